Background: an optimization exercise with open tools, aiming at small area, a short achievable clock period and few clock cycles per item. Do not read the settings as production practice.
Function was checked by simulation only, so behaviour that the tests miss may differ from the original.
The runs stand in the order in which they began. Some may have run side by side, so a run need not build on the results above it, and the first need not be the original design.
Not every run is shown, and edits may drop behaviour that the tests do not exercise.
Power figures rest on the tool's default switching activity, not on a simulated workload.

--- design.v ---
package sbus_pkg;
    typedef struct packed {
        logic                                          write;
        logic [6-1:0]                       addr;
        logic [4-1:0][32-1:0]  data;
    } sbus_cmd_t;
    typedef struct packed {
        logic                                          write;
        logic [4-1:0][32-1:0]  data;
    } sbus_rsp_t;
    typedef struct packed {
        logic                    addr_phase;
        logic                    write;
        logic                    beat;
        logic [32-1:0] data;
    } sbus_bus_t;
    typedef struct packed {
        logic                    wait_st;  
        logic [32-1:0] data;
    } sbus_slv_t;
    typedef enum logic [2:0] {
        IDLE, REQ, ADDR, WAIT, WRITE, READ, FINISH, RESP
    } mst_state_t;
    typedef enum logic [1:0] {
        SL_IDLE, SL_WAIT, SL_BEAT
    } slv_state_t;
endpackage
`timescale 1ns/10ps
module burst_master (
    input  logic                clk,
    input  logic                rst_n,
    input  logic                cmd_valid,
    input  sbus_pkg::sbus_cmd_t cmd,
    output logic                cmd_ready,
    output logic                rsp_valid,
    output sbus_pkg::sbus_rsp_t rsp,
    input  logic                rsp_ready,
    output logic                req,
    input  logic                ack,
    output sbus_pkg::sbus_bus_t bus_out,
    input  sbus_pkg::sbus_slv_t slv_in
);
    sbus_pkg::mst_state_t state;
    sbus_pkg::mst_state_t next_state;
    sbus_pkg::sbus_cmd_t cmd_q;
    logic [4-1:0][32-1:0] rd_buf;
    logic [2-1:0] cnt;
    logic last_beat;
    assign last_beat = (cnt == 2'(4 - 1));
    always_ff @(posedge clk or negedge rst_n) begin
        if (!rst_n) begin
            state <= sbus_pkg::IDLE;
            cnt   <= '0;
        end else begin
            state <= next_state;
            if (state == sbus_pkg::WRITE || state == sbus_pkg::READ) begin
                cnt <= cnt + 1'b1;  
            end else begin
                cnt <= '0;
            end
        end
    end
    always_ff @(posedge clk) begin
        if (cmd_valid && cmd_ready) begin
            cmd_q <= cmd;
        end
        if (state == sbus_pkg::READ) begin
            rd_buf[cnt] <= slv_in.data;
        end
    end
    always_comb begin
        next_state = state;
        case (state)
            sbus_pkg::IDLE: begin
                if (cmd_valid) begin
                    next_state = sbus_pkg::REQ;
                end
            end
            sbus_pkg::REQ: begin
                if (ack) begin
                    next_state = sbus_pkg::ADDR;
                end
            end
            sbus_pkg::ADDR: begin
                next_state = sbus_pkg::WAIT;
            end
            sbus_pkg::WAIT: begin
                if (!slv_in.wait_st) begin
                    next_state = cmd_q.write ? sbus_pkg::WRITE : sbus_pkg::READ;
                end
            end
            sbus_pkg::WRITE, sbus_pkg::READ: begin
                if (last_beat) begin
                    next_state = sbus_pkg::FINISH;
                end
            end
            sbus_pkg::FINISH: begin
                next_state = sbus_pkg::RESP;
            end
            sbus_pkg::RESP: begin
                if (rsp_ready) begin
                    next_state = sbus_pkg::IDLE;
                end
            end
            default: begin
                next_state = sbus_pkg::IDLE;
            end
        endcase
    end
    always_comb begin
        bus_out = '0;
        case (state)
            sbus_pkg::ADDR: begin
                bus_out.addr_phase = 1'b1;
                bus_out.write      = cmd_q.write;
                bus_out.data       = 32'(cmd_q.addr);
            end
            sbus_pkg::WRITE: begin
                bus_out.beat  = 1'b1;
                bus_out.write = 1'b1;
                bus_out.data  = cmd_q.data[cnt];
            end
            sbus_pkg::READ: begin
                bus_out.beat = 1'b1;  
            end
            default: begin
                bus_out = '0;
            end
        endcase
    end
    assign req       = (state == sbus_pkg::REQ) || (state == sbus_pkg::ADDR) || (state == sbus_pkg::WAIT) ||
                       (state == sbus_pkg::WRITE) || (state == sbus_pkg::READ);
    assign cmd_ready = (state == sbus_pkg::IDLE);
    assign rsp_valid = (state == sbus_pkg::RESP);
    assign rsp.write = cmd_q.write;
    assign rsp.data  = rd_buf;
endmodule
`timescale 1ns/10ps
module bus_arbiter (
    input  logic                                         clk,
    input  logic                                         rst_n,
    input  logic [3-1:0]                 req,
    output logic [3-1:0]                 ack,
    input  logic [3*(3 + 32)-1:0]     mst_bus,
    output sbus_pkg::sbus_bus_t                          slv_bus
);
    logic                   busy;   
    logic [2-1:0] owner;  
    logic [2-1:0] pick;
    logic                   found;
    always_comb begin : rr_pick
        int idx;
        found = 1'b0;
        pick  = owner;
        for (int k = 1; k <= 3; k++) begin
            idx = (int'(owner) + k) % 3;
            if (!found && req[idx]) begin
                found = 1'b1;
                pick  = 2'(idx);
            end
        end
    end
    always_ff @(posedge clk or negedge rst_n) begin
        if (!rst_n) begin
            busy  <= 1'b0;
            owner <= 2'(3 - 1);  
        end else if (busy) begin
            if (!req[owner]) begin
                busy <= 1'b0;  
            end
        end else if (found) begin
            busy  <= 1'b1;
            owner <= pick;
        end
    end
    always_comb begin
        for (int i = 0; i < 3; i++) begin
            ack[i] = busy && (owner == 2'(i)) && req[i];
        end
    end
    assign slv_bus = busy ? mst_bus[owner*(3 + 32) +: (3 + 32)] : '0;
endmodule
`timescale 1ns/10ps
module burst_slave_mem (
    input  logic                clk,
    input  logic                rst_n,
    input  sbus_pkg::sbus_bus_t bus_in,
    output sbus_pkg::sbus_slv_t slv_out
);
    sbus_pkg::slv_state_t state;
    logic [32-1:0] mem [64];
    logic [6-1:0] base;
    logic [6-1:0] addr_k;
    logic                    write_q;
    logic [2-1:0] wait_cnt;
    logic [2-1:0] beat_cnt;
    logic                    last_beat;
    logic                    wr_en;
    assign addr_k    = base + 6'(beat_cnt);  
    assign last_beat = (beat_cnt == 2'(4 - 1));
    assign wr_en     = (state == sbus_pkg::SL_BEAT) && write_q && bus_in.beat;
    always_ff @(posedge clk or negedge rst_n) begin
        if (!rst_n) begin
            state    <= sbus_pkg::SL_IDLE;
            base     <= '0;
            write_q  <= 1'b0;
            wait_cnt <= '0;
            beat_cnt <= '0;
        end else begin
            case (state)
                sbus_pkg::SL_IDLE: begin
                    if (bus_in.addr_phase) begin
                        base     <= bus_in.data[6-1:0];
                        write_q  <= bus_in.write;
                        wait_cnt <= 2'(2);
                        beat_cnt <= '0;
                        state    <= sbus_pkg::SL_WAIT;
                    end
                end
                sbus_pkg::SL_WAIT: begin
                    if (wait_cnt == '0) begin
                        state <= sbus_pkg::SL_BEAT;
                    end else begin
                        wait_cnt <= wait_cnt - 1'b1;
                    end
                end
                sbus_pkg::SL_BEAT: begin
                    beat_cnt <= beat_cnt + 1'b1;
                    if (last_beat) begin
                        state <= sbus_pkg::SL_IDLE;
                    end
                end
                default: begin
                    state <= sbus_pkg::SL_IDLE;
                end
            endcase
        end
    end
    always_ff @(posedge clk or negedge rst_n) begin
        if (!rst_n) begin
            for (int i = 0; i < 64; i++) begin
                mem[i] <= '0;
            end
        end else if (wr_en) begin
            mem[addr_k] <= bus_in.data;
        end
    end
    assign slv_out.wait_st = (state == sbus_pkg::SL_WAIT) && (wait_cnt != '0);
    assign slv_out.data    = (state == sbus_pkg::SL_BEAT && !write_q) ? mem[addr_k] : '0;
endmodule
`timescale 1ns/10ps
module sbus_top (
    input  logic                                         clk,
    input  logic                                         rst_n,
    input  logic [3-1:0]                 cmd_valid,
    input  logic [3*(1 + 6 + 4*32)-1:0]     cmd,
    output logic [3-1:0]                 cmd_ready,
    output logic [3-1:0]                 rsp_valid,
    output logic [3*(1 + 4*32)-1:0]     rsp,
    input  logic [3-1:0]                 rsp_ready
);
    logic [3-1:0] req;
    logic [3-1:0] ack;
    logic [3*(3 + 32)-1:0] mst_bus;  
    sbus_pkg::sbus_bus_t                         slv_bus;
    sbus_pkg::sbus_slv_t                         slv_resp;  
    for (genvar i = 0; i < 3; i++) begin : g_mst
        burst_master u_master (
            .clk       (clk),
            .rst_n     (rst_n),
            .cmd_valid (cmd_valid[i]),
            .cmd       (cmd[i*(1 + 6 + 4*32) +: (1 + 6 + 4*32)]),
            .cmd_ready (cmd_ready[i]),
            .rsp_valid (rsp_valid[i]),
            .rsp       (rsp[i*(1 + 4*32) +: (1 + 4*32)]),
            .rsp_ready (rsp_ready[i]),
            .req       (req[i]),
            .ack       (ack[i]),
            .bus_out   (mst_bus[i*(3 + 32) +: (3 + 32)]),
            .slv_in    (slv_resp)
        );
    end
    bus_arbiter u_arbiter (
        .clk     (clk),
        .rst_n   (rst_n),
        .req     (req),
        .ack     (ack),
        .mst_bus (mst_bus),
        .slv_bus (slv_bus)
    );
    burst_slave_mem u_slave (
        .clk     (clk),
        .rst_n   (rst_n),
        .bus_in  (slv_bus),
        .slv_out (slv_resp)
    );
endmodule
--- run.sh ---
#!/bin/bash
# synth_recipe.tcl (not shown) runs the flow's synth.tcl, then flattens the netlist and writes it again
# the make line also repeats each setting of config.mk as NAME=value (left out here)
make -C /OpenROAD-flow-scripts/flow DESIGN_CONFIG=/design/flow/config.mk WORK_HOME=/design/flow/orfs CLKGATE_MAP_FILE= SYNTH_SCRIPT=/design/flow/synth_recipe.tcl finish
--- config.mk ---
export PLATFORM = sky130hd
export DESIGN_NAME = sbus_top
export DESIGN_NICKNAME = sbus_top
export VERILOG_FILES = /design/flow/design.v
export SDC_FILE = /design/flow/constraint.sdc
export NUM_CORES = 4
export LEC_CHECK = 0
export CAP_MARGIN = 30
export CORE_MARGIN = 2
export CORE_UTILIZATION = 30
export SLEW_MARGIN = 30
--- constraint.sdc ---
create_clock -name core_clock -period 7.5 [get_ports {clk}]
set_input_delay 1.5000 -clock core_clock [delete_from_list [all_inputs] [get_ports {clk}]]
set_output_delay 1.5000 -clock core_clock [all_outputs]
set_load 0.01 [all_outputs]
==> flow_summary_export.csv, run 1 <==
group,metric,value,unit
run_status,outcome,"complete, no violations",
sta,tns,0,ns
layout,synthToLayoutAreaGrowth,21.7,%
clocking,clockBufferDepth,4,
sta,hold_viol_final,0,
worst_hold_path,worstHoldPathCells,2,
sta,fmax,149,MHz
logic_synthesis,ys_seq_area_frac,0.603,
power,irDropWorstVdd,0.000793,V
logic_synthesis,syn_inst,12100,
worst_hold_path,hold_path.class,"flop to flop",
logic_synthesis,synth_fp_nets,12600,
layout,layout_commonest_cell,"nand2_1",
sta,rsz0062_at_grt,"false",
grt,track_usage,0.291,
critical_path,worstSetupPathType,"flop to flop",
logic_synthesis,syn_area_per_cell,10.4,um2
clocking,tritoncts,"built",
die,fp.dieH,651,um
placed_design,portBuffers,805,
logic_synthesis,synth-edff-count,789,
layout,fill_cells,41400,
critical_path,cp_common_cell,"o22ai_1",
die,dieWidth,651,um
clocking,cts_root_buf,"clkbuf_16",
clocking,numClockSinks,2868,
grt,grt_pass1_vias,101000,
grt,overflow,0,
run,drv_cap,0,
placed_design,dpl_cell_area,0.142,mm2
sta,slew_headroom,0.144,
die,placementRows,237,
sta,fin_crit_sh,0.894,
grt,grt_max_degree,170,
die,top_level_ports,806,
clocking,post_cts_resize_count,0,
logic_synthesis,synth-seq-cells,2868,
critical_path,crit_slowest_cell,"o31ai_4",
logic_synthesis,synth_top_area_cell,"dfrtp_1",
critical_path,required,8.16,ns
grt,antenna_found_initial,99,
critical_path,critPathArrivalTime,7.36,ns
critical_path,cp_max_fo,47,
logic_synthesis,ys_warn_count,4,
critical_path,reg2regPathDepth,13,
logic_synthesis,synth.top_cells.by_area,"dfrtp_1 41%, edfxtp_1 19%, o21ai_0 8.5%",
placed_design,gp_congestion,1.07,
critical_path,path_cells,"ha_4 -> fa_4 -> buf_4 -> nand2b_1 -> o22ai_4 -> buf_16 -> buf_12 -> nand2_1 -> o22ai_1 -> nor4_1 -> nand4_1 -> o31ai_4 -> o22ai_1",
sta,finalMaxSlewViolations,0,
detailed_routing,ant_nets,0,
logic_synthesis,async_flop_share,0.725,
clocking,htree_levels,5,
logic_synthesis,syn-cell-area,0.126,mm2
layout,final_cell_mix,"2270 x nand2_1, 2140 x o21ai_0, 2070 x dfrtp_1",
die,dieArea,0.424,mm2
logic_synthesis,synth_top_area_frac,0.414,
layout,drive_gt1_frac,0.110,
die,core,0.417,mm2
clocking,cts_buffers,312,
critical_path,cp-start-kind,"flop",
detailed_routing,routed_wl,641000,um
clocking,postCtsHoldBufs,0,
critical_path,crit_family,"simple AND/OR/NAND/NOR gates",
die,start_util,0.301,
power,power_density,397,mW/mm2
layout,design_area,0.153,mm2
detailed_routing,vias,111000,
sta,worst_slew_pin_slew,1.28,ns
grt,grt_pass1_wl,864000,um
layout,register_area,0.0757,mm2
layout,multi_input_area,0.0456,mm2
detailed_routing,wire_per_inst,34.9,um
logic_synthesis,ys.flop_type,"dfrtp_1",
sta,setup_viol_count_final,0,
sta,fin_crit,6.70,ns
logic_synthesis,synth_cell_type_count,91,
critical_path,path_depth,13,
clocking,cts_setup_buffers,0,
critical_path,critPathCaptureType,"flop",
detailed_routing,dr.pass1.iters,10,
detailed_routing,drc_errors,0,
critical_path,critPathBufInv,3,
clocking,clk_pin_slew_worst_paths,0.07,ns
placed_design,dp_hpwl,426000,um
detailed_routing,avgViaCountPerCell,6.06,
detailed_routing,drt_iter0_drc,19700,
power,p_leak,61.1,nW
clocking,clk_latency,0.99,ns
sta,clock_skew,0.0852,ns
layout,final_nets,13000,
critical_path,slowest_delay,0.97,ns
## sequential cells by signal (all words and copies together) (netlist names)
register and cells:
u_slave.write_q 1, g_mst.u_master.cmd_q 405, u_arbiter.owner 2, g_mst.u_master.state 9, u_slave.mem 2048, g_mst.u_master.rd_buf 384
u_slave.wait_cnt 2, u_arbiter.busy 1, g_mst.u_master.cnt 6, u_slave.beat_cnt 2, u_slave.base 6, u_slave.state 2
## per-layer routing
metal / GRT usage / vias to the layer above / share of wire
met4: 0.179 / 46 / 0.075
met1: 0.370 / 55300 / 0.37
met5: 0.00509 / - / 0.00093
met2: 0.402 / 9167 / 0.40
met3: 0.128 / 2196 / 0.15
li1: - / 44700 / -
## kinds of logic (layout without fill, tap and decap cells)
logic type / after synthesis / in the layout / synth area share
muxes: 367 / 367 / 0.0393
buffers and inverters: 1581 / 2292 / 0.0488
adders and majority gates: 28 / 28 / 0.00285
other: 0 / 76 / 0
AOI/OAI and AO/OA: 3806 / 3806 / 0.185
xor gates and xnor gates: 6 / 6 / 0.000538
DFF: 2868 / 2868 / 0.603
and+or+nand+nor: 3462 / 3462 / 0.121
## worst min-delay path, stage by stage, from the launching register on
cell and delay, ns:
dfrtp_1 0.34, nand2_1 0.04, o21ai_0 0.06
## cells in the mapped netlist (all sizes together) (22+ instances only)
library cell	instances
a2111oi	60
a211oi	38
a21oi	116
a221o	40
a221oi	113
a22o	109
a22oi	337
a31oi	53
a32oi	52
and2	22
and3	246
and4	32
buf	187
clkbuf	968
dfrtp	2078
edfxtp	789
ha	27
inv	425
mux2	35
mux2i	234
mux4	98
nand2	2348
nand3	304
nand4	124
nor2	137
nor2b	22
nor3	95
nor4	37
o2111ai	23
o211ai	31
o21ai	2153
o22ai	437
o31ai	23
o32ai	54
or4	23
## final timing paths
kind / from / endpoint / slack, ns
worst max-delay path: u_slave.beat_cnt[0]$_DFFE_PN0P_ / g_mst[1].u_master.rd_buf[86]$_DFFE_PN_ / 0.80
worst min-delay path: u_slave.mem[34][17]$_DFFE_PN0P_ / u_slave.mem[34][17]$_DFFE_PN0P_ / 0.47
worst max register to register: u_slave.beat_cnt[0]$_DFFE_PN0P_ / g_mst[1].u_master.rd_buf[86]$_DFFE_PN_ / 0.80
worst min register to register: u_slave.mem[34][17]$_DFFE_PN0P_ / u_slave.mem[34][17]$_DFFE_PN0P_ / 0.47
max in group asynchronous: rst_n / u_slave.mem[60][9]$_DFFE_PN0P_ / 5.00
min in group asynchronous: rst_n / u_slave.mem[43][7]$_DFFE_PN0P_ / 0.53
## cell type report
type,instances,area share
diodes,76,0.00124
inverters,426,0.0105
repair buffers,1307,0.0817
multi-input cells,7669,0.298
clock buffers,457,0.0595
flip-flops and latches,2868,0.495
well taps,5497,0.0450
clock inverters,102,0.00849
## power breakdown
group          switching [mW]  internal [mW]
Clock                    6.83           9.29
Sequential               1.02           17.8
Combinational            19.3           6.54
## per-stage QoR
| stage | setup WS (ns) | cells | power (mW) | util | hold slack, ns |
|---|---|---|---|---|---|
| 3_5_place_dp | 1.16 | 17800 | 43.6 | 0.341 | 0.462 |
| 3_3_place_gp | 0.832 | 17700 | 43.1 | 0.339 | 0.453 |
| 6_report | 0.795 | 18400 | 60.7 | 0.367 | 0.474 |
| 5_1_grt | 0.849 | 18300 | 61.2 | 0.366 | 0.487 |
| 2_1_floorplan | 0.834 | 12100 | 28.9 | - | 0.442 |
| 4_1_cts | 1.19 | 18300 | 59.5 | 0.366 | 0.476 |
Testbench counts, summed over its fixed seeds: cycles 10,614, items 960.
==> run 2: changes to the inputs <==
==> design.v (replaced) <==
`timescale 1ns/10ps
module sbus_top (
    input  logic                                         clk,
    input  logic                                         rst_n,
    input  logic [3-1:0]                 cmd_valid,
    input  logic [3*(1 + 6 + 4*32)-1:0]     cmd,
    output logic [3-1:0]                 cmd_ready,
    output logic [3-1:0]                 rsp_valid,
    output logic [3*(1 + 4*32)-1:0]     rsp,
    input  logic [3-1:0]                 rsp_ready
);
    localparam int NM    = 3;
    localparam int DW    = 32;
    localparam int AW    = 6;
    localparam int BL    = 4;
    localparam int CW    = (1 + 6 + 4*32);
    localparam int RW    = (1 + 4*32);
    localparam int DEPTH = 64;
    localparam int ROWS  = DEPTH / BL;
    logic [NM-1:0] busy;    
    logic [NM-1:0] grant;   
    logic [NM-1:0] acc;
    logic [NM-1:0] take;
    logic [NM-1:0] free_n;  
    logic [NM-1:0] grant_d;
    assign acc       = cmd_valid & grant;
    assign take      = rsp_ready & busy;
    assign free_n    = ~(acc | (busy & ~take));
    assign cmd_ready = grant;
    assign rsp_valid = busy;
    logic [NM-1:0] last;    
    always_comb begin
        grant_d = '0;
        for (int k = 1; k <= NM; k++) begin
            for (int i = 0; i < NM; i++) begin
                if (last[(i + NM - k) % NM] && grant_d == '0 && free_n[i]) begin
                    grant_d[i] = 1'b1;
                end
            end
        end
    end
    always_ff @(posedge clk or negedge rst_n) begin
        if (!rst_n) begin
            busy  <= '0;
            grant <= NM'(1);
            last  <= NM'(1) << (NM - 1);
        end else begin
            busy  <= ~free_n;
            grant <= grant_d;
            if (grant_d != '0) begin
                last <= grant_d;
            end
        end
    end
    logic          s_wr;
    logic [AW-1:0] s_addr;
    logic [BL*DW-1:0] s_data;
    logic          s_acc;
    always_comb begin
        s_wr   = 1'b0;
        s_addr = '0;
        s_data = '0;
        for (int i = 0; i < NM; i++) begin
            if (grant[i]) begin
                s_wr   = s_wr   | cmd[i*CW + BL*DW + AW];
                s_addr = s_addr | cmd[i*CW + BL*DW +: AW];
                s_data = s_data | cmd[i*CW +: BL*DW];
            end
        end
    end
    assign s_acc = |acc;
    logic [1:0]    lo;
    logic [AW-3:0] hi, hi1;
    assign lo  = s_addr[1:0];
    assign hi  = s_addr[AW-1:2];
    assign hi1 = hi + 1'b1;
    logic [DW-1:0] mem [DEPTH];
    logic [DEPTH-1:0] vld;
    logic [AW-3:0] row  [BL];
    logic [DW-1:0] bank_rd [BL];
    logic [DW-1:0] bank_wd [BL];
    logic [DW-1:0] rd [BL];
    always_comb begin
        for (int j = 0; j < BL; j++) begin
            row[j]     = (j < lo) ? hi1 : hi;
            bank_rd[j] = mem[{row[j], 2'(j)}] & {DW{vld[{row[j], 2'(j)}]}};
            bank_wd[j] = s_data[((j - lo) & (BL - 1))*DW +: DW];
        end
        for (int k = 0; k < BL; k++) begin
            rd[k] = bank_rd[(lo + k) & (BL - 1)];
        end
    end
    always_ff @(posedge clk) begin
        if (s_acc && s_wr) begin
            for (int j = 0; j < BL; j++) begin
                mem[{row[j], 2'(j)}] <= bank_wd[j];
            end
        end
    end
    always_ff @(posedge clk or negedge rst_n) begin
        if (!rst_n) begin
            vld <= '0;
        end else if (s_acc && s_wr) begin
            for (int j = 0; j < BL; j++) begin
                vld[{row[j], 2'(j)}] <= 1'b1;
            end
        end
    end
    logic [NM-1:0]    r_wr;
    logic [BL*DW-1:0] r_data [NM];
    always_ff @(posedge clk) begin
        for (int i = 0; i < NM; i++) begin
            if (acc[i]) begin
                r_wr[i] <= s_wr;
                for (int k = 0; k < BL; k++) begin
                    r_data[i][k*DW +: DW] <= rd[k];
                end
            end
        end
    end
    always_comb begin
        for (int i = 0; i < NM; i++) begin
            rsp[i*RW +: RW] = {r_wr[i], r_data[i]};
        end
    end
endmodule
==> run 2 against run 1 <==
Net effect:
- clock-buffer cell count down 113
- die area down 18%
- sequential share of layout area up 8.7 points
- routed wire length down 34%
- synthesized cell count down 47%
- sequential cell count down 360
- non-clock buffer count down 62
- highest routed layer unchanged
==> flow_summary_export.csv, run 2 <==
group,metric,value,unit
run_status,outcome,"complete, no violations",
layout,finalNonFillerCells,12400,
die,dieArea,0.349,mm2
clocking,postCtsHoldBufs,0,
critical_path,crit_slowest_cell,"a222oi_1",
detailed_routing,wire_per_inst,34.0,um
logic_synthesis,synth.area.mux_share,0.0999,
logic_synthesis,synth.top_cells.by_area,"edfxtp_1 71%, mux2i_1 5.0%, mux4_2 4.6%",
run,drv_cap,0,
detailed_routing,drt_iter0_drc,9705,
detailed_routing,wl_met1,147000,um
sta,hold_viol_final,0,
logic_synthesis,synth_cell_type_count,80,
placed_design,dp_hpwl,298000,um
logic_synthesis,syn-cell-area,0.103,mm2
clocking,cts_buffers,268,
clocking,clockBufferDepth,4,
layout,final_nets,7951,
sta,slew_headroom,0.202,
grt,grt_pass1_vias,63600,
logic_synthesis,ys_seq_area_frac,0.726,
detailed_routing,ant_nets,0,
layout,largest_reg_flops,2048,
placed_design,portBuffers,805,
logic_synthesis,yosysMostFrequentCell,"edfxtp_1",
critical_path,cp_max_fo,78,
sta,fin_crit,7.00,ns
critical_path,cp_common_cell,"buf_4",
layout,drive_gt1_frac,0.163,
sta,fin_ws,0.499,ns
detailed_routing,dr.pass1.iters,13,
logic_synthesis,synth-xor-area-share,0.00144,
logic_synthesis,synthAdderAreaFrac,0.00206,
grt,antenna_found_initial,74,
clocking,clk_latency,0.87,ns
logic_synthesis,synth_fp_nets,6898,
placed_design,gp_congestion,0.933,
clocking,htree_levels,5,
layout,design_area,0.129,mm2
logic_synthesis,synth_compound_area_frac,0.0802,
sta,rsz0062_at_grt,"false",
critical_path,slowest_delay,0.88,ns
worst_hold_path,hold_path.class,"flop to flop",
logic_synthesis,syn_area_per_cell,16.0,um2
detailed_routing,vias,68400,
die,core,0.343,mm2
detailed_routing,routed-wl-met3,39200,um
layout,final_cell_mix,"2435 x edfxtp_1, 855 x nand2_1, 799 x clkdlybuf4s50_1",
grt,grt_max_degree,154,
logic_synthesis,synth_common_cells,"2435 x edfxtp_1, 860 x nand2_1, 511 x mux2i_1",
clocking,cts_setup_buffers,0,
sta,fin_crit_sh,0.934,
logic_synthesis,ys.flop_type,"edfxtp_1",
placed_design,place_inst,11800,
critical_path,worstSetupPathType,"input pin to flop",
placed_design,dpl_cell_area,0.120,mm2
detailed_routing,avgViaCountPerCell,5.52,
critical_path,path_cells,"clkdlybuf4s50_1 -> a222oi_1 -> buf_4 -> inv_1 -> ha_4 -> nor2b_1 -> a21oi_4 -> buf_12 -> buf_4 -> mux2i_1 -> mux2i_1 -> o22ai_1 -> nor4_2 -> buf_4 -> a221oi_1 -> a22oi_1",
logic_synthesis,ys_warn_count,6,
die,fp.dieH,591,um
logic_synthesis,synth_top_area_frac,0.708,
worst_hold_path,worstHoldPathCells,1,
detailed_routing,routed_wl,421000,um
grt,track_usage,0.234,
logic_synthesis,synth-edff-count,2435,
critical_path,required,8.09,ns
sta,fmax,143,MHz
placed_design,pre_cts_ws,-0.390,ns
grt,overflow,0,
logic_synthesis,async_flop_share,0.0291,
detailed_routing,drc_errors,0,
critical_path,cp-start-kind,"input pin",
critical_path,critPathArrivalTime,7.59,ns
critical_path,reg2regPathDepth,13,
layout,synthToLayoutAreaGrowth,24.8,%
layout,layout_commonest_cell,"edfxtp_1",
clocking,numClockSinks,2508,
grt,grt_pass1_wl,559000,um
detailed_routing,wl_met2,196000,um
logic_synthesis,syn_inst,6468,
clocking,tritoncts,"built",
die,top_level_ports,806,
sta,setup_viol_count_final,0,
die,start_util,0.301,
die,dieWidth,591,um
detailed_routing,topRoutingLayerUsed,"met5",
clocking,post_cts_resize_count,0,
die,placementRows,215,
clocking,clk_pin_slew_worst_paths,0.06,ns
logic_synthesis,synth_top_area_cell,"edfxtp_1",
sta,finalMaxSlewViolations,0,
logic_synthesis,synth-seq-cells,2508,
sta,worst_slew_pin_slew,1.20,ns
logic_synthesis,yosys.area_share.simple,0.0678,
sta,clock_skew,0.0755,ns
logic_synthesis,synth_comb_area_leader,"multiplexers",
critical_path,critPathCaptureType,"flop",
clocking,cts_root_buf,"clkbuf_16",
==> run 2: changes by cell type after synthesis, sizes merged, moves of 224 or more <==
cell,delta
clkbuf,-699
inv,-337
o22ai,-357
a22oi,-224
mux2i,+278
nand2,-1485
o21ai,-2061
dfrtp,-2007
edfxtp,+1646
==> run 2: worst paths after layout <==
| path | end | from | slack (ns) |
|---|---|---|---|
| min in group asynchronous | busy[1]$_DFF_PN0_ | rst_n | 0.66 |
| max in group asynchronous | grant[1]$_DFF_PN0_ | rst_n | 5.60 |
| hold / removal | vld[40]$_DFFE_PN0P_ | vld[40]$_DFFE_PN0P_ | 0.45 |
| hold reg to reg | vld[40]$_DFFE_PN0P_ | vld[40]$_DFFE_PN0P_ | 0.45 |
| setup / recovery | r_data[2][115]$_DFFE_PP_ | cmd[398] | 0.50 |
| setup reg to reg | r_data[2][73]$_DFFE_PP_ | grant[2]$_DFF_PN0_ | 1.05 |
==> run 2: cell families (layout without fill, tap and decap cells) <==
kind of cell             after synthesis  in the layout
AO/OA/AOI/OAI                       1078           1078
XOR/XNOR                              11             11
adder cells (fa/ha/maj)               17             17
buffers and inverters                553           1796
flip-flops                          2508           2508
multiplexers                         760            760
other                                  0            114
AND/OR/NAND/NOR                     1541           1541
==> run 2: layout make-up <==
cell class,count,area [um2]
Tap cell,4557,5700
Clock inverter,116,1120
Fill cell,31700,214000
Inverter,91,382
Multi-Input combinational cell,3407,26900
Timing Repair Buffer,1245,12100
Sequential cell,2508,75000
Clock buffer,344,7390
Antenna cell,114,285
==> run 2: stage by stage <==
stage           util  TNS, ns  hold slack (ns)
6_report       0.376        0            0.452
5_1_grt        0.376        0            0.465
4_1_cts        0.375        0            0.454
3_5_place_dp   0.350   -13.98            0.440
3_3_place_gp   0.350   -20.21            0.436
2_1_floorplan      -    -4.47            0.419
==> run 2: critical path: cells and delay by family <==
| family | cells | cell delay [ns] |
|---|---|---|
| AOI/OAI and AO/OA | 5 | 1.94 |
| adders and majority gates | 1 | 0.24 |
| buffers and inverters | 6 | 2.57 |
| muxes | 2 | 0.30 |
| and+or+nand+nor | 2 | 0.94 |
==> run 2: routing by layer <==
metal | GRT usage | vias to the layer above
li1 | - | 28000
met1 | 0.271 | 35400
met2 | 0.367 | 4111
met3 | 0.0574 | 832
met4 | 0.197 | 20
met5 | 0 | -
Testbench counts for the RTL of run 2, summed over its fixed seeds: cycles 1,290, items 960.
Power of run 2 is not shown: the default activity estimate is doubtful for this run.
==> run 3: changes to the inputs <==
--- a/design.v
+++ b/design.v
@@ -55,3 +55,2 @@
     logic          s_wr;
-    logic [AW-1:0] s_addr;
     logic [BL*DW-1:0] s_data;
@@ -60,3 +59,2 @@
         s_wr   = 1'b0;
-        s_addr = '0;
         s_data = '0;
@@ -65,3 +63,2 @@
                 s_wr   = s_wr   | cmd[i*CW + BL*DW + AW];
-                s_addr = s_addr | cmd[i*CW + BL*DW +: AW];
                 s_data = s_data | cmd[i*CW +: BL*DW];
@@ -71,17 +68,39 @@
     assign s_acc = |acc;
-    logic [1:0]    lo;
-    logic [AW-3:0] hi, hi1;
-    assign lo  = s_addr[1:0];
-    assign hi  = s_addr[AW-1:2];
-    assign hi1 = hi + 1'b1;
+    logic [1:0]      lo;
+    logic [ROWS-1:0] rsel [BL];  
+    always_comb begin
+        logic [1:0]      m_lo;
+        logic [AW-3:0]   m_hi;
+        logic [ROWS-1:0] m_dec;
+        lo = '0;
+        for (int j = 0; j < BL; j++) rsel[j] = '0;
+        for (int i = 0; i < NM; i++) begin
+            m_lo = cmd[i*CW + BL*DW +: 2];
+            m_hi = cmd[i*CW + BL*DW + 2 +: AW-2];
+            for (int r = 0; r < ROWS; r++) m_dec[r] = (m_hi == (AW-2)'(r));
+            if (grant[i]) lo = lo | m_lo;
+            for (int j = 0; j < BL; j++) begin
+                for (int r = 0; r < ROWS; r++) begin
+                    if (grant[i] && ((2'(j) < m_lo) ? m_dec[(r + ROWS - 1) % ROWS] : m_dec[r])) begin
+                        rsel[j][r] = 1'b1;
+                    end
+                end
+            end
+        end
+    end
     logic [DW-1:0] mem [DEPTH];
     logic [DEPTH-1:0] vld;
-    logic [AW-3:0] row  [BL];
-    logic [DW-1:0] bank_rd [BL];
-    logic [DW-1:0] bank_wd [BL];
-    logic [DW-1:0] rd [BL];
+    logic [DW-1:0]   bank_rd [BL];
+    logic [DW-1:0]   bank_wd [BL];
+    logic [DW-1:0]   rd [BL];
+    logic            wr_go;
+    assign wr_go = s_acc && s_wr;
     always_comb begin
         for (int j = 0; j < BL; j++) begin
-            row[j]     = (j < lo) ? hi1 : hi;
-            bank_rd[j] = mem[{row[j], 2'(j)}] & {DW{vld[{row[j], 2'(j)}]}};
+            bank_rd[j] = '0;
+            for (int r = 0; r < ROWS; r++) begin
+                if (rsel[j][r] && vld[r*BL + j]) begin
+                    bank_rd[j] = bank_rd[j] | mem[r*BL + j];
+                end
+            end
             bank_wd[j] = s_data[((j - lo) & (BL - 1))*DW +: DW];
@@ -93,5 +112,7 @@
     always_ff @(posedge clk) begin
-        if (s_acc && s_wr) begin
-            for (int j = 0; j < BL; j++) begin
-                mem[{row[j], 2'(j)}] <= bank_wd[j];
+        for (int j = 0; j < BL; j++) begin
+            for (int r = 0; r < ROWS; r++) begin
+                if (wr_go && rsel[j][r]) begin
+                    mem[r*BL + j] <= bank_wd[j];
+                end
             end
@@ -102,5 +123,9 @@
             vld <= '0;
-        end else if (s_acc && s_wr) begin
+        end else begin
             for (int j = 0; j < BL; j++) begin
-                vld[{row[j], 2'(j)}] <= 1'b1;
+                for (int r = 0; r < ROWS; r++) begin
+                    if (wr_go && rsel[j][r]) begin
+                        vld[r*BL + j] <= 1'b1;
+                    end
+                end
             end
==> flow/run.sh (new file) <==
#!/bin/bash
# The standard layout with two changes: the port buffers are buf_2 cells
# (the default pick is a slow delay buffer), and the resizer may swap a cell
# for one of another footprint, so it can upsize them and the logic.
set -euo pipefail
bash standard.sh MATCH_CELL_FOOTPRINT=0 "BUFFER_PORTS_ARGS=-buffer_cell sky130_fd_sc_hd__buf_2" finish > standard.log 2>&1
==> standard.sh (new file) <==
#!/bin/bash
# synth_recipe.tcl (not shown) runs the flow's synth.tcl, then flattens the netlist and writes it again
# the make line also repeats each setting of config.mk as NAME=value (left out here)
make -C /OpenROAD-flow-scripts/flow DESIGN_CONFIG=/design/flow/config.mk WORK_HOME=/design/flow/orfs CLKGATE_MAP_FILE= SYNTH_SCRIPT=/design/flow/synth_recipe.tcl "${@:-finish}"
--- a/config.mk
+++ b/config.mk
@@ -10,2 +10,3 @@
 export CORE_UTILIZATION = 30
+export SETUP_SLACK_MARGIN = 3.8
 export SLEW_MARGIN = 30
removed: run.sh
==> run 3 against run 2 <==
Net effect:
- fmax up 86%
- synthesized area shrank 4.4%
- utilization up 1.4 points
- routed wire length increased by 2.1%
- clock-buffer cell count decreased by 55
- largest cell class unchanged
==> flow_summary_export.csv, run 3 <==
group,metric,value,unit
logic_synthesis,synth-seq-cells,2508,
run,drv_cap,0,
logic_synthesis,syn-cell-area,0.0987,mm2
critical_path,required,8.14,ns
sta,hold_ws,0.469,ns
logic_synthesis,synth-edff-count,2435,
sta,clock_skew,0.0394,ns
die,dieArea,0.334,mm2
sta,fmax,266,MHz
logic_synthesis,synth.top_cells.by_area,"edfxtp_1 74%, a22oi_1 3.2%, a222oi_1 2.2%",
logic_synthesis,yosysMostFrequentCell,"edfxtp_1",
critical_path,path_cells,"buf_8 -> or3_4 -> nand4_1 -> a31oi_4 -> buf_12 -> buf_12 -> buf_4 -> a22oi_1 -> nand3_1 -> a221oi_2 -> and3_4 -> a32oi_4 -> buf_12",
grt,grt_pass1_vias,64300,
critical_path,cp_common_cell,"buf_12",
critical_path,path_depth,13,
detailed_routing,vias,69600,
sta,rsz0062_at_grt,"true",
layout,register_area,0.0750,mm2
power,power_density,410,mW/mm2
clocking,cts_buffers,238,
detailed_routing,drc_errors,0,
critical_path,critPathBufInv,5,
layout,synthToLayoutAreaGrowth,29.3,%
die,top_level_ports,806,
worst_hold_path,worstHoldPathCells,1,
die,fp.dieH,578,um
placed_design,portBuffers,805,
power,irDropWorstVdd,0.000320,V
clocking,htree_levels,4,
layout,final_cell_mix,"2435 x edfxtp_1, 790 x buf_2, 538 x buf_4",
logic_synthesis,syn_area_per_cell,16.7,um2
critical_path,slowest_delay,0.47,ns
logic_synthesis,synth_fp_nets,6338,
sta,slew_headroom,0.330,
power,p_leak,42.5,nW
logic_synthesis,synth_top_area_frac,0.741,
detailed_routing,ant_nets,0,
layout,multi_input_area,0.0265,mm2
sta,tns,0,ns
critical_path,reg2regPathDepth,13,
grt,grt_pass1_wl,563000,um
die,placementRows,210,
detailed_routing,avgViaCountPerCell,5.84,
logic_synthesis,syn_inst,5918,
logic_synthesis,synth_cell_type_count,91,
logic_synthesis,synth_top_area_cell,"edfxtp_1",
detailed_routing,dr.pass1.iters,13,
critical_path,crit_family,"simple AND/OR/NAND/NOR gates",
worst_hold_path,hold_path.class,"flop to flop",
die,start_util,0.301,
layout,final_nets,7731,
critical_path,cp_max_fo,14,
critical_path,critPathArrivalTime,4.40,ns
sta,fin_crit_sh,0.502,
power,finalPower,52.3,mW
critical_path,crit_slowest_cell,"or3_4",
sta,worst_slew_pin_slew,1.00,ns
logic_synthesis,ys_seq_area_frac,0.759,
logic_synthesis,async_flop_share,0.0291,
layout,layout_commonest_cell,"edfxtp_1",
logic_synthesis,ys_warn_count,7,
critical_path,cp-start-kind,"input pin",
clocking,clockBufferDepth,3,
clocking,tritoncts,"built",
detailed_routing,routed_wl,430000,um
sta,hold_viol_final,0,
clocking,clk_latency,0.90,ns
clocking,numClockSinks,2508,
critical_path,critPathCaptureType,"flop",
placed_design,dp_hpwl,283000,um
sta,fin_crit,3.76,ns
sta,setup_viol_count_final,0,
critical_path,worstSetupPathType,"input pin to flop",
grt,grt_max_degree,73,
die,dieWidth,578,um
grt,antenna_found_initial,49,
layout,fill_cells,29900,
clocking,clk_pin_slew_worst_paths,0.07,ns
detailed_routing,drt_iter0_drc,10700,
run_status,outcome,"complete, no violations",
placed_design,gp_congestion,0.931,
sta,finalMaxSlewViolations,0,
logic_synthesis,synth_common_cells,"2435 x edfxtp_1, 418 x a22oi_1, 242 x a221oi_1",
clocking,cts_root_buf,"clkbuf_16",
layout,largest_reg_flops,2048,
grt,track_usage,0.246,
layout,drive_gt1_frac,0.367,
detailed_routing,wire_per_inst,36.1,um
logic_synthesis,ys.flop_type,"edfxtp_1",
die,core,0.327,mm2
grt,overflow,0,
run 3: changes by cell type after synthesis, sizes merged, moves of 114 or more:
cell	delta
nand3	-114
and3	-116
o21ai	+146
a22o	+219
nand4	+118
mux4	-148
nand2	-668
mux2i	-474
a221oi	+148
a22oi	+305
a211oi	-138
run 3: worst paths after layout:
kind / end / slack [ns] / start
setup / recovery: r_data[2][10]$_DFFE_PP_ / 3.74 / cmd[263]
hold / removal: vld[14]$_DFFE_PN0P_ / 0.47 / vld[14]$_DFFE_PN0P_
setup reg to reg: r_data[0][17]$_DFFE_PP_ / 3.80 / grant[2]$_DFF_PN0_
hold reg to reg: vld[14]$_DFFE_PN0P_ / 0.47 / vld[14]$_DFFE_PN0P_
max in group asynchronous: vld[53]$_DFFE_PN0P_ / 5.71 / rst_n
min in group asynchronous: busy[2]$_DFF_PN0_ / 0.61 / rst_n
run 3: layout make-up:
class                           count  share of cell area
Sequential cell                  2508               0.587
Multi-Input combinational cell   2877               0.207
Timing Repair Buffer             1550              0.0941
Clock buffer                      289              0.0492
Tap cell                         4346              0.0426
Clock inverter                    162              0.0132
Inverter                          133             0.00543
Antenna cell                       50            0.000980
Timing Repair inverter              3            0.000118
run 3: what timing repair did:
action | 4_1_cts | 5_1_grt
gates cloned | 13 | 13
pin swaps | 165 | 113
hold buffers | 0 | 0
setup endpoints to repair | 4649 | 719
gates resized for setup | 548 | 281
setup buffers | 322 | 104
run 3: power by group:
group          switching (mW)  leakage [nW]  internal [mW]
logic                    13.9          15.5           5.25
clock network            5.33          3.88           6.91
registers               0.474          23.1           20.5
run 3: stage by stage:
step,std cells,area [um2],setup slack [ns],util
finish,11900,128000,3.74,0.390
global route,11900,128000,3.69,0.390
CTS,11700,125000,3.69,0.382
detailed placement,11000,111000,1.09,0.339
global placement,10900,111000,0.787,0.338
floorplan,5918,101000,1.91,-
run 3: metal layers:
metal,part of all wire,GRT usage,wire (um),vias up
met5,0.00025,0,108,-
met4,0.068,0.154,29400,14
met3,0.11,0.0598,48500,748
met2,0.45,0.375,192000,4925
met1,0.37,0.315,159000,36000
li1,-,-,-,27900
run 3: kinds of logic (layout without fill, tap and decap cells):
kind of cell,Yosys count,after routing,share of synthesized area
AO/OA/AOI/OAI,1826,1831,0.144
XOR/XNOR,4,4,0.000431
adder cells (fa/ha/maj),7,7,0.000887
buffers and inverters,541,2137,0.0230
flip-flops,2508,2508,0.759
multiplexers,135,135,0.0222
other,0,50,0
AND/OR/NAND/NOR,897,900,0.0504
Testbench counts for the RTL of run 3, summed over its fixed seeds: cycles 1,290, items 960.
==> run 4: changes to the inputs <==
--- a/config.mk
+++ b/config.mk
@@ -9,4 +9,4 @@
 export CORE_MARGIN = 2
-export CORE_UTILIZATION = 30
-export SETUP_SLACK_MARGIN = 3.8
+export CORE_UTILIZATION = 55
+export SETUP_SLACK_MARGIN = 3.9
 export SLEW_MARGIN = 30
==> run 4 against run 3 <==
Net effect:
- still clean
- sequential share of layout area increased by 1.1 points
- hold slack improved by 0.012 ns
- synthesized cell count unchanged
- first-iteration DRC count increased by 18%
==> flow_summary_export.csv, run 4 <==
group,metric,value,unit
grt,grt_busiest_layer,"met2",
run_status,outcome,"complete, no violations",
clocking,postCtsHoldBufs,0,
die,top_level_ports,806,
die,start_util,0.553,
grt,antenna_found_initial,78,
logic_synthesis,syn_inst,5918,
placed_design,place_inst,8913,
critical_path,slowest_delay,0.87,ns
detailed_routing,drt_iter0_drc,12600,
power,irDropWorstVdd,0.000338,V
worst_hold_path,hold_start,"vld[37]$_DFFE_PN0P_",
critical_path,critPathCaptureType,"flop",
logic_synthesis,synth_top_area_frac,0.741,
logic_synthesis,async_flop_share,0.0291,
sta,fin_ws,3.56,ns
die,fp.dieH,428,um
detailed_routing,vias,71200,
sta,slew_headroom,0.214,
sta,finalMaxSlewViolations,0,
critical_path,r2r_end,"r_data[1][43]$_DFFE_PP_",
grt,gr-usage-met2,0.626,
run,drv_cap,0,
layout,fin_util,0.703,
logic_synthesis,synth_cell_type_count,91,
critical_path,reg2regPathDepth,12,
critical_path,critPathArrivalTime,4.53,ns
logic_synthesis,synth_fp_nets,6338,
detailed_routing,routed_wl,415000,um
logic_synthesis,yosysMostFrequentCell,"edfxtp_1",
grt,grt_max_degree,130,
logic_synthesis,syn_area_per_cell,16.7,um2
power,finalPower,52.2,mW
sta,fin_crit,3.94,ns
layout,layout_commonest_cell,"edfxtp_1",
critical_path,rr_startpoint,"grant[2]$_DFF_PN0_",
clocking,cts_root_buf,"clkbuf_16",
critical_path,path_cells,"buf_16 -> o211ai_1 -> o22ai_4 -> a222oi_1 -> buf_4 -> nor2b_4 -> buf_12 -> buf_12 -> buf_4 -> a221oi_2 -> and4_4 -> a32oi_2",
layout,drive_gt1_frac,0.363,
grt,use_met3,0.169,
logic_synthesis,ys_warn_count,7,
grt,overflow,0,
sta,fin_crit_sh,0.525,
worst_hold_path,worstHoldPathCells,1,
detailed_routing,ant_nets,0,
layout,final_cell_mix,"2435 x edfxtp_1, 792 x buf_2, 380 x buf_4",
placed_design,dpl_cell_area,0.108,mm2
logic_synthesis,ys_seq_area_frac,0.759,
detailed_routing,dr.pass1.iters,12,
sta,worst_slew_pin_slew,1.18,ns
grt,met1_usage,0.575,
critical_path,crit_slowest_cell,"a222oi_1",
critical_path,crit_family,"compound AO/OA/AOI/OAI gates",
sta,clock_skew,0.0296,ns
power,power_density,416,mW/mm2
placed_design,pre_cts_ws,1.37,ns
critical_path,cp-start-kind,"input pin",
clocking,clockBufferDepth,3,
detailed_routing,wire_per_inst,42.3,um
critical_path,critPathBufInv,5,
worst_hold_path,hold_end,"vld[37]$_DFFE_PN0P_",
clocking,htree_levels,4,
logic_synthesis,synth-edff-count,2435,
logic_synthesis,synth.top_cells.by_area,"edfxtp_1 74%, a22oi_1 3.2%, a222oi_1 2.2%",
placed_design,gp_congestion,1.18,
die,dieArea,0.183,mm2
logic_synthesis,synth-seq-cells,2508,
detailed_routing,drc_errors,0,
critical_path,rrSetupSlack,3.69,ns
sta,fmax,254,MHz
placed_design,dp_hpwl,263000,um
grt,grt_pass1_wl,543000,um
power,p_leak,41.9,nW
worst_hold_path,hold_path.class,"flop to flop",
sta,rsz0062_at_grt,"true",
die,dieWidth,428,um
layout,final_nets,7620,
clocking,numClockSinks,2508,
sta,hold_ws,0.481,ns
sta,tns,0,ns
layout,finalNonFillerCells,9830,
critical_path,cp_max_fo,8,
logic_synthesis,syn-cell-area,0.0987,mm2
sta,setup_viol_count_final,0,
layout,design_area,0.125,mm2
clocking,clk_latency,0.89,ns
grt,grt_pass1_vias,63000,
die,core,0.178,mm2
clocking,clk_pin_slew_worst_paths,0.06,ns
layout,synthToLayoutAreaGrowth,27.1,%
logic_synthesis,synth_top_area_cell,"edfxtp_1",
critical_path,worstSetupPathType,"input pin to flop",
critical_path,required,8.10,ns
logic_synthesis,ys.flop_type,"edfxtp_1",
detailed_routing,avgViaCountPerCell,7.25,
layout,largest_reg_flops,2048,
placed_design,portBuffers,805,
clocking,tritoncts,"built",
die,placementRows,155,
logic_synthesis,synth_common_cells,"2435 x edfxtp_1, 418 x a22oi_1, 242 x a221oi_1",
clocking,cts_buffers,241,
sta,hold_viol_final,0,
grt,track_usage,0.441,
run 4: changes by cell type in the layout (fill, tap and decap cells not counted), sizes merged, moves of 7 or more:
| cell | before | now |
|---|---|---|
| clkinv | 114 | 98 |
| buf | 1530 | 1411 |
| clkbuf | 308 | 353 |
| bufinv | 27 | 18 |
| diode | 50 | 68 |
| clkinvlp | 17 | 10 |
run 4: cells by family (layout without fill, tap and decap cells):
group,after synthesis,count (layout),synth area share
buffers and inverters,541,2030,0.0230
other,0,68,0
adder cells (fa/ha/maj),7,7,0.000887
AND/OR/NAND/NOR,897,897,0.0504
flip-flops,2508,2508,0.759
XOR/XNOR,4,4,0.000431
multiplexers,135,135,0.0222
AO/OA/AOI/OAI,1826,1826,0.144
run 4: worst register-to-register path, cell delays in order (launching register included):
cell	delay, ns
dfrtp_4	0.55
buf_6	0.15
buf_12	0.15
and2_4	0.17
a222oi_1	0.88
buf_4	0.28
nor2b_4	0.08
buf_12	0.17
buf_12	0.16
buf_4	0.14
a221oi_2	0.24
and4_4	0.40
a32oi_2	0.16
run 4: worst max-delay path by stage:
| stage | slack [ns] | cells after the start | to | start |
|---|---|---|---|---|
| 6_report | 3.56 | 12 | r_data[1][43]$_DFFE_PP_ | cmd[399] |
| 5_1_grt | 3.65 | 14 | r_data[1][23]$_DFFE_PP_ | cmd[398] |
| 4_1_cts | 3.70 | 7 | mem[51][19]$_DFFE_PP_ | grant[2]$_DFF_PN0_ |
| 3_5_place_dp | 1.37 | 11 | r_data[2][37]$_DFFE_PP_ | cmd[267] |
| 3_3_place_gp | 1.34 | 11 | r_data[0][37]$_DFFE_PP_ | cmd[267] |
| 2_1_floorplan | 1.91 | 6 | vld[33]$_DFFE_PN0P_ | cmd_valid[1] |
run 4: report_power, final:
| part | internal (mW) | switching, mW | total, mW | leakage (nW) |
|---|---|---|---|---|
| Combinational | 5.60 | 13.8 | 19.4 | 15.1 |
| Sequential | 20.5 | 0.416 | 20.9 | 23.1 |
| Clock | 6.65 | 5.26 | 11.9 | 3.71 |
| Total | 32.7 | 19.5 | 52.2 | 41.9 |
run 4: cell type report:
class / instances / area (um2)
repair inverters: 1 / 7.51
clock buffers: 320 / 6450
clock inverters: 130 / 1170
diodes: 68 / 170
inverters: 133 / 679
repair buffers: 1446 / 11800
flip-flops and latches: 2508 / 75000
multi-input cells: 2869 / 27200
fillers: 11600 / 53000
well taps: 2355 / 2950
run 4: routing by layer:
metal,up-vias,wire length [um]
met4,24,32500
li1,27700,-
met5,-,644
met2,5910,177000
met3,1157,61700
met1,36400,144000
run 4: what timing repair did:
action                                 4_1_cts  5_1_grt
gates cloned                                18       13
pin swaps                                  155      199
endpoints found under the hold margin        0        0
setup endpoints to repair                 4484     2279
setup buffers                              228      138
resized for setup                          532      419
==> run 5: changes to the inputs <==
--- a/design.v
+++ b/design.v
@@ -31,10 +31,46 @@
     logic [NM-1:0] last;    
+    logic [NM-1:0] idle_q;  
+    logic [NM-1:0] idle_d;
+    logic [NM-1:0] elig;
+    logic [2:0]    credit [NM];
+    logic [2:0]    credit_d [NM];
+    assign idle_d = (idle_q | (grant & ~cmd_valid)) & free_n & ~cmd_valid;
+    assign elig   = ((free_n & ~idle_d) != '0) ? (free_n & ~idle_d) : free_n;
     always_comb begin
-        grant_d = '0;
-        for (int k = 1; k <= NM; k++) begin
+        logic all_pos;
+        all_pos = 1'b1;
+        for (int i = 0; i < NM; i++) begin
+            credit_d[i] = (acc[i] && credit[i] != 3'd7) ? credit[i] + 3'd1 : credit[i];
+            if (credit_d[i] == '0) all_pos = 1'b0;
+        end
+        if (all_pos) begin
+            for (int i = 0; i < NM; i++) credit_d[i] = credit_d[i] - 3'd1;
+        end
+    end
+    logic [NM-1:0] beats [NM];
+    always_comb begin
+        for (int j = 0; j < NM; j++) begin
             for (int i = 0; i < NM; i++) begin
-                if (last[(i + NM - k) % NM] && grant_d == '0 && free_n[i]) begin
-                    grant_d[i] = 1'b1;
+                int rj, ri;   
+                rj = 0;
+                ri = 0;
+                for (int l = 0; l < NM; l++) begin
+                    if (last[l]) begin
+                        rj = (j + NM - l - 1) % NM;
+                        ri = (i + NM - l - 1) % NM;
+                    end
                 end
+                beats[j][i] = (j != i) &&
+                              ((credit[j] < credit[i]) || (credit[j] == credit[i] && rj < ri));
             end
+        end
+    end
+    always_comb begin
+        for (int i = 0; i < NM; i++) begin
+            logic lost;
+            lost = 1'b0;
+            for (int j = 0; j < NM; j++) begin
+                if (beats[j][i] && elig[j]) lost = 1'b1;
+            end
+            grant_d[i] = elig[i] && !lost;
         end
@@ -43,8 +79,11 @@
         if (!rst_n) begin
-            busy  <= '0;
-            grant <= NM'(1);
-            last  <= NM'(1) << (NM - 1);
+            busy   <= '0;
+            grant  <= NM'(1);
+            last   <= NM'(1) << (NM - 1);
+            idle_q <= '0;
+            for (int i = 0; i < NM; i++) credit[i] <= '0;
         end else begin
-            busy  <= ~free_n;
-            grant <= grant_d;
+            busy   <= ~free_n;
+            grant  <= grant_d;
+            idle_q <= idle_d;
             if (grant_d != '0) begin
@@ -52,2 +91,3 @@
             end
+            for (int i = 0; i < NM; i++) credit[i] <= credit_d[i];
         end
--- a/config.mk
+++ b/config.mk
@@ -9,4 +9,4 @@
 export CORE_MARGIN = 2
-export CORE_UTILIZATION = 55
-export SETUP_SLACK_MARGIN = 3.9
+export CORE_UTILIZATION = 30
+export SETUP_SLACK_MARGIN = 3.8
 export SLEW_MARGIN = 30
==> run 5 against run 4 <==
Net effect:
- still clean
- synthesized cell count rose by 10%
- via count rose by 8.5%
- hold slack got worse by 0.014 ns
- utilization fell by 31 points
- clock skew rose by 0.059 ns
- synthesized area rose by 3.9%
- cell count rose by 29%
- worst setup slack improved by 0.082 ns
- critical path depth fell by 1
- die area rose by 89%
- critical endpoint is now mem[30][26]$_DFFE_PP_
- largest cell class unchanged
==> flow_summary_export.csv, run 5 <==
group,metric,value,unit
placed_design,gp_congestion,0.991,
layout,layout_commonest_cell,"edfxtp_1",
logic_synthesis,synth_cell_type_count,95,
layout,drive_gt1_frac,0.357,
layout,fin_util,0.389,
logic_synthesis,async_flop_share,0.0337,
detailed_routing,ant_nets,0,
run_status,outcome,"complete, no violations",
grt,antenna_found_initial,135,
logic_synthesis,synth-edff-count,2435,
layout,final_nets,8293,
detailed_routing,drc_errors,0,
die,dieWidth,589,um
die,top_level_ports,806,
logic_synthesis,synth-seq-cells,2520,
logic_synthesis,synthAdderAreaFrac,0.00305,
detailed_routing,avgViaCountPerCell,6.09,
die,core,0.340,mm2
logic_synthesis,ys_warn_count,10,
sta,worst_slew_pin_slew,1.08,ns
critical_path,cp_max_fo,21,
sta,fin_ws,3.64,ns
layout,register_area,0.0753,mm2
detailed_routing,routed_wl,523000,um
detailed_routing,vias,77300,
logic_synthesis,synth_fp_nets,6974,
critical_path,crit_slowest_cell,"mux4_2",
sta,rsz0062_at_grt,"true",
die,placementRows,214,
placed_design,dpl_cell_area,0.116,mm2
layout,fill_cells,31100,
die,dieArea,0.346,mm2
logic_synthesis,synth_common_cells,"2435 x edfxtp_1, 525 x o211ai_1, 354 x clkbuf_1",
logic_synthesis,synth.top_cells.by_area,"edfxtp_1 71%, o211ai_1 3.8%, a22oi_1 2.5%",
layout,final_cell_mix,"2435 x edfxtp_1, 807 x buf_2, 534 x buf_4",
placed_design,dp_hpwl,350000,um
critical_path,cp_common_cell,"buf_16",
logic_synthesis,syn-cell-area,0.103,mm2
placed_design,portBuffers,805,
worst_hold_path,hold_path.class,"flop to flop",
logic_synthesis,synth_compound_area_frac,0.146,
clocking,numClockSinks,2520,
clocking,clk_pin_slew_worst_paths,0.06,ns
power,p_leak,44.0,nW
clocking,postCtsHoldBufs,0,
logic_synthesis,synth.area.mux_share,0.0256,
power,irDropWorstVdd,0.000250,V
sta,hold_viol_final,0,
placed_design,place_inst,11700,
clocking,tritoncts,"built",
grt,overflow,0,
logic_synthesis,synth-xor-area-share,0.00110,
detailed_routing,wire_per_inst,41.2,um
grt,grt_max_degree,130,
logic_synthesis,syn_area_per_cell,15.7,um2
logic_synthesis,yosysMostFrequentCell,"edfxtp_1",
critical_path,critPathCaptureType,"flop",
sta,setup_viol_count_final,0,
logic_synthesis,ys_seq_area_frac,0.734,
grt,grt_pass1_wl,677000,um
layout,finalNonFillerCells,12700,
sta,slew_headroom,0.281,
critical_path,slowest_delay,0.52,ns
logic_synthesis,synth_comb_area_leader,"compound AO/OA/AOI/OAI gates",
layout,largest_reg_flops,2048,
sta,fin_crit,3.86,ns
sta,hold_ws,0.467,ns
logic_synthesis,synth_top_area_cell,"edfxtp_1",
die,fp.dieH,589,um
sta,fin_crit_sh,0.514,
critical_path,critPathArrivalTime,4.60,ns
power,power_density,423,mW/mm2
logic_synthesis,synth_top_area_frac,0.713,
clocking,clk_latency,0.92,ns
power,finalPower,56.0,mW
logic_synthesis,ys.flop_type,"edfxtp_1",
run,drv_cap,0,
critical_path,cp-start-kind,"input pin",
layout,multi_input_area,0.0294,mm2
clocking,htree_levels,5,
grt,track_usage,0.291,
layout,design_area,0.132,mm2
detailed_routing,drt_iter0_drc,12700,
grt,grt_pass1_vias,71200,
critical_path,worstSetupPathType,"input pin to flop",
detailed_routing,dr.pass1.iters,10,
placed_design,pre_cts_ws,1.41,ns
layout,synthToLayoutAreaGrowth,28.9,%
logic_synthesis,syn_inst,6536,
die,start_util,0.302,
logic_synthesis,yosys.area_share.simple,0.0628,
clocking,cts_buffers,271,
critical_path,path_cells,"buf_16 -> buf_6 -> a222oi_1 -> bufbuf_16 -> inv_4 -> ha_4 -> buf_4 -> buf_16 -> buf_12 -> mux4_2 -> inv_6",
clocking,clockBufferDepth,4,
sta,clock_skew,0.0886,ns
sta,fmax,259,MHz
sta,finalMaxSlewViolations,0,
critical_path,required,8.25,ns
sta,tns,0,ns
clocking,cts_root_buf,"clkbuf_16",
run 5: path summary, 6_finish.rpt:
check,startpoint,endpoint,slack (ns),depth (start not counted)
max in group asynchronous,rst_n,vld[3]$_DFFE_PN0P_,5.26,2
hold reg to reg,vld[19]$_DFFE_PN0P_,vld[19]$_DFFE_PN0P_,0.47,1
min in group asynchronous,rst_n,busy[0]$_DFF_PN0_,0.70,1
setup reg to reg,grant[2]$_DFF_PN0_,mem[30][26]$_DFFE_PP_,3.69,9
setup / recovery,cmd[264],mem[30][26]$_DFFE_PP_,3.64,11
hold / removal,vld[19]$_DFFE_PN0P_,vld[19]$_DFFE_PN0P_,0.47,1
run 5: layout make-up:
class / instances / share of cell area
diodes: 99 / 0.00187
inverters: 148 / 0.00555
multi-input cells: 3347 / 0.223
clock buffers: 345 / 0.0555
clock inverters: 134 / 0.0100
well taps: 4536 / 0.0429
flip-flops and latches: 2520 / 0.569
repair buffers: 1567 / 0.0919
run 5: logic make-up (layout without fill, tap and decap cells):
family	after synthesis	after routing
AND/OR/NAND/NOR	1181	1182
AO/OA/AOI/OAI	1950	1953
buffers and inverters	673	2194
XOR/XNOR	12	12
flip-flops	2520	2520
multiplexers	175	175
adder cells (fa/ha/maj)	25	25
other	0	99
run 5: what timing repair did:
item / 4_1_cts / 5_1_grt
cloned: 18 / 5
endpoints found under the setup margin: 3839 / 833
resized for setup: 395 / 164
pin swaps: 150 / 78
setup buffers: 287 / 83
run 5: routing by layer:
metal | GRT usage | part of all wire
met1 | 0.344 | 0.34
met2 | 0.437 | 0.43
met4 | 0.209 | 0.088
met5 | 0 | 0.00078
met3 | 0.109 | 0.14
run 5: worst max-delay path: cells and delay by family:
kind / cells / cell delay (ns)
muxes: 1 / 0.52
adders and majority gates: 1 / 0.43
AOI/OAI and AO/OA: 1 / 0.37
buffers and inverters: 8 / 1.66
run 5: power breakdown:
| group | leakage (nW) | switching [mW] | total, mW | internal (mW) |
|---|---|---|---|---|
| registers | 23.3 | 0.916 | 21.6 | 20.7 |
| logic | 16.5 | 15.3 | 21.1 | 5.78 |
| clock network | 4.22 | 5.68 | 13.3 | 7.65 |
Testbench counts for the RTL of run 5, summed over its fixed seeds: cycles 1,251, items 960.
==> run 6: changes to the inputs <==
==> flow/run.sh (replaced) <==
#!/bin/bash
# The standard layout with these changes:
# - the port buffers are buf_2 cells (the default pick is a slow delay buffer);
# - the resizer may swap a cell for one of another footprint, so it can
#   upsize the port buffers and the logic;
# - clock tree synthesis clusters up to 30 sinks per leaf buffer and inserts
#   no dummy loads.
set -euo pipefail
bash standard.sh MATCH_CELL_FOOTPRINT=0 \
    "BUFFER_PORTS_ARGS=-buffer_cell sky130_fd_sc_hd__buf_2" \
    "CTS_ARGS=-sink_clustering_enable -repair_clock_nets -sink_clustering_size 30 -sink_clustering_max_diameter 60 -dont_use_dummy_load" \
    finish > standard.log 2>&1
==> run 6 against run 5 <==
Net effect:
- still clean
- utilization down 1.2 points
- synthesized cell count unchanged
- sequential cell count unchanged
- clock-buffer cell count is 189 lower
- cell count decreased by 2.0%
==> flow_summary_export.csv, run 6 <==
group,metric,value,unit
detailed_routing,avgViaCountPerCell,6.15,
run,drv_cap,0,
die,start_util,0.302,
grt,grt_pass1_vias,69400,
critical_path,path_cells,"buf_12 -> or4b_1 -> and2_1 -> o221ai_4 -> buf_6 -> and2_4 -> buf_12 -> clkbuf_16 -> a211oi_1 -> nand4_1 -> buf_12 -> a211oi_2 -> a22oi_2 -> buf_4",
grt,track_usage,0.288,
layout,layout_commonest_cell,"edfxtp_1",
placed_design,dpl_cell_area,0.116,mm2
logic_synthesis,synth_comb_area_leader,"compound AO/OA/AOI/OAI gates",
power,finalPower,50.9,mW
logic_synthesis,syn-cell-area,0.103,mm2
clocking,clk_pin_slew_worst_paths,0.06,ns
critical_path,required,8.22,ns
logic_synthesis,synth-xor-area-share,0.00110,
sta,fin_crit_sh,0.514,
logic_synthesis,synthAdderAreaFrac,0.00305,
die,placementRows,214,
layout,final_cell_mix,"2435 x edfxtp_1, 806 x buf_2, 573 x buf_4",
logic_synthesis,synth-seq-cells,2520,
critical_path,critPathCaptureType,"flop",
power,switchingPower,20.7,mW
logic_synthesis,yosysMostFrequentCell,"edfxtp_1",
sta,rsz0062_at_grt,"true",
grt,antenna_found_initial,135,
logic_synthesis,synth_common_cells,"2435 x edfxtp_1, 525 x o211ai_1, 354 x clkbuf_1",
worst_hold_path,hold_path.class,"flop to flop",
power,p_int,30.2,mW
placed_design,portBuffers,805,
layout,final_nets,8229,
detailed_routing,dr.pass1.iters,10,
critical_path,cp-start-kind,"input pin",
detailed_routing,wire_per_inst,41.8,um
die,top_level_ports,806,
logic_synthesis,synth_cell_type_count,95,
detailed_routing,drc_errors,0,
logic_synthesis,synth_compound_area_frac,0.146,
detailed_routing,drt_iter0_drc,13200,
critical_path,slowest_delay,0.54,ns
logic_synthesis,synth_fp_nets,6974,
clocking,htree_levels,4,
logic_synthesis,synth.top_cells.by_area,"edfxtp_1 71%, o211ai_1 3.8%, a22oi_1 2.5%",
logic_synthesis,ys_seq_area_frac,0.734,
critical_path,critPathArrivalTime,4.57,ns
placed_design,place_inst,11700,
power,combPwrFrac,0.415,
sta,worst_slew_pin_slew,1.08,ns
power,p_leak,42.1,nW
clocking,tritoncts,"built",
grt,grt_max_degree,130,
power,irDropWorstVdd,0.000247,V
layout,synthToLayoutAreaGrowth,24.8,%
detailed_routing,routed_wl,520000,um
sta,fin_crit,3.86,ns
sta,fmax,259,MHz
sta,setup_viol_count_final,0,
clocking,cts_root_buf,"clkbuf_16",
sta,slew_headroom,0.279,
logic_synthesis,async_flop_share,0.0337,
logic_synthesis,ys_warn_count,10,
logic_synthesis,yosys.area_share.simple,0.0628,
critical_path,worstSetupPathType,"input pin to flop",
logic_synthesis,synth.area.mux_share,0.0256,
run_status,outcome,"complete, no violations",
logic_synthesis,ys.flop_type,"edfxtp_1",
layout,design_area,0.128,mm2
power,swShare,0.407,
clocking,numClockSinks,2520,
layout,drive_gt1_frac,0.345,
clocking,cts_buffers,156,
power,pwr-share-clk,0.162,
layout,largest_reg_flops,2048,
critical_path,cp_common_cell,"buf_12",
logic_synthesis,syn_area_per_cell,15.7,um2
placed_design,dp_hpwl,350000,um
clocking,clk_latency,0.95,ns
die,dieArea,0.346,mm2
sta,tns,0,ns
logic_synthesis,synth_top_area_cell,"edfxtp_1",
sta,clock_skew,0.165,ns
logic_synthesis,synth-edff-count,2435,
grt,overflow,0,
clocking,clockBufferDepth,4,
die,core,0.340,mm2
grt,grt_pass1_wl,668000,um
clocking,postCtsHoldBufs,0,
sta,fin_ws,3.64,ns
sta,finalMaxSlewViolations,0,
layout,finalNonFillerCells,12400,
die,fp.dieH,589,um
logic_synthesis,synth_top_area_frac,0.713,
critical_path,crit_slowest_cell,"or4b_1",
placed_design,pre_cts_ws,1.41,ns
detailed_routing,vias,76500,
logic_synthesis,syn_inst,6536,
sta,hold_viol_final,0,
critical_path,cp_max_fo,19,
power,pwr-share-seq,0.423,
placed_design,gp_congestion,0.991,
power,power_density,398,mW/mm2
detailed_routing,ant_nets,0,
die,dieWidth,589,um
run 6: cell count changes in the layout (fill, tap and decap cells not counted), sizes merged:
cell,change
clkbuf,-191
clkinv,-93
buf,+54
bufinv,-20
diode,+14
inv,-13
clkinvlp,-8
and2,-1
run 6: cells by family after synthesis:
| logic type | count (synthesis) |
|---|---|
| simple gates | 1181 |
| mux | 175 |
| xor+xnor | 12 |
| buf+inv | 673 |
| compound gates | 1950 |
| flops | 2520 |
| fa+ha+maj | 25 |
run 6: stage by stage:
stage / utilization / hold WS, ns
2_1_floorplan: - / 0.427
3_3_place_gp: 0.341 / 0.443
3_5_place_dp: 0.342 / 0.453
4_1_cts: 0.367 / 0.472
5_1_grt: 0.376 / 0.490
6_report: 0.376 / 0.470
run 6: power groups by stage:
stage	combinational (mW)	clock, mW	sequential (mW)
2_1_floorplan	8.62	0	21.5
3_3_place_gp	17.2	0	21.9
3_5_place_dp	17.8	0	21.9
4_1_cts	19.6	8.19	21.5
5_1_grt	21.4	8.64	21.6
6_report	21.1	8.22	21.5
run 6: critical path: cells and delay by family:
kind | cells | cell delay [ns]
compound gates | 4 | 0.83
buf+inv | 6 | 0.97
simple gates | 4 | 1.22
run 6: cell type report:
| class | count | area [um2] |
|---|---|---|
| tap | 4536 | 5680 |
| clock buffer | 156 | 3900 |
| sequential | 2520 | 75300 |
| fill | 31400 | 212000 |
| inverter | 148 | 713 |
| antenna | 113 | 283 |
| multi-input combinational | 3346 | 29400 |
| timing repair buffer | 1619 | 12700 |
run 6: worst paths after layout:
check / startpoint / end / slack (ns) / cells after the start
max in group asynchronous: rst_n / vld[49]$_DFFE_PN0P_ / 5.25 / 2
worst min register to register: vld[35]$_DFFE_PN0P_ / vld[35]$_DFFE_PN0P_ / 0.47 / 1
worst max register to register: grant[0]$_DFF_PN1_ / r_data[0][95]$_DFFE_PP_ / 3.69 / 10
worst min-delay path: vld[35]$_DFFE_PN0P_ / vld[35]$_DFFE_PN0P_ / 0.47 / 1
worst max-delay path: cmd[399] / r_data[2][105]$_DFFE_PP_ / 3.64 / 14
min in group asynchronous: rst_n / idle_q[1]$_DFF_PN0_ / 0.71 / 1
run 6: what timing repair did:
| action | 4_1_cts | 5_1_grt |
|---|---|---|
| setup endpoints to repair | 3815 | 1146 |
| gates resized for setup | 361 | 183 |
| cloned | 11 | 11 |
| pin swaps | 145 | 117 |
| setup buffers | 271 | 150 |
run 6: per-layer routing:
layer | up-vias | wire, um | global-route usage
met5 | - | 375 | 0
met4 | 56 | 44300 | 0.200
met3 | 1312 | 75600 | 0.105
met2 | 6559 | 226000 | 0.434
met1 | 39000 | 173000 | 0.343
li1 | 29600 | - | -
==> run 7: changes to the inputs <==
==> design.v: back to that of run 3 <==
--- a/config.mk
+++ b/config.mk
@@ -10,2 +10,3 @@
 export CORE_UTILIZATION = 30
+export PLACE_DENSITY = 0.75
 export SETUP_SLACK_MARGIN = 3.8
==> run 7 against run 6 <==
Net effect:
- highest routed layer unchanged
- final area fell by 3.7%
- still clean on timing, DRC and antenna
- clock-buffer cell count down 35
- synthesized cell count fell by 9.5%
- sequential cell count shrank 12
- hold slack better by 0.022 ns
- register-to-register slack better by 0.07 ns
- sequential power shrank 2%
- fmax is 1.0% lower
- worst setup slack got worse by 0.039 ns
- clock power decreased by 15%
- global-route usage down 4.7 points
==> flow_summary_export.csv, run 7 <==
group,metric,value,unit
detailed_routing,avgViaCountPerCell,6.07,
clocking,clk_latency,0.90,ns
detailed_routing,dr.pass1.iters,21,
logic_synthesis,syn-cell-area,0.0987,mm2
sta,fmax,257,MHz
grt,track_usage,0.242,
detailed_routing,ant_nets,0,
die,start_util,0.301,
logic_synthesis,syn_inst,5918,
logic_synthesis,ys_seq_area_frac,0.759,
sta,hold_ws,0.492,ns
clocking,cts_root_buf,"clkbuf_16",
placed_design,place_inst,11000,
grt,grt_pass1_vias,64100,
sta,clock_skew,0.215,ns
critical_path,reg2regPathDepth,13,
logic_synthesis,synth-edff-count,2435,
clocking,clk_pin_slew_worst_paths,0.07,ns
critical_path,required,8.06,ns
placed_design,dp_hpwl,284000,um
layout,final_nets,7633,
sta,worst_slew_pin_slew,1.11,ns
logic_synthesis,syn_area_per_cell,16.7,um2
clocking,tritoncts,"built",
grt,overflow,0,
grt,grt_pass1_wl,555000,um
die,top_level_ports,806,
sta,fin_crit,3.90,ns
layout,fin_util,0.376,
sta,finalMaxSlewViolations,0,
critical_path,critPathCaptureType,"flop",
layout,layout_commonest_cell,"edfxtp_1",
die,placementRows,210,
logic_synthesis,synth_fp_nets,6338,
critical_path,cp_max_fo,11,
logic_synthesis,ys.flop_type,"edfxtp_1",
sta,slew_headroom,0.262,
logic_synthesis,yosysMostFrequentCell,"edfxtp_1",
clocking,clockBufferDepth,3,
layout,largest_reg_flops,2048,
detailed_routing,drt_iter0_drc,12900,
critical_path,worstSetupPathType,"input pin to flop",
detailed_routing,wire_per_inst,37.0,um
layout,drive_gt1_frac,0.361,
logic_synthesis,ys_warn_count,7,
power,irDropWorstVdd,0.000413,V
sta,setup_viol_count_final,0,
worst_hold_path,hold_start,"vld[62]$_DFFE_PN0P_",
critical_path,slowest_delay,0.45,ns
clocking,numClockSinks,2508,
critical_path,r2r_end,"r_data[0][103]$_DFFE_PP_",
logic_synthesis,synth.top_cells.by_area,"edfxtp_1 74%, a22oi_1 3.2%, a222oi_1 2.2%",
critical_path,critPathArrivalTime,4.46,ns
logic_synthesis,synth_top_area_cell,"edfxtp_1",
die,core,0.327,mm2
critical_path,rr_startpoint,"grant[0]$_DFF_PN1_",
die,dieWidth,578,um
detailed_routing,routed_wl,429000,um
power,power_density,387,mW/mm2
critical_path,crit_family,"compound AO/OA/AOI/OAI gates",
layout,final_cell_mix,"2435 x edfxtp_1, 806 x buf_2, 537 x buf_4",
clocking,cts_buffers,121,
detailed_routing,vias,70400,
critical_path,crit_slowest_cell,"o31a_4",
sta,tns,0,ns
grt,grt_max_degree,77,
placed_design,pre_cts_ws,1.15,ns
detailed_routing,wl_met2,185000,um
worst_hold_path,worstHoldPathCells,1,
placed_design,gp_congestion,0.994,
detailed_routing,drc_errors,0,
worst_hold_path,hold_path.class,"flop to flop",
layout,synthToLayoutAreaGrowth,24.9,%
critical_path,critPathBufInv,3,
die,fp.dieH,578,um
layout,finalNonFillerCells,11600,
detailed_routing,wl_met1,141000,um
critical_path,path_cells,"clkbuf_16 -> and2_2 -> and3_4 -> o31a_4 -> a222oi_1 -> and4_1 -> nand4_1 -> buf_4 -> a221o_1 -> a2bb2oi_2 -> buf_6",
sta,fin_ws,3.60,ns
die,dieArea,0.334,mm2
logic_synthesis,synth-seq-cells,2508,
logic_synthesis,synth_top_area_frac,0.741,
logic_synthesis,synth_cell_type_count,91,
sta,rsz0062_at_grt,"true",
sta,fin_crit_sh,0.520,
clocking,htree_levels,3,
placed_design,portBuffers,805,
logic_synthesis,synth_common_cells,"2435 x edfxtp_1, 418 x a22oi_1, 242 x a221oi_1",
grt,antenna_found_initial,69,
worst_hold_path,hold_end,"vld[62]$_DFFE_PN0P_",
sta,hold_viol_final,0,
detailed_routing,routed-wl-met3,65500,um
clocking,postCtsHoldBufs,0,
logic_synthesis,async_flop_share,0.0291,
power,p_leak,40.2,nW
critical_path,cp-start-kind,"input pin",
run,drv_cap,0,
detailed_routing,topRoutingLayerUsed,"met5",
critical_path,rrSetupSlack,3.76,ns
run_status,outcome,"complete, no violations",
[run 7: final cells by class]
type / count / area [um2]
diodes: 39 / 97.6
multi-input cells: 2883 / 27000
flip-flops and latches: 2508 / 75000
repair buffers: 1565 / 12100
well taps: 4346 / 5440
inverters: 133 / 682
repair inverters: 1 / 5.00
clock buffers: 121 / 3030
fillers: 29400 / 204000
[run 7: through the flow]
step	cell area (um2)	power, mW
global placement	111000	36.9
floorplan	101000	28.5
CTS	120000	46.1
detailed placement	111000	37.7
finish	123000	47.7
global route	123000	48.6
[run 7: layer usage]
metal  vias up  track usage
met5         -            0
li1      27500            -
met2      6601        0.366
met4        34        0.155
met1     35000        0.294
met3      1259       0.0830
[run 7: what timing repair did]
item / 4_1_cts / 5_1_grt
setup buffers: 294 / 123
gates cloned: 17 / 17
setup endpoints to repair: 3944 / 954
gates resized for setup: 566 / 356
hold endpoints to repair: 0 / 0
pin swaps: 162 / 170
[run 7: worst max path at each step]
stage                            start                        to  cells after the start
after floorplan           cmd_valid[1]       vld[33]$_DFFE_PN0P_                      6
after global placement        cmd[266]   r_data[0][89]$_DFFE_PP_                     10
after detailed placement      cmd[267]   r_data[0][85]$_DFFE_PP_                     10
after CTS                     cmd[132]   r_data[1][29]$_DFFE_PP_                     14
after global routing          cmd[132]  r_data[0][121]$_DFFE_PP_                     17
final                         cmd[402]  r_data[0][103]$_DFFE_PP_                     11
[run 7: kinds of logic after synthesis]
logic type | count (synthesis) | synth area share
adders and majority gates | 7 | 0.000887
muxes | 135 | 0.0222
and+or+nand+nor | 897 | 0.0504
AOI/OAI and AO/OA | 1826 | 0.144
buffers and inverters | 541 | 0.0230
DFF | 2508 | 0.759
xor gates and xnor gates | 4 | 0.000431
[run 7: power breakdown]
part | switching [mW] | internal (mW)
Combinational | 14.3 | 5.40
Sequential | 0.551 | 20.4
Clock | 4.10 | 2.85
Total | 19.0 | 28.7
Testbench counts for the RTL of run 7, summed over its fixed seeds: cycles 1,290, items 960.
==> run 8: changes to the inputs <==
--- a/design.v
+++ b/design.v
@@ -31,10 +31,46 @@
     logic [NM-1:0] last;    
+    logic [NM-1:0] idle_q;  
+    logic [NM-1:0] idle_d;
+    logic [NM-1:0] elig;
+    logic [2:0]    credit [NM];
+    logic [2:0]    credit_d [NM];
+    assign idle_d = (idle_q | (grant & ~cmd_valid)) & free_n & ~cmd_valid;
+    assign elig   = ((free_n & ~idle_d) != '0) ? (free_n & ~idle_d) : free_n;
     always_comb begin
-        grant_d = '0;
-        for (int k = 1; k <= NM; k++) begin
+        logic all_pos;
+        all_pos = 1'b1;
+        for (int i = 0; i < NM; i++) begin
+            credit_d[i] = (acc[i] && credit[i] != 3'd7) ? credit[i] + 3'd1 : credit[i];
+            if (credit_d[i] == '0) all_pos = 1'b0;
+        end
+        if (all_pos) begin
+            for (int i = 0; i < NM; i++) credit_d[i] = credit_d[i] - 3'd1;
+        end
+    end
+    logic [NM-1:0] beats [NM];
+    always_comb begin
+        for (int j = 0; j < NM; j++) begin
             for (int i = 0; i < NM; i++) begin
-                if (last[(i + NM - k) % NM] && grant_d == '0 && free_n[i]) begin
-                    grant_d[i] = 1'b1;
+                int rj, ri;   
+                rj = 0;
+                ri = 0;
+                for (int l = 0; l < NM; l++) begin
+                    if (last[l]) begin
+                        rj = (j + NM - l - 1) % NM;
+                        ri = (i + NM - l - 1) % NM;
+                    end
                 end
+                beats[j][i] = (j != i) &&
+                              ((credit[j] < credit[i]) || (credit[j] == credit[i] && rj < ri));
             end
+        end
+    end
+    always_comb begin
+        for (int i = 0; i < NM; i++) begin
+            logic lost;
+            lost = 1'b0;
+            for (int j = 0; j < NM; j++) begin
+                if (beats[j][i] && elig[j]) lost = 1'b1;
+            end
+            grant_d[i] = elig[i] && !lost;
         end
@@ -43,8 +79,11 @@
         if (!rst_n) begin
-            busy  <= '0;
-            grant <= NM'(1);
-            last  <= NM'(1) << (NM - 1);
+            busy   <= '0;
+            grant  <= NM'(1);
+            last   <= NM'(1) << (NM - 1);
+            idle_q <= '0;
+            for (int i = 0; i < NM; i++) credit[i] <= '0;
         end else begin
-            busy  <= ~free_n;
-            grant <= grant_d;
+            busy   <= ~free_n;
+            grant  <= grant_d;
+            idle_q <= idle_d;
             if (grant_d != '0) begin
@@ -52,2 +91,3 @@
             end
+            for (int i = 0; i < NM; i++) credit[i] <= credit_d[i];
         end
@@ -98,9 +138,13 @@
     always_comb begin
+        logic bank_vl;
         for (int j = 0; j < BL; j++) begin
             bank_rd[j] = '0;
+            bank_vl    = 1'b0;
             for (int r = 0; r < ROWS; r++) begin
-                if (rsel[j][r] && vld[r*BL + j]) begin
+                if (rsel[j][r]) begin
                     bank_rd[j] = bank_rd[j] | mem[r*BL + j];
+                    bank_vl    = bank_vl | vld[r*BL + j];
                 end
             end
+            bank_rd[j] = bank_rd[j] & {DW{bank_vl}};
             bank_wd[j] = s_data[((j - lo) & (BL - 1))*DW +: DW];
==> run 8 against run 7 <==
Net effect:
- sequential share of layout area up 0.50 points
- fmax down 4.0%
- critical endpoint is now r_data[0][112]$_DFFE_PP_
- global-route usage down 0.15 points
- cell count down 2.0%
- synthesized cell count down 0.91%
- routed wire length down 0.97%
- register-to-register slack worse by 0.20 ns
- clock skew down 0.038 ns
- sequential power up 2%
==> flow_summary_export.csv, run 8 <==
group,metric,value,unit
clocking,cts_buffers,120,
layout,drive_gt1_frac,0.360,
detailed_routing,vias,69400,
layout,final_cell_mix,"2435 x edfxtp_1, 789 x buf_2, 357 x nand2_1",
sta,setup_viol_count_final,0,
detailed_routing,routed_wl,425000,um
layout,fin_util,0.375,
sta,tns,0,ns
clocking,cts_root_buf,"clkbuf_16",
die,fp.dieH,577,um
logic_synthesis,synth.top_cells.by_area,"edfxtp_1 74%, a22oi_1 3.0%, a222oi_1 3.0%",
grt,track_usage,0.240,
worst_hold_path,worstHoldPathCells,1,
worst_hold_path,hold_path.class,"flop to flop",
die,core,0.327,mm2
sta,slew_headroom,0.261,
run,drv_cap,0,
layout,layout_commonest_cell,"edfxtp_1",
logic_synthesis,synth-edff-count,2435,
die,placementRows,210,
logic_synthesis,ys.flop_type,"edfxtp_1",
sta,rsz0062_at_grt,"true",
clocking,postCtsHoldBufs,0,
detailed_routing,drc_errors,0,
sta,fin_crit,4.06,ns
logic_synthesis,ys_warn_count,10,
sta,worst_slew_pin_slew,1.11,ns
grt,overflow,0,
critical_path,crit_slowest_cell,"or3_4",
placed_design,gp_congestion,0.932,
sta,hold_viol_final,0,
clocking,htree_levels,3,
logic_synthesis,syn-cell-area,0.0985,mm2
logic_synthesis,ys_seq_area_frac,0.764,
logic_synthesis,yosysMostFrequentCell,"edfxtp_1",
logic_synthesis,synth_common_cells,"2435 x edfxtp_1, 439 x nand2_1, 400 x a22oi_1",
layout,finalNonFillerCells,11400,
logic_synthesis,async_flop_share,0.0337,
sta,clock_skew,0.178,ns
grt,antenna_found_initial,51,
clocking,clk_latency,0.85,ns
critical_path,reg2regPathDepth,11,
detailed_routing,wire_per_inst,37.4,um
sta,hold_ws,0.478,ns
layout,final_nets,7403,
clocking,clockBufferDepth,3,
placed_design,dpl_cell_area,0.111,mm2
run_status,outcome,"complete, no violations",
logic_synthesis,synth_fp_nets,6302,
sta,finalMaxSlewViolations,0,
layout,design_area,0.123,mm2
logic_synthesis,synth_top_area_frac,0.742,
logic_synthesis,synth_cell_type_count,81,
power,irDropWorstVdd,0.000361,V
detailed_routing,avgViaCountPerCell,6.11,
grt,grt_max_degree,138,
die,dieWidth,577,um
critical_path,required,8.04,ns
critical_path,slowest_delay,0.40,ns
clocking,tritoncts,"built",
clocking,numClockSinks,2520,
critical_path,worstSetupPathType,"input pin to flop",
placed_design,portBuffers,805,
die,start_util,0.301,
grt,grt_pass1_wl,551000,um
power,p_leak,40.3,nW
sta,fmax,246,MHz
layout,synthToLayoutAreaGrowth,24.5,%
logic_synthesis,synth-seq-cells,2520,
critical_path,path_cells,"buf_12 -> or3_4 -> and4_4 -> a221o_4 -> a22o_1 -> a221oi_2 -> nand4_1 -> buf_6 -> and3b_4 -> buf_8 -> o21bai_4 -> buf_6 -> a22oi_2 -> buf_12",
sta,fin_crit_sh,0.541,
logic_synthesis,synth_top_area_cell,"edfxtp_1",
grt,grt_pass1_vias,63300,
die,top_level_ports,806,
detailed_routing,ant_nets,0,
die,dieArea,0.333,mm2
critical_path,cp-start-kind,"input pin",
detailed_routing,drt_iter0_drc,13700,
logic_synthesis,syn_area_per_cell,16.8,um2
placed_design,place_inst,10800,
power,power_density,408,mW/mm2
critical_path,critPathCaptureType,"flop",
layout,largest_reg_flops,2048,
critical_path,cp_max_fo,7,
detailed_routing,dr.pass1.iters,10,
clocking,clk_pin_slew_worst_paths,0.09,ns
layout,fill_cells,29300,
logic_synthesis,syn_inst,5864,
critical_path,critPathArrivalTime,4.60,ns
placed_design,dp_hpwl,268000,um
==> run 8: cell type report <==
cell class,instances,area (um2),area share
Timing Repair Buffer,1368,11600,0.0942
Antenna cell,51,128,0.00104
Timing Repair inverter,12,61.3,0.000500
Inverter,91,546,0.00445
Tap cell,4346,5440,0.0443
Clock buffer,120,3000,0.0245
Sequential cell,2520,75300,0.613
Multi-Input combinational cell,2852,26700,0.218
==> run 8: repair_timing <==
item	CTS	global route
cloned	34	25
resized for setup	702	206
setup buffers	262	98
setup endpoints to repair	4549	1035
pin swaps	181	130
hold endpoints to repair	0	0
==> run 8: power breakdown <==
group          internal [mW]  switching, mW
Sequential              20.6          0.839
Combinational           6.51           15.2
Clock                   2.83           4.14
Total                   29.9           20.2
==> run 8: metrics by stage <==
step           setup WS, ns  power, mW
4_1_cts                3.61       47.9
5_1_grt                3.48       51.0
2_1_floorplan          2.72       30.2
3_3_place_gp          0.605       38.1
3_5_place_dp           1.28       38.9
6_report               3.44       50.1
==> run 8: final timing paths <==
path | endpoint | start | slack, ns
worst max-delay path | r_data[0][112]$_DFFE_PP_ | cmd[128] | 3.44
worst min-delay path | vld[31]$_DFFE_PN0P_ | vld[31]$_DFFE_PN0P_ | 0.48
worst max register to register | r_data[0][36]$_DFFE_PP_ | grant[2]$_DFF_PN0_ | 3.56
worst min register to register | vld[31]$_DFFE_PN0P_ | vld[31]$_DFFE_PN0P_ | 0.48
max in group asynchronous | vld[17]$_DFFE_PN0P_ | rst_n | 5.77
min in group asynchronous | idle_q[2]$_DFF_PN0_ | rst_n | 0.64
==> run 8: logic make-up (layout without fill, tap and decap cells) <==
| kind of cell | count (synthesis) | count (layout) | share of synthesized area |
|---|---|---|---|
| other | 0 | 51 | 0 |
| xor gates and xnor gates | 10 | 10 | 0.000889 |
| adders and majority gates | 25 | 25 | 0.00317 |
| AOI/OAI and AO/OA | 1646 | 1646 | 0.137 |
| and+or+nand+nor | 1012 | 1017 | 0.0516 |
| buffers and inverters | 497 | 1591 | 0.0196 |
| muxes | 154 | 154 | 0.0242 |
| DFF | 2520 | 2520 | 0.764 |
==> run 8: critical path: cells and delay by family <==
family | cells | cell delay (ns)
AND/OR/NAND/NOR | 4 | 1.16
buffers and inverters | 5 | 0.79
AO/OA/AOI/OAI | 5 | 1.11
==> run 8: per-layer routing <==
layer | global-route usage | up-vias | routed length (um)
met1 | 0.279 | 34500 | 132000
met5 | 0 | - | 374
met2 | 0.357 | 6796 | 178000
met3 | 0.101 | 1281 | 73200
met4 | 0.172 | 32 | 41000
li1 | - | 26800 | -
Testbench counts for the RTL of run 8, summed over its fixed seeds: cycles 1,251, items 960.
==> run 9: changes to the inputs <==
==> flow/run.sh (replaced) <==
#!/bin/bash
# The standard layout with these changes:
# - the port buffers are buf_2 cells (the default pick is a slow delay buffer);
# - the resizer may swap a cell for one of another footprint, so it can
#   upsize the port buffers and the logic;
# - clock tree synthesis clusters up to 24 sinks per leaf buffer and inserts
#   no dummy loads.
set -euo pipefail
bash standard.sh MATCH_CELL_FOOTPRINT=0 \
    "BUFFER_PORTS_ARGS=-buffer_cell sky130_fd_sc_hd__buf_2" \
    "CTS_ARGS=-sink_clustering_enable -repair_clock_nets -sink_clustering_size 24 -sink_clustering_max_diameter 50 -dont_use_dummy_load" \
    finish > standard.log 2>&1
==> run 9 against run 8 <==
Net effect:
- routed wire length rose by 0.70%
- sequential cell count unchanged
- die area unchanged
- register-to-register slack better by 0.06 ns
- sequential share of layout area decreased by 0.58 points
- clock-buffer cell count is 51 higher
- utilization up 0.36 points
- combinational power fell by 3%
- hold slack got worse by 0.0040 ns
- critical path depth fell by 3
- first-iteration DRC count increased by 2.4%
- largest cell class unchanged
==> flow_summary_export.csv, run 9 <==
group,metric,value,unit
run_status,outcome,"complete, no violations",
detailed_routing,avgViaCountPerCell,6.13,
detailed_routing,wire_per_inst,37.5,um
sta,slew_headroom,0.246,
die,start_util,0.301,
critical_path,critPathArrivalTime,4.56,ns
placed_design,dpl_cell_area,0.111,mm2
grt,track_usage,0.241,
detailed_routing,vias,69900,
die,placementRows,210,
logic_synthesis,synth_top_area_cell,"edfxtp_1",
placed_design,pre_cts_ws,1.28,ns
grt,grt_pass1_vias,63800,
logic_synthesis,yosysMostFrequentCell,"edfxtp_1",
sta,hold_ws,0.474,ns
placed_design,gp_congestion,0.932,
clocking,tritoncts,"built",
sta,fin_crit,3.99,ns
detailed_routing,dr.pass1.iters,17,
die,core,0.327,mm2
logic_synthesis,ys_seq_area_frac,0.764,
critical_path,cp_max_fo,6,
sta,fin_ws,3.51,ns
detailed_routing,routed_wl,428000,um
power,irDropWorstVdd,0.000357,V
grt,antenna_found_initial,53,
die,top_level_ports,806,
logic_synthesis,synth_common_cells,"2435 x edfxtp_1, 439 x nand2_1, 400 x a22oi_1",
clocking,htree_levels,4,
layout,design_area,0.124,mm2
logic_synthesis,synth-seq-cells,2520,
detailed_routing,ant_nets,0,
worst_hold_path,hold_path.class,"flop to flop",
clocking,clockBufferDepth,4,
logic_synthesis,ys.flop_type,"edfxtp_1",
critical_path,worstSetupPathType,"input pin to flop",
placed_design,portBuffers,805,
clocking,clk_latency,0.92,ns
sta,fin_crit_sh,0.531,
power,power_density,411,mW/mm2
detailed_routing,drc_errors,0,
layout,register_area,0.0753,mm2
critical_path,path_cells,"buf_16 -> and3b_2 -> nor2_4 -> o221ai_4 -> buf_12 -> buf_8 -> a222oi_1 -> nand4_1 -> o21a_4 -> a221oi_1 -> a22oi_2",
sta,finalMaxSlewViolations,0,
clocking,clk_pin_slew_worst_paths,0.08,ns
sta,fmax,251,MHz
logic_synthesis,synth.top_cells.by_area,"edfxtp_1 74%, a22oi_1 3.0%, a222oi_1 3.0%",
sta,setup_viol_count_final,0,
logic_synthesis,synth_cell_type_count,81,
placed_design,dp_hpwl,268000,um
clocking,cts_root_buf,"clkbuf_16",
layout,largest_reg_flops,2048,
layout,final_nets,7460,
grt,grt_pass1_wl,553000,um
sta,hold_viol_final,0,
logic_synthesis,syn_area_per_cell,16.8,um2
detailed_routing,drt_iter0_drc,14000,
die,dieWidth,577,um
layout,layout_commonest_cell,"edfxtp_1",
logic_synthesis,syn-cell-area,0.0985,mm2
clocking,cts_buffers,171,
critical_path,critPathCaptureType,"flop",
critical_path,crit_slowest_cell,"nand4_1",
power,p_leak,40.8,nW
run,drv_cap,0,
layout,synthToLayoutAreaGrowth,25.7,%
die,fp.dieH,577,um
logic_synthesis,synth_fp_nets,6302,
layout,fill_cells,29100,
logic_synthesis,ys_warn_count,10,
layout,final_cell_mix,"2435 x edfxtp_1, 789 x buf_2, 364 x nand2_1",
die,dieArea,0.333,mm2
logic_synthesis,synth-edff-count,2435,
clocking,numClockSinks,2520,
critical_path,critPathBufInv,3,
critical_path,crit_family,"compound AO/OA/AOI/OAI gates",
critical_path,slowest_delay,0.55,ns
sta,worst_slew_pin_slew,1.13,ns
grt,grt_max_degree,138,
logic_synthesis,syn_inst,5864,
grt,overflow,0,
layout,multi_input_area,0.0268,mm2
clocking,postCtsHoldBufs,0,
critical_path,cp-start-kind,"input pin",
layout,drive_gt1_frac,0.366,
critical_path,required,8.07,ns
sta,tns,0,ns
sta,clock_skew,0.133,ns
logic_synthesis,synth_top_area_frac,0.742,
sta,rsz0062_at_grt,"true",
logic_synthesis,async_flop_share,0.0337,
run 9: path summary, 6_finish.rpt:
kind / from / endpoint / slack [ns] / cells past startpoint
setup / recovery: cmd[265] / r_data[1][127]$_DFFE_PP_ / 3.51 / 11
hold / removal: vld[54]$_DFFE_PN0P_ / vld[54]$_DFFE_PN0P_ / 0.47 / 1
setup reg to reg: grant[1]$_DFF_PN0_ / r_data[0][87]$_DFFE_PP_ / 3.62 / 13
hold reg to reg: vld[54]$_DFFE_PN0P_ / vld[54]$_DFFE_PN0P_ / 0.47 / 1
max in group asynchronous: rst_n / vld[41]$_DFFE_PN0P_ / 5.76 / 3
min in group asynchronous: rst_n / credit[2][1]$_DFF_PN0_ / 0.57 / 1
run 9: cell type report:
class / count / share of cell area
antenna: 42 / 0.000848
clock buffer: 171 / 0.0345
inverter: 91 / 0.00406
multi-input combinational: 2851 / 0.216
sequential: 2520 / 0.608
tap: 4346 / 0.0439
timing repair buffer: 1387 / 0.0931
run 9: logic make-up after synthesis:
group | after synthesis | synth area share
compound gates | 1646 | 0.137
xor+xnor | 10 | 0.000889
fa+ha+maj | 25 | 0.00317
buf+inv | 497 | 0.0196
flops | 2520 | 0.764
mux | 154 | 0.0242
simple gates | 1012 | 0.0516
run 9: stage by stage:
step                total power [mW]  instances  utilization
finish                          51.0      11400        0.379
CTS                             49.2      11200        0.370
global route                    51.9      11400        0.379
global placement                38.1      10800        0.337
detailed placement              38.9      10800        0.338
floorplan                       30.2       5864            -
run 9: timing repair:
action                      CTS  global route
gates resized for setup     651           234
setup buffers               261           115
pin swaps                   140           163
cloned                       34            15
setup endpoints to repair  4548           835
run 9: worst register-to-register path: cells and delay by family (launching register included):
kind | cells | cell delay, ns
flip-flops | 1 | 0.58
buffers and inverters | 4 | 0.89
AND/OR/NAND/NOR | 5 | 1.05
AO/OA/AOI/OAI | 4 | 1.11
run 9: where the power goes:
part           leakage, nW  internal [mW]  switching (mW)
Clock                 2.11           4.03            4.46
Combinational         15.4           6.10            15.0
Sequential            23.3           20.6           0.826
run 9: metal layers:
layer,GRT usage,part of all wire
met5,0,0.00092
met4,0.181,0.099
met3,0.100,0.17
met2,0.355,0.42
met1,0.281,0.31
==> run 10: changes to the inputs <==
==> flow/run.sh (replaced) <==
#!/bin/bash
# The standard layout with these changes:
# - the port buffers are buf_2 cells (the default pick is a slow delay buffer);
# - the resizer may swap a cell for one of another footprint, so it can
#   upsize the port buffers and the logic;
# - clock tree synthesis clusters up to 30 sinks per leaf buffer and inserts
#   no dummy loads.
set -euo pipefail
bash standard.sh MATCH_CELL_FOOTPRINT=0 \
    "BUFFER_PORTS_ARGS=-buffer_cell sky130_fd_sc_hd__buf_2" \
    "CTS_ARGS=-sink_clustering_enable -repair_clock_nets -sink_clustering_size 30 -sink_clustering_max_diameter 60 -dont_use_dummy_load" \
    finish > standard.log 2>&1
--- a/config.mk
+++ b/config.mk
@@ -10,3 +10,2 @@
 export CORE_UTILIZATION = 30
-export PLACE_DENSITY = 0.75
 export SETUP_SLACK_MARGIN = 3.8
==> run 10 against run 9 <==
Net effect:
- largest cell class unchanged
- largest power group unchanged
- sequential power about the same
- critical endpoint is now r_data[1][98]$_DFFE_PP_
- critical path type unchanged
- routed wire length fell by 2.7%
- clock power fell by 6.7%
- utilization shrank 0.80 points
- register-to-register slack improved by 0.22 ns
==> flow_summary_export.csv, run 10 <==
group,metric,value,unit
run_status,outcome,"complete, no violations",
critical_path,critPathCaptureType,"flop",
logic_synthesis,synth-edff-count,2435,
die,core,0.327,mm2
placed_design,gp_congestion,0.915,
critical_path,cp-start-kind,"input pin",
layout,finalNonFillerCells,11300,
layout,multi_input_area,0.0268,mm2
detailed_routing,routed_wl,416000,um
detailed_routing,wire_per_inst,36.9,um
clocking,clockBufferDepth,3,
power,irDropWorstVdd,0.000259,V
logic_synthesis,synth_common_cells,"2435 x edfxtp_1, 439 x nand2_1, 400 x a22oi_1",
logic_synthesis,synth_fp_nets,6302,
sta,finalMaxSlewViolations,0,
critical_path,worstSetupPathType,"input pin to flop",
logic_synthesis,async_flop_share,0.0337,
logic_synthesis,ys_warn_count,10,
clocking,cts_buffers,151,
sta,setup_viol_count_final,0,
clocking,clk_pin_slew_worst_paths,0.07,ns
layout,fin_util,0.371,
clocking,htree_levels,4,
logic_synthesis,synth.top_cells.by_area,"edfxtp_1 74%, a22oi_1 3.0%, a222oi_1 3.0%",
placed_design,dp_hpwl,259000,um
layout,layout_commonest_cell,"edfxtp_1",
clocking,postCtsHoldBufs,0,
worst_hold_path,hold_path.class,"flop to flop",
die,dieArea,0.333,mm2
sta,fin_crit,3.83,ns
logic_synthesis,syn-cell-area,0.0985,mm2
logic_synthesis,synth_top_area_frac,0.742,
layout,largest_reg_flops,2048,
layout,register_area,0.0753,mm2
clocking,cts_root_buf,"clkbuf_16",
detailed_routing,avgViaCountPerCell,5.95,
die,placementRows,210,
logic_synthesis,syn_inst,5864,
die,fp.dieH,577,um
logic_synthesis,ys.flop_type,"edfxtp_1",
sta,fmax,261,MHz
critical_path,rrSetupSlack,3.84,ns
logic_synthesis,syn_area_per_cell,16.8,um2
critical_path,slowest_delay,0.63,ns
grt,grt_max_degree,127,
placed_design,place_inst,10800,
logic_synthesis,synth_top_area_cell,"edfxtp_1",
detailed_routing,vias,67100,
critical_path,required,8.02,ns
sta,clock_skew,0.143,ns
placed_design,portBuffers,805,
clocking,tritoncts,"built",
logic_synthesis,yosysMostFrequentCell,"edfxtp_1",
clocking,clk_latency,0.88,ns
clocking,numClockSinks,2520,
sta,hold_viol_final,0,
grt,overflow,0,
sta,tns,0,ns
run,drv_cap,0,
critical_path,crit_family,"compound AO/OA/AOI/OAI gates",
logic_synthesis,ys_seq_area_frac,0.764,
layout,drive_gt1_frac,0.351,
critical_path,critPathArrivalTime,4.35,ns
detailed_routing,drc_errors,0,
die,dieWidth,577,um
detailed_routing,drt_iter0_drc,11100,
sta,fin_crit_sh,0.511,
die,start_util,0.301,
grt,antenna_found_initial,34,
detailed_routing,ant_nets,0,
layout,synthToLayoutAreaGrowth,23.1,%
power,finalPower,48.9,mW
power,power_density,403,mW/mm2
critical_path,path_cells,"buf_16 -> and3b_2 -> o211ai_1 -> buf_4 -> o221ai_4 -> buf_6 -> a22o_1 -> a221o_1 -> nor4_4 -> a21oi_4 -> nand2_1 -> a22oi_2",
layout,final_nets,7335,
detailed_routing,dr.pass1.iters,12,
grt,grt_pass1_vias,60500,
grt,track_usage,0.234,
die,top_level_ports,806,
logic_synthesis,synth_cell_type_count,81,
sta,slew_headroom,0.284,
critical_path,critPathBufInv,3,
sta,rsz0062_at_grt,"true",
critical_path,crit_slowest_cell,"nor4_4",
power,p_leak,39.6,nW
sta,worst_slew_pin_slew,1.07,ns
layout,fill_cells,30300,
layout,final_cell_mix,"2435 x edfxtp_1, 796 x buf_2, 366 x nand2_1",
logic_synthesis,synth-seq-cells,2520,
critical_path,cp_max_fo,9,
grt,grt_pass1_wl,534000,um
==> run 10: cell counts after synthesis <==
No cell type changed its count.
==> run 10: kinds of logic (layout without fill, tap and decap cells) <==
| group | Yosys count | in the layout | synth area share |
|---|---|---|---|
| AND/OR/NAND/NOR | 1012 | 1058 | 0.0516 |
| adder cells (fa/ha/maj) | 25 | 25 | 0.00317 |
| buffers and inverters | 497 | 1482 | 0.0196 |
| AO/OA/AOI/OAI | 1646 | 1646 | 0.137 |
| other | 0 | 35 | 0 |
| multiplexers | 154 | 154 | 0.0242 |
| XOR/XNOR | 10 | 10 | 0.000889 |
| flip-flops | 2520 | 2520 | 0.764 |
==> run 10: power by group <==
group	internal, mW	total [mW]	leakage, nW	switching (mW)
Clock	3.57	7.92	1.86	4.35
Sequential	20.6	21.3	23.3	0.707
Combinational	5.56	19.7	14.5	14.2
==> run 10: path summary, 6_finish.rpt <==
path | from | end | depth (start not counted)
max | cmd[399] | r_data[1][98]$_DFFE_PP_ | 12
min | vld[1]$_DFFE_PN0P_ | vld[1]$_DFFE_PN0P_ | 1
max reg2reg | grant[0]$_DFF_PN1_ | mem[63][0]$_DFFE_PP_ | 7
min reg2reg | vld[1]$_DFFE_PN0P_ | vld[1]$_DFFE_PN0P_ | 1
max in group asynchronous | rst_n | grant[2]$_DFF_PN0_ | 2
min in group asynchronous | rst_n | vld[26]$_DFFE_PN0P_ | 1
==> run 10: repair_timing <==
| action | in CTS | in global routing |
|---|---|---|
| setup buffers | 159 | 64 |
| endpoints found under the setup margin | 4151 | 1496 |
| pin swaps | 104 | 130 |
| gates cloned | 25 | 48 |
| resized for setup | 548 | 200 |
==> run 10: cell type report <==
cell class | count | share of cell area
inverters | 91 | 0.00408
flip-flops and latches | 2520 | 0.621
repair buffers | 1240 | 0.0775
diodes | 35 | 0.000722
well taps | 4346 | 0.0448
multi-input cells | 2893 | 0.221
clock buffers | 151 | 0.0312
==> run 10: worst reg2reg max path, cell delays in order (launching register included) <==
cell and delay [ns]:
dfstp_4 0.80, buf_12 0.29, buf_12 0.28, a222oi_1 0.21, buf_2 0.20, a31oi_4 0.19
buf_16 0.41, and2_2 0.95
==> run 10: per-stage QoR <==
| step | instance area (um2) | hold slack (ns) | setup slack [ns] |
|---|---|---|---|
| 2_1_floorplan | 101000 | 0.430 | 2.72 |
| 3_3_place_gp | 110000 | 0.447 | 1.50 |
| 3_5_place_dp | 111000 | 0.455 | 1.61 |
| 4_1_cts | 119000 | 0.470 | 3.77 |
| 5_1_grt | 121000 | 0.479 | 3.66 |
| 6_report | 121000 | 0.472 | 3.67 |
==> run 10: metal layers <==
layer	global-route usage	wire length [um]	vias up
met3	0.0618	51800	762
met1	0.304	152000	34800
met5	0	103	-
met4	0.114	26500	10
li1	-	-	26700
met2	0.362	186000	4848
==> run 11: changes to the inputs <==
==> flow/run.sh (replaced) <==
#!/bin/bash
# The standard layout with these changes:
# - the port buffers are buf_2 cells (the default pick is a slow delay buffer);
# - the resizer may swap a cell for one of another footprint, so it can
#   upsize the port buffers and the logic;
# - clock tree synthesis clusters up to 24 sinks per leaf buffer and inserts
#   no dummy loads.
set -euo pipefail
bash standard.sh MATCH_CELL_FOOTPRINT=0 \
    "BUFFER_PORTS_ARGS=-buffer_cell sky130_fd_sc_hd__buf_2" \
    "CTS_ARGS=-sink_clustering_enable -repair_clock_nets -sink_clustering_size 24 -sink_clustering_max_diameter 50 -dont_use_dummy_load" \
    finish > standard.log 2>&1
==> run 11 against run 10 <==
Net effect:
- clock skew shrank 0.0076 ns
- worst setup slack lost 0.042 ns
- cell count grew 0.64%
- largest power group unchanged
- highest routed layer unchanged
==> flow_summary_export.csv, run 11 <==
group,metric,value,unit
detailed_routing,dr.pass1.iters,8,
detailed_routing,routed_wl,410000,um
critical_path,crit_end,"r_data[2][123]$_DFFE_PP_",
sta,finalMaxSlewViolations,0,
run_status,outcome,"complete, no violations",
grt,track_usage,0.232,
clocking,postCtsHoldBufs,0,
layout,largest_reg_flops,2048,
power,p_leak,40.3,nW
layout,multi_input_area,0.0262,mm2
logic_synthesis,synth_fp_nets,6302,
layout,register_area,0.0753,mm2
sta,fin_ws,3.63,ns
detailed_routing,vias,66700,
detailed_routing,drc_errors,0,
die,top_level_ports,806,
die,fp.dieH,577,um
clocking,clk_latency,0.91,ns
sta,hold_viol_final,0,
sta,fin_crit,3.87,ns
run,drv_cap,0,
clocking,cts_buffers,226,
clocking,numClockSinks,2520,
critical_path,rrSetupSlack,3.79,ns
logic_synthesis,ys_warn_count,10,
grt,antenna_found_initial,39,
layout,fill_cells,30200,
critical_path,worstSetupStartpoint,"cmd[263]",
grt,overflow,0,
clocking,htree_levels,4,
logic_synthesis,synth-edff-count,2435,
logic_synthesis,synth_common_cells,"2435 x edfxtp_1, 439 x nand2_1, 400 x a22oi_1",
detailed_routing,ant_nets,0,
detailed_routing,wire_per_inst,36.1,um
sta,clock_skew,0.135,ns
power,power_density,412,mW/mm2
clocking,clockBufferDepth,3,
layout,layout_commonest_cell,"edfxtp_1",
critical_path,reg2regPathDepth,7,
critical_path,critPathArrivalTime,4.47,ns
critical_path,critPathCaptureType,"flop",
critical_path,rr_startpoint,"grant[0]$_DFF_PN1_",
layout,drive_gt1_frac,0.352,
grt,grt_pass1_wl,531000,um
critical_path,required,8.10,ns
die,dieArea,0.333,mm2
die,start_util,0.301,
die,placementRows,210,
critical_path,cp-start-kind,"input pin",
logic_synthesis,async_flop_share,0.0337,
die,core,0.327,mm2
sta,slew_headroom,0.309,
placed_design,gp_congestion,0.915,
logic_synthesis,synth_top_area_cell,"edfxtp_1",
logic_synthesis,synth.top_cells.by_area,"edfxtp_1 74%, a22oi_1 3.0%, a222oi_1 3.0%",
logic_synthesis,synth_top_area_frac,0.742,
logic_synthesis,syn_inst,5864,
placed_design,portBuffers,805,
logic_synthesis,synth_cell_type_count,81,
logic_synthesis,ys.flop_type,"edfxtp_1",
placed_design,dp_hpwl,259000,um
sta,tns,0,ns
critical_path,r2r_end,"mem[24][23]$_DFFE_PP_",
power,irDropWorstVdd,0.000268,V
clocking,tritoncts,"built",
clocking,cts_root_buf,"clkbuf_16",
placed_design,pre_cts_ws,1.61,ns
critical_path,worstSetupPathType,"input pin to flop",
logic_synthesis,yosysMostFrequentCell,"edfxtp_1",
sta,fin_crit_sh,0.516,
logic_synthesis,syn-cell-area,0.0985,mm2
layout,final_nets,7412,
die,dieWidth,577,um
grt,grt_max_degree,127,
sta,rsz0062_at_grt,"true",
logic_synthesis,ys_seq_area_frac,0.764,
detailed_routing,drt_iter0_drc,10700,
sta,worst_slew_pin_slew,1.04,ns
clocking,clk_pin_slew_worst_paths,0.06,ns
sta,setup_viol_count_final,0,
detailed_routing,avgViaCountPerCell,5.88,
worst_hold_path,hold_path.class,"flop to flop",
layout,final_cell_mix,"2435 x edfxtp_1, 797 x buf_2, 364 x nand2_1",
layout,synthToLayoutAreaGrowth,24.1,%
grt,grt_pass1_vias,61000,
sta,fmax,258,MHz
logic_synthesis,synth-seq-cells,2520,
logic_synthesis,syn_area_per_cell,16.8,um2
critical_path,cp_max_fo,8,
## run 11: cell count changes in the layout (fill, tap and decap cells not counted), sizes merged
cell	before	now
clkbuf	180	244
buf	1211	1236
and2	117	107
diode	35	30
nand2	442	441
or2	76	75
## run 11: routing by layer
metal	share of wire	routed length, um	GRT usage
met1	0.37	151000	0.300
met2	0.46	186000	0.359
met3	0.12	49200	0.0654
met4	0.057	23300	0.113
met5	0.00022	90	0
## run 11: cell type report
| class | instances | share of cell area |
|---|---|---|
| repair buffers | 1254 | 0.0751 |
| multi-input cells | 2881 | 0.214 |
| well taps | 4346 | 0.0445 |
| inverters | 91 | 0.00404 |
| diodes | 30 | 0.000614 |
| flip-flops and latches | 2520 | 0.616 |
| clock buffers | 226 | 0.0463 |
## run 11: cell families (layout without fill, tap and decap cells)
| family | count (synthesis) | in the layout | synth area share |
|---|---|---|---|
| muxes | 154 | 154 | 0.0242 |
| other | 0 | 30 | 0 |
| adders and majority gates | 25 | 25 | 0.00317 |
| buffers and inverters | 497 | 1571 | 0.0196 |
| and+or+nand+nor | 1012 | 1046 | 0.0516 |
| DFF | 2520 | 2520 | 0.764 |
| AOI/OAI and AO/OA | 1646 | 1646 | 0.137 |
| xor gates and xnor gates | 10 | 10 | 0.000889 |
## run 11: worst min-delay path by stage
| stage | startpoint | to | slack [ns] | depth (start not counted) |
|---|---|---|---|---|
| finish | vld[23]$_DFFE_PN0P_ | vld[23]$_DFFE_PN0P_ | 0.47 | 1 |
| global placement | vld[49]$_DFFE_PN0P_ | vld[49]$_DFFE_PN0P_ | 0.45 | 1 |
| detailed placement | vld[39]$_DFFE_PN0P_ | vld[39]$_DFFE_PN0P_ | 0.45 | 1 |
| global route | vld[0]$_DFFE_PN0P_ | vld[0]$_DFFE_PN0P_ | 0.48 | 1 |
| floorplan | vld[49]$_DFFE_PN0P_ | vld[49]$_DFFE_PN0P_ | 0.43 | 1 |
| CTS | vld[10]$_DFFE_PN0P_ | vld[10]$_DFFE_PN0P_ | 0.47 | 1 |
## run 11: where the power goes
part           total, mW  leakage, nW  internal (mW)  switching (mW)
registers           21.3         23.3           20.6           0.701
clock network       9.92         2.79           5.23            4.69
logic               19.2         14.2           5.34            13.9
total               50.4         40.3           31.1            19.3
## run 11: repair_timing
item	CTS	global route
gates cloned	12	40
setup endpoints to repair	4083	1156
gates resized for setup	454	191
setup buffers	142	105
pin swaps	77	88
endpoints found under the hold margin	0	0
## run 11: through the flow
step           power (mW)  instances  hold slack, ns  cell area [um2]  utilization
4_1_cts              49.6      11200           0.469           120000        0.366
2_1_floorplan        30.2       5864           0.430           101000            -
5_1_grt              51.8      11300           0.475           122000        0.374
6_report             50.4      11300           0.472           122000        0.374
3_3_place_gp         38.0      10800           0.447           110000        0.338
3_5_place_dp         38.6      10800           0.455           111000        0.338
## run 11: critical path, stage by stage
cell and delay [ns]:
buf_4 0.22, nor3_4 0.09, buf_4 0.14, or4b_2 0.66, o211ai_1 0.11, buf_4 0.20, a22o_1 0.17, a221oi_2 0.05
nand4_1 0.11, and3b_4 0.28, buf_12 0.17, buf_6 0.12, a41o_4 0.28, a22oi_2 0.34

==> re-timing with driven ports <==
No port has a modelled driver above. Below, the same layouts with a new extraction and two added sets of constraints. Step 1 (the two cells are an assumption about what drives the block):
set clk [get_ports {clk}]
set_driving_cell -lib_cell sky130_fd_sc_hd__clkbuf_16 $clk
set_driving_cell -lib_cell sky130_fd_sc_hd__buf_2 [delete_from_list [all_inputs] $clk]
Step 2 adds t to the input delays and takes it off the output delays; t is the mean of the earliest and latest rising clock arrival at the registers after step 1. Input paths then give back, and output paths get back, about the clock's delay inside the block. a / b / c = ideal ports / drivers / drivers and shift; a / b = the first two.
run | shift t [ns] | setup slack, ns | worst register clock-pin slew, ns
run 1 | 1.062 | 0.795 / 0.795 / 0.795 | 0.07 / 0.07
run 2 | 0.939 | 0.499 / 0.583 / -0.356 | 0.07 / 0.07
run 3 | 0.982 | 3.738 / 3.606 / 2.624 | 0.07 / 0.07
run 4 | 0.986 | 3.561 / 3.368 / 2.382 | 0.07 / 0.07
run 5 | 0.990 | 3.643 / 3.446 / 2.456 | 0.07 / 0.07
run 6 | 0.992 | 3.643 / 3.362 / 2.370 | 0.12 / 0.12
run 7 | 0.918 | 3.603 / 3.498 / 2.580 | 0.12 / 0.12
run 8 | 0.858 | 3.440 / 3.327 / 2.469 | 0.11 / 0.11
run 9 | 0.932 | 3.515 / 3.363 / 2.431 | 0.09 / 0.09
run 10 | 0.915 | 3.669 / 3.567 / 2.652 | 0.11 / 0.11
run 11 | 0.959 | 3.627 / 3.525 / 2.566 | 0.08 / 0.08
With both steps, setup timing fails in run 2, where it was met with ideal ports. The setup slack of run 6, which loses most, moves by -0.281 ns with the drivers and by -1.273 ns with both steps.
